This design comes from an exercise in tuning for small area, a short achievable clock period and few clock cycles per item on the open sky130 flow, not from production work. Function was checked by simulation only, so behaviour that the tests miss may differ from the original. The runs stand in the order in which they began. Some may have run side by side, so a run need not build on the results above it, and the first need not be the original design. Some runs may be left out. An edit can pass the tests and still lose a function that they never use. No activity file was given, so power comes from the tool's default toggle rates.

### design/flow/config.mk
export PLATFORM = sky130hd
export DESIGN_NAME = softened_gravity_accumulator
export DESIGN_NICKNAME = softened_gravity_accumulator
export VERILOG_FILES = /design/flow/design.v
export SDC_FILE = /design/flow/constraint.sdc
export NUM_CORES = 4
export LEC_CHECK = 0
export CAP_MARGIN = 20
export CORE_MARGIN = 2
export CORE_UTILIZATION = 40
export SLEW_MARGIN = 20
### design/flow/constraint.sdc
create_clock -name core_clock -period 8.0 [get_ports {clk}]
set_input_delay 1.6000 -clock core_clock [delete_from_list [all_inputs] [get_ports {clk}]]
set_output_delay 1.6000 -clock core_clock [all_outputs]
set_load 0.01 [all_outputs]
### design/flow/run.sh
#!/bin/bash
# synth_recipe.tcl (not shown) runs the flow's synth.tcl, then flattens the netlist and writes it again
# the make line also repeats each setting of config.mk as NAME=value (left out here)
make -C /OpenROAD-flow-scripts/flow DESIGN_CONFIG=/design/flow/config.mk WORK_HOME=/design/flow/orfs CLKGATE_MAP_FILE= SYNTH_SCRIPT=/design/flow/synth_recipe.tcl finish
### design/flow/design.v
`default_nettype none
package sga_pkg;
  localparam int MASS_W   = 32;
  localparam int EPS_W    = 32;
  localparam int ACC_W    = 64;
  localparam int EPS_SH   = 16;
  localparam int FRAC_SH  = 48;
  typedef enum logic [8:0] {
    S_IDLE   = 9'b000000001,
    S_SQR    = 9'b000000010,
    S_ROOT   = 9'b000000100,
    S_DEN    = 9'b000001000,
    S_MULM   = 9'b000010000,
    S_SATCHK = 9'b000100000,
    S_DIV    = 9'b001000000,
    S_ACCUM  = 9'b010000000,
    S_FIN    = 9'b100000000
  } sga_state_t;
  typedef struct packed {
    logic busy;
    logic done;
    logic last;
  } sga_status_t;
endpackage
`default_nettype wire
`default_nettype none
module sga_alu #(
  parameter int W = 128
) (
  input  wire logic [W-1:0] a,
  input  wire logic [W-1:0] b,
  input  wire logic         sub,
  output logic      [W-1:0] y,
  output logic              ge
);
  logic [W:0] s;
  always_comb begin
    s  = {1'b0, a} + {1'b0, (sub ? ~b : b)} + {{W{1'b0}}, sub};
    y  = s[W-1:0];
    ge = s[W];
  end
endmodule
`default_nettype wire
`default_nettype none
import sga_pkg::*;
module sga_core #(
  parameter int CW = 32,
  parameter int SW = 64
) (
  input  wire logic                         clk,
  input  wire logic                         rst,
  input  wire logic                         start,
  input  wire logic [2:0][CW-1:0]           tgt,
  input  wire logic [2:0][CW-1:0]           src,
  input  wire logic [sga_pkg::MASS_W-1:0]   mass_in,
  input  wire logic                         first_in,
  input  wire logic                         last_in,
  input  wire logic [sga_pkg::EPS_W-1:0]    softening_sq,
  input  wire logic                         out_free,
  output sga_pkg::sga_status_t              status,
  output logic signed [SW-1:0]              sum_x,
  output logic signed [SW-1:0]              sum_y,
  output logic signed [SW-1:0]              sum_z
);
  localparam int DW    = CW + 1;
  localparam int RW0   = (2*CW + 2 > EPS_W + EPS_SH + 1) ? 2*CW + 2 : EPS_W + EPS_SH + 1;
  localparam int RW    = RW0 + 1;
  localparam int SQW   = (RW + 1) / 2;
  localparam int DENW  = RW + SQW;
  localparam int PW    = MASS_W + DW;
  localparam int NUMW  = PW + FRAC_SH;
  localparam int W     = (NUMW > DENW + 2) ? NUMW : DENW + 2;
  localparam int QW    = SW - 1;
  localparam int MPW0  = (DW > SQW) ? DW : SQW;
  localparam int MPW   = (MPW0 > MASS_W) ? MPW0 : MASS_W;
  localparam int MC0   = (MPW > QW) ? MPW : QW;
  localparam int CNTW  = $clog2(MC0 + 1);
  sga_pkg::sga_state_t          state;
  logic [CNTW-1:0]     cnt;
  logic [1:0]          axis;
  logic [2:0][DW-1:0]  ad;
  logic [2:0]          neg;
  logic [MASS_W-1:0]   mass;
  logic                last_f;
  logic [W-1:0]        acc;
  logic [W-1:0]        mcand;
  logic [MPW-1:0]      mplier;
  logic [RW-1:0]       rt;
  logic [RW-1:0]       one;
  logic [RW-1:0]       rreg;
  logic [DENW-1:0]     den;
  logic [QW-1:0]       nlo;
  logic [QW-1:0]       q;
  logic [QW-1:0]       mag;
  logic signed [SW-1:0] sums [3];
  logic [W-1:0]        alu_a, alu_b, alu_y;
  logic                alu_sub, alu_ge;
  logic [W-1:0]        mul_val;
  logic [RW-1:0]       rt_nx;
  logic [NUMW-1:0]     numw;
  logic [2:0][DW-1:0]  ad_in;
  logic [2:0]          neg_in;
  logic [DW-1:0]       ad_nxt;
  logic signed [SW-1:0] term, sum_sel, sat_val;
  logic signed [SW:0]  sum_w;
  logic signed [CW:0]  dd;
  sga_alu #(.W(W)) u_alu (
    .a(alu_a), .b(alu_b), .sub(alu_sub), .y(alu_y), .ge(alu_ge)
  );
  always_comb begin
    for (int i = 0; i < 3; i++) begin
      dd        = {src[i][CW-1], src[i]} - {tgt[i][CW-1], tgt[i]};
      neg_in[i] = dd[CW];
      ad_in[i]  = dd[CW] ? DW'(-dd) : DW'(dd);
    end
  end
  always_comb begin
    alu_a   = acc;
    alu_b   = mcand;
    alu_sub = 1'b0;
    unique case (state)
      S_ROOT: begin
        alu_b   = W'(rt | one);
        alu_sub = 1'b1;
      end
      S_SATCHK: begin
        alu_b   = W'(den);
        alu_sub = 1'b1;
      end
      S_DIV: begin
        alu_a   = {acc[W-2:0], nlo[QW-1]};
        alu_b   = W'(den);
        alu_sub = 1'b1;
      end
      default: begin
      end
    endcase
  end
  always_comb begin
    mul_val = mplier[0] ? alu_y : acc;
    rt_nx   = alu_ge ? ((rt >> 1) | one) : (rt >> 1);
    numw    = {mul_val[PW-1:0], {FRAC_SH{1'b0}}};
    ad_nxt  = (axis == 2'd0) ? ad[1] : ad[2];
  end
  always_comb begin
    term    = neg[axis] ? -(SW'(mag)) : SW'(mag);
    sum_sel = sums[axis];
    sum_w   = {sum_sel[SW-1], sum_sel} + {term[SW-1], term};
    if (sum_w[SW] != sum_w[SW-1]) begin
      sat_val = sum_w[SW] ? {1'b1, {(SW-1){1'b0}}} : {1'b0, {(SW-1){1'b1}}};
    end else begin
      sat_val = sum_w[SW-1:0];
    end
  end
  always_ff @(posedge clk) begin
    if (rst) begin
      state <= S_IDLE;
      cnt   <= '0;
      axis  <= '0;
      for (int i = 0; i < 3; i++) sums[i] <= '0;
    end else begin
      unique case (state)
        S_IDLE: begin
          if (start) begin
            ad     <= ad_in;
            neg    <= neg_in;
            mass   <= mass_in;
            last_f <= last_in;
            if (first_in) begin
              for (int i = 0; i < 3; i++) sums[i] <= '0;
            end
            acc    <= W'(softening_sq) << EPS_SH;
            mcand  <= W'(ad_in[0]);
            mplier <= MPW'(ad_in[0]);
            cnt    <= '0;
            axis   <= '0;
            state  <= S_SQR;
          end
        end
        S_SQR: begin
          acc    <= mul_val;
          mcand  <= mcand << 1;
          mplier <= mplier >> 1;
          cnt    <= cnt + 1'b1;
          if (cnt == CNTW'(DW-1)) begin
            cnt <= '0;
            if (axis == 2'd2) begin
              rreg  <= mul_val[RW-1:0];
              rt    <= '0;
              one   <= RW'(1) << (2*(SQW-1));
              state <= (mul_val[RW-1:0] == '0) ? S_FIN : S_ROOT;
            end else begin
              axis   <= axis + 1'b1;
              mcand  <= W'(ad_nxt);
              mplier <= MPW'(ad_nxt);
            end
          end
        end
        S_ROOT: begin
          if (alu_ge) acc <= alu_y;
          rt  <= rt_nx;
          one <= one >> 2;
          cnt <= cnt + 1'b1;
          if (cnt == CNTW'(SQW-1)) begin
            cnt    <= '0;
            acc    <= '0;
            mcand  <= W'(rreg);
            mplier <= MPW'(rt_nx[SQW-1:0]);
            state  <= S_DEN;
          end
        end
        S_DEN: begin
          acc    <= mul_val;
          mcand  <= mcand << 1;
          mplier <= mplier >> 1;
          cnt    <= cnt + 1'b1;
          if (cnt == CNTW'(SQW-1)) begin
            cnt    <= '0;
            den    <= mul_val[DENW-1:0];
            axis   <= '0;
            acc    <= '0;
            mcand  <= W'(ad[0]);
            mplier <= MPW'(mass);
            state  <= S_MULM;
          end
        end
        S_MULM: begin
          acc    <= mul_val;
          mcand  <= mcand << 1;
          mplier <= mplier >> 1;
          cnt    <= cnt + 1'b1;
          if (cnt == CNTW'(MASS_W-1)) begin
            cnt   <= '0;
            acc   <= W'(numw[NUMW-1:QW]);
            nlo   <= numw[QW-1:0];
            state <= S_SATCHK;
          end
        end
        S_SATCHK: begin
          if (alu_ge) begin
            mag   <= {QW{1'b1}};
            state <= S_ACCUM;
          end else begin
            q     <= '0;
            state <= S_DIV;
          end
        end
        S_DIV: begin
          acc <= alu_ge ? alu_y : alu_a;
          nlo <= nlo << 1;
          q   <= {q[QW-2:0], alu_ge};
          cnt <= cnt + 1'b1;
          if (cnt == CNTW'(QW-1)) begin
            cnt   <= '0;
            mag   <= {q[QW-2:0], alu_ge};
            state <= S_ACCUM;
          end
        end
        S_ACCUM: begin
          sums[axis] <= sat_val;
          if (axis == 2'd2) begin
            state <= S_FIN;
          end else begin
            axis   <= axis + 1'b1;
            acc    <= '0;
            mcand  <= W'(ad_nxt);
            mplier <= MPW'(mass);
            state  <= S_MULM;
          end
        end
        S_FIN: begin
          if (!last_f || out_free) state <= S_IDLE;
        end
        default: state <= S_IDLE;
      endcase
    end
  end
  always_comb begin
    status.busy = (state != S_IDLE);
    status.done = (state == S_FIN);
    status.last = last_f;
    sum_x       = sums[0];
    sum_y       = sums[1];
    sum_z       = sums[2];
  end
endmodule
`default_nettype wire
`default_nettype none
import sga_pkg::*;
module softened_gravity_accumulator #(
  parameter int COORD_WIDTH = 32,
  parameter int SUM_WIDTH   = 64
) (
  input  wire logic clk,
  input  wire logic rst,
  input  wire logic cfg_wr_en,
  input  wire logic [sga_pkg::EPS_W-1:0] cfg_wr_data,
  input  wire logic s_axis_tvalid,
  output logic      s_axis_tready,
  input  wire logic [((6*COORD_WIDTH+sga_pkg::MASS_W+7)/8)*8-1:0] s_axis_tdata,
  input  wire logic s_axis_tuser,
  input  wire logic s_axis_tlast,
  output logic      m_axis_tvalid,
  input  wire logic m_axis_tready,
  output logic [3*sga_pkg::ACC_W-1:0] m_axis_tdata
);
  localparam int CW = COORD_WIDTH;
  logic [EPS_W-1:0]       softening_sq;
  logic [2:0][CW-1:0]     tgt, src;
  logic                   out_free, start;
  sga_pkg::sga_status_t            st;
  logic signed [SUM_WIDTH-1:0] sx, sy, sz;
  always_comb begin
    for (int i = 0; i < 3; i++) begin
      tgt[i] = s_axis_tdata[i*CW +: CW];
      src[i] = s_axis_tdata[(3+i)*CW +: CW];
    end
    s_axis_tready = !st.busy;
    start         = s_axis_tvalid && s_axis_tready;
    out_free      = !m_axis_tvalid || m_axis_tready;
  end
  always_ff @(posedge clk) begin
    if (rst) begin
      softening_sq <= '0;
    end else if (cfg_wr_en) begin
      softening_sq <= cfg_wr_data;
    end
  end
  sga_core #(.CW(CW), .SW(SUM_WIDTH)) u_core (
    .clk(clk), .rst(rst), .start(start),
    .tgt(tgt), .src(src),
    .mass_in(s_axis_tdata[6*CW +: MASS_W]),
    .first_in(s_axis_tuser), .last_in(s_axis_tlast),
    .softening_sq(softening_sq), .out_free(out_free),
    .status(st), .sum_x(sx), .sum_y(sy), .sum_z(sz)
  );
  always_ff @(posedge clk) begin
    if (rst) begin
      m_axis_tvalid <= 1'b0;
    end else if (st.done && st.last && out_free) begin
      m_axis_tvalid <= 1'b1;
    end else if (m_axis_tready) begin
      m_axis_tvalid <= 1'b0;
    end
  end
  always_ff @(posedge clk) begin
    if (st.done && st.last && out_free) begin
      m_axis_tdata <= {ACC_W'(sz), ACC_W'(sy), ACC_W'(sx)};
    end
  end
endmodule
`default_nettype wire
==> results of run 1 <==
## cells by family (layout without fill, tap and decap cells)
| family | Yosys count | count (layout) |
|---|---|---|
| xor+xnor | 372 | 372 |
| compound gates | 1952 | 1952 |
| buf+inv | 692 | 1180 |
| mux | 198 | 198 |
| flops | 1304 | 1304 |
| fa+ha+maj | 292 | 292 |
| simple gates | 2523 | 2523 |
| other cells | 0 | 4 |
## worst reg2reg max path: stages (launching register included)
cell and delay (ns):
dfxtp_1 0.35, or4_1 0.75, nor3_4 0.34, buf_12 0.39
buf_4 0.67, o21ai_0 0.18, o211a_1 0.15, ha_1 0.43
nand2_1 0.21, o21ai_0 0.28, a21oi_1 0.24, a2111oi_0 0.45
o311ai_0 0.25, o21ai_2 0.36, nand3_1 0.19, a211oi_2 0.62
nor2_1 0.25, buf_4 0.23, a21oi_4 0.58, buf_12 0.29
## layout make-up
class | count | area (µm²) | area share, %
Sequential cell | 1304 | 38600 | 43.4
Multi-Input combinational cell | 5337 | 35200 | 39.6
Timing Repair Buffer | 629 | 6090 | 6.84
Clock buffer | 177 | 3810 | 4.28
Tap cell | 2511 | 3140 | 3.53
Inverter | 296 | 1110 | 1.25
Clock inverter | 78 | 991 | 1.11
Antenna cell | 4 | 10.0 | 0.0112
## where the power goes
group / internal [W] / leakage (nW) / switching [W]
Combinational: 0.00160 / 18.6 / 0.00294
Clock: 0.00386 / 2.31 / 0.00287
Sequential: 0.00795 / 12.0 / 0.000201
## metal layers
metal,global-route usage [%],vias to the layer above
met5,0,-
met4,9.89,6
met3,3.64,443
met2,40.7,2287
met1,32.4,29500
li1,-,28000
## metrics by stage
| stage | power (W) | setup slack (ns) | utilization, % | area, µm² |
|---|---|---|---|---|
| 4_1_cts | 0.0195 | 0.522 | 46.9 | 89000 |
| 5_1_grt | 0.0202 | 0.00108 | 46.9 | 89000 |
| 6_report | 0.0194 | 0.442 | 46.9 | 89000 |
| 3_5_place_dp | 0.0127 | 0.633 | 44.4 | 84200 |
| 3_3_place_gp | 0.0127 | 0.752 | 44.4 | 84200 |
| 2_1_floorplan | 0.0111 | -0.671 | - | 76300 |
## synthesized netlist by cell type, types with 43 or more instances
| cell | number | share of area [%] |
|---|---|---|
| nor2_1 | 756 | 3.7 |
| o21bai_1 | 62 | 0.61 |
| nor2b_1 | 58 | 0.48 |
| or3_1 | 45 | 0.37 |
| nand4_1 | 92 | 0.75 |
| dfxtp_1 | 52 | 1.4 |
| edfxtp_1 | 1252 | 49 |
| a21o_1 | 150 | 1.5 |
| ha_1 | 284 | 4.7 |
| a211oi_1 | 43 | 0.42 |
| mux4_2 | 64 | 1.9 |
| xnor2_1 | 230 | 2.6 |
| o21a_1 | 50 | 0.49 |
| and2_1 | 211 | 1.7 |
| a22o_1 | 51 | 0.59 |
| a221oi_1 | 86 | 0.99 |
| mux2_2 | 49 | 0.72 |
| nand2_1 | 800 | 3.9 |
| mux2i_1 | 85 | 1.1 |
| inv_1 | 292 | 1.4 |
| a22oi_1 | 81 | 0.80 |
| o21ai_0 | 355 | 2.3 |
| xor2_1 | 142 | 1.6 |
| o211ai_1 | 50 | 0.49 |
| nor3_1 | 97 | 0.64 |
| clkbuf_1 | 325 | 1.6 |
| o31ai_1 | 51 | 0.50 |
| a21oi_1 | 552 | 3.6 |
| a31oi_1 | 68 | 0.56 |
| nand2b_1 | 119 | 0.98 |
| nand3_1 | 101 | 0.66 |
## placed cells by master, fill, tap and decap left out, types with 94 or more instances in the layout
cell,Yosys,routed
a21o_1,150,150
a21oi_1,552,549
and2_1,211,210
buf_4,8,154
clkbuf_16,0,146
clkdlybuf4s50_1,0,454
edfxtp_1,1252,1252
ha_1,284,283
inv_1,292,291
nand2_1,800,795
nand2b_1,119,119
nand3_1,101,96
nor2_1,756,750
nor3_1,97,94
o21ai_0,355,354
xnor2_1,230,230
xor2_1,142,142
## state kept, by name, summed over array words and instances (netlist names), 3 cells and up, named ones only
| signal | count |
|---|---|
| u_core.sums | 256 |
| m_axis_tdata | 192 |
| u_core.acc | 113 |
| u_core.mcand | 113 |
| u_core.den | 101 |
| u_core.ad | 99 |
| u_core.rreg | 67 |
| u_core.rt | 67 |
| u_core.mag | 63 |
| u_core.q | 62 |
| u_core.mplier | 34 |
| u_core.one | 34 |
| softening_sq | 32 |
| u_core.mass | 32 |
| u_core.nlo | 15 |
| u_core.state | 9 |
| u_core.cnt | 6 |
| u_core.neg | 3 |
## worst paths after layout
path                                    startpoint  slack, ns  depth (start not counted)                end
worst max-delay path               u_core.state[8]       0.44                         19     u_core.acc[81]
worst min-delay path            u_core.sums[2][57]       0.43                          0  m_axis_tdata[185]
worst max register to register     u_core.state[8]       0.44                         19     u_core.acc[81]
worst min register to register  u_core.sums[2][57]       0.43                          0  m_axis_tdata[185]
==> run summary, run 1 <==
Status = no timing/DRC/antenna violations
Simple-Gate Fraction of Synth Area = 15.7%
Detail Route met2 WL = 116 mm
Core Area = 0.190 mm²
Detailed-route via count = 60.2k
Final HPWL DP = 180 mm
DRT Wirelength = 245 mm
Net count after synthesis = 7885
Vias in the first global route = 58.7k
Post-DRT Antenna Nets = 0
CP cell instances = or4_1 > nor3_4 > buf_12 > buf_4 > o21ai_0 > o211a_1 > ha_1 > nand2_1 > o21ai_0 > a21oi_1 > a2111oi_0 > o311ai_0 > o21ai_2 > nand3_1 > a211oi_2 > nor2_1 > buf_4 > a21oi_4 > buf_12
Minimum clock period after layout = 7.56 ns
Final setup fails = 0
CTS Hold Bufs = 0
Hold Crit Class = flip-flop to flip-flop
Final Hold Slack = 0.431 ns
Setup TNS = 0 ns
Clk pin slew, worst setup/hold paths = 0.06 ns
GRT Util Overall = 24.6%
Main synth FF type = edfxtp_1
Mapped cell area = 0.0763 mm²
Die X-Extent = 441 µm
Slowest Stage Delay on Critical Path = 0.75 ns
Total Nets Final = 8263
Worst setup SP type = flip-flop
Area grow syn2layout = 16.7%
Crit Path Max Fanout = 128
Clock tree sinks = 1304
Resized Gates After CTS = 0
Tcrit/Tclk final = 94.5%
DRC violations left = 0
Largest delay contributor family on the critical path = compound AO/OA/AOI/OAI gates
Drt pass-1 iters = 7
Initial antenna violation count = 10
Post-CTS Setup Bufs = 0
CTS HTree Levels = 4
Slew margin rel. = 24.0%
Total placed cells including tap cells = 10.1k
CP arrival = 8.05 ns
MaxCap Viol Count = 0
Final hold vios = 0
DRT met1 WL = 104 mm
WP buf/inv = 4
P_leak = 32.9 nW
WS Path Type = flip-flop to flip-flop
CTS buffer count = 143
Critical path endpoint category = flip-flop
Die footprint = 0.194 mm²
Vias/cell = 5.83
Syn avg cell area = 10.4 µm²
CTS tree = built
Share of post-route cells with drive strength above 1 = 8.46%
Die height = 441 µm
Routed len/inst = 23.7 µm
RSZ-0062 raised after global routing = no
Clock Skew = 0.0615 ns
Max VDD drop = 0.000226 V
CTS Buffer Depth = 3
Synthesis-stage register bit count = 1304
Placer Congestion = 0.966
Max stage delay cell, worst path = or4_1
CTS Root Cell = clkbuf_16
Largest net degree at the start of global routing = 139
Worst slew pin tran = 1.13 ns
Row count = 160
Initial DRC Count = 5630
Max Used Layer = met5
Pwr dens = 218 mW/mm²
Clock latency (worst-skew pair) = 0.83 ns
Critical Path RT = 8.49 ns
Met3 wire len = 15.4 mm
EDFF count, synth = 1252
Main combinational cell family by area after synthesis = compound AO/OA/AOI/OAI gates
Starting Density = 40.2%
Register area share after synthesis = 50.7%
Ys async rst share = 0%
Post-synthesis mux area share = 3.73%
Fmax achieved = 132 MHz
Compound-Gate Fraction of Synth Area = 17.3%
FILL cells = 17.6k
IO Pins = 457
Adder-cell share of the synthesized area = 4.83%
Synth unique cells = 119
Post-Syn Instances = 7333
Ys Warns = 3
Global-route wire length before repair = 366 mm
Xor/xnor share of the synthesized area = 4.27%
Port Buffer Count = 456
Grt ovf = 0
Final slew viol count = 0
Layout Cells excl Fill = 10.3k
Testbench counts, summed over its fixed seeds: cycles 883,208, items 1,920.
==> run 2: changes to the inputs <==
--- a/design/flow/config.mk
+++ b/design/flow/config.mk
@@ -8,4 +8,5 @@
 export CAP_MARGIN = 20
 export CORE_MARGIN = 2
 export CORE_UTILIZATION = 40
+export SETUP_SLACK_MARGIN = 2
 export SLEW_MARGIN = 20
==> run 2 against run 1 <==
Net effect: worst setup slack improved by 1.3 ns; sequential power hardly changed; first-iteration DRC count rose by 21%; hold slack better by 0.013 ns; global-route usage is 1.6 points higher; via count up 3.6%; maximum frequency increased by 21%; highest routed layer unchanged.
==> run summary, run 2 <==
Status = no timing/DRC/antenna violations
Cell mode on critical path = a21o_1
Main synth FF type = edfxtp_1
Register area share after synthesis = 50.7% (unchanged)
Hold Crit Class = flip-flop to flip-flop
Worst setup SP type = flip-flop
Total Nets Final = 8450 (+2.3%)
Post-Syn Instances = 7333 (unchanged)
Starting Density = 40.2% (unchanged)
P_leak = 34.7 nW (+5.3%)
Mapped cell area = 0.0763 mm² (unchanged)
Ys Warns = 3 (unchanged)
Largest delay contributor family on the critical path = simple AND/OR/NAND/NOR gates
Port Buffer Count = 456 (unchanged)
Final setup fails = 0 (unchanged)
Clock tree sinks = 1304 (unchanged)
Detailed-route via count = 62.4k (+3.6%)
Critical path endpoint category = flip-flop
Synth unique cells = 119 (unchanged)
Slowest Stage Delay on Critical Path = 0.51 ns (-0.24 ns)
Worst path depth = 28 (+9)
Setup TNS = 0 ns (unchanged)
Place WS = 0.724 ns (+0.0914 ns)
Max VDD drop = 0.000254 V (+12%)
FF-to-FF path depth = 28 (+9)
Share of post-route cells with drive strength above 1 = 15.7% (+7.2 points)
CTS Root Cell = clkbuf_16
Largest reg by FF count = u_core.sums
CTS buffer count = 142 (-0.70%)
Clk pin slew, worst setup/hold paths = 0.06 ns (about the same)
Final HPWL DP = 179 mm (-0.59%)
Clock Skew = 0.0664 ns (+0.00486 ns)
CTS Buffer Depth = 3 (unchanged)
Pwr dens = 210 mW/mm² (-3.6%)
Sequential share of power = 41.0% (-1.0 points)
Worst slew pin tran = 1.19 ns (+0.0610 ns)
Final hold vios = 0 (unchanged)
Comb pwr share = 26.3% (+3.0 points)
Number of flip-flops under the largest register name = 256 (unchanged)
Row count = 160 (unchanged)
Biggest regs = u_core.sums: 256 flops, m_axis_tdata: 192 flops
Layout Cells excl Fill = 10.5k (+1.9%)
RR Endpoint = u_core.sums[1][47]
Cell Area, Placed = 0.0841 mm² (-0.14%)
Die footprint = 0.194 mm² (unchanged)
Tcrit/Tclk final = 78.0% (-16 points)
Final core occ = 49.8% (+2.9 points)
WP buf/inv = 6 (+2)
CTS tree = built
Top-area cell type share of the netlist area = 49.3% (unchanged)
Syn avg cell area = 10.4 µm² (unchanged)
Vias in the first global route = 60.1k (+2.4%)
WS Path Type = flip-flop to flip-flop
Critical Path RT = 8.57 ns (+0.08 ns)
Final worst slack = 1.76 ns (+1.32 ns)
Top-count cell post-synth = edfxtp_1
Post-DRT Antenna Nets = 0 (unchanged)
Critical Path Start = u_core.mag[4]
Crit Path Max Fanout = 6 (-95%)
MaxCap Viol Count = 0 (unchanged)
Placer Congestion = 0.954 (-1.2%)
RSZ-0062 raised after global routing = yes
Die height = 441 µm (unchanged)
Net Sw Frac = 32.2% (+1.3 points)
Routed len/inst = 25.3 µm (+6.9%)
CTS HTree Levels = 4 (unchanged)
NetSw = 0.00641 W (+6.6%)
Core Area = 0.190 mm² (unchanged)
Most common cell after layout, fill and taps aside = edfxtp_1
CP arrival = 6.81 ns (-1.24 ns)
Synthesis-stage register bit count = 1304 (unchanged)
Clock latency (worst-skew pair) = 0.84 ns (about the same)
Yosys top cell by area = edfxtp_1
Crit path to = u_core.sums[1][47]
Minimum clock period after layout = 6.24 ns (-1.32 ns)
Largest net degree at the start of global routing = 145 (+4.3%)
Initial antenna violation count = 6 (-4)
EDFF count, synth = 1252 (unchanged)
Die X-Extent = 441 µm (unchanged)
Fmax achieved = 160 MHz (+21%)
Slew margin rel. = 20.3% (-3.8 points)
Most frequent cells in the layout = edfxtp_1, nand2_1, nor2_1
DRC violations left = 0 (unchanged)
IO Pins = 457 (unchanged)
Post-synth top cells = edfxtp_1, nand2_1, nor2_1
Initial DRC Count = 6833 (+21%)
Ys async rst share = 0% (unchanged)
Design Area, Final = 0.0945 mm² (+6.2%)
Crit Reg-Reg Startpoint = u_core.mag[4]
Area grow syn2layout = 24.0%
Global-route wire length before repair = 386 mm (+5.4%)
Vias/cell = 5.93 (+1.7%)
GRT Util Overall = 26.3% (+1.6 points)
Pint = 0.0135 W (+0.56%)
Top post-synthesis cells by area = edfxtp_1, ha_1, nand2_1
Net count after synthesis = 7885 (unchanged)
Max stage delay cell, worst path = or4_4
Total placed cells including tap cells = 10.0k (-0.33%)
Reg-to-reg slack, setup = 1.76 ns (+1.32 ns)
Final slew viol count = 0 (unchanged)
DRT Wirelength = 267 mm (+8.9%)
Drt pass-1 iters = 5 (-2)
FILL cells = 17.0k (-3.1%)
Grt ovf = 0 (unchanged)
Clk pwr share = 32.7% (-2.0 points)
-- run 2: timing repair --
item,4_1_cts,5_1_grt
setup buffers,101,72
setup endpoints to repair,677,673
pin swaps,180,144
hold buffers,0,0
cloned,38,10
gates resized for setup,360,383
hold endpoints to repair,0,0
-- run 2: power groups by stage --
stage / clock network [W] / registers [W] / logic [W]
final: 0.00651 / 0.00815 / 0.00523
after global routing: 0.00687 / 0.00817 / 0.00557
after global placement: 0 / 0.00828 / 0.00438
after CTS: 0.00662 / 0.00814 / 0.00481
after floorplan: 0 / 0.00819 / 0.00296
after detailed placement: 0 / 0.00828 / 0.00441
-- run 2: through the flow --
| stage | hold slack (ns) | power, W |
|---|---|---|
| global route | 0.460 | 0.0206 |
| floorplan | 0.421 | 0.0112 |
| detailed placement | 0.433 | 0.0127 |
| CTS | 0.443 | 0.0196 |
| finish | 0.444 | 0.0199 |
| global placement | 0.427 | 0.0127 |
-- run 2: cells by family (layout without fill, tap and decap cells) --
| logic type | count (synthesis) | after routing | synth area share (%) |
|---|---|---|---|
| AND/OR/NAND/NOR | 2523 | 2529 | 15.7 |
| AO/OA/AOI/OAI | 1952 | 1953 | 17.3 |
| flip-flops | 1304 | 1304 | 50.7 |
| buffers and inverters | 692 | 1364 | 3.52 |
| XOR/XNOR | 372 | 372 | 4.27 |
| adder cells (fa/ha/maj) | 292 | 292 | 4.83 |
| multiplexers | 198 | 198 | 3.73 |
| other | 0 | 5 | 0 |
-- run 2: layout make-up --
type	count	area, µm²	area share [%]
diodes	5	12.5	0.0132
multi-input cells	5344	38000	40.2
repair buffers	810	8990	9.51
clock buffers	174	3720	3.93
inverters	296	1120	1.18
flip-flops and latches	1304	38700	40.9
well taps	2511	3140	3.32
clock inverters	84	876	0.926
-- run 2: routing by layer --
layer,routed length (µm),vias to the layer above,GRT usage [%],part of all wire [%]
met5,36,-,0,0.013
met4,13200,6,11.8,4.9
met3,18600,551,3.67,7.0
met2,126000,2693,43.4,47
met1,109000,30800,34.2,41
li1,-,28400,-,-
-- run 2: how the worst min path moves through the flow --
| stage | slack [ns] | cells past startpoint | end | start |
|---|---|---|---|---|
| 3_5_place_dp | 0.43 | 0 | m_axis_tdata[20] | u_core.sums[0][20] |
| 4_1_cts | 0.44 | 0 | m_axis_tdata[20] | u_core.sums[0][20] |
| 3_3_place_gp | 0.43 | 0 | m_axis_tdata[127] | u_core.sums[1][63] |
| 5_1_grt | 0.46 | 0 | m_axis_tdata[20] | u_core.sums[0][20] |
| 2_1_floorplan | 0.42 | 0 | m_axis_tdata[128] | u_core.sums[2][0] |
| 6_report | 0.44 | 0 | m_axis_tdata[20] | u_core.sums[0][20] |
==> run 3: changes to the inputs <==
==> design/flow/design.v (replaced) <==
`default_nettype none
package sga_pkg;
  localparam int MASS_W   = 32;
  localparam int EPS_W    = 32;
  localparam int ACC_W    = 64;
  localparam int EPS_SH   = 16;
  localparam int FRAC_SH  = 48;
  typedef enum logic [8:0] {
    S_IDLE   = 9'b000000001,
    S_SQR    = 9'b000000010,
    S_ROOT   = 9'b000000100,
    S_DEN    = 9'b000001000,
    S_MULM   = 9'b000010000,
    S_SATCHK = 9'b000100000,
    S_DIV    = 9'b001000000,
    S_ACCUM  = 9'b010000000,
    S_FIN    = 9'b100000000
  } sga_state_t;
  typedef struct packed {
    logic busy;
    logic done;
    logic last;
  } sga_status_t;
endpackage
`default_nettype wire
`default_nettype none
module softened_gravity_accumulator #(
  parameter int COORD_WIDTH = 32,
  parameter int SUM_WIDTH   = 64
) (
  input  wire logic clk,
  input  wire logic rst,
  input  wire logic cfg_wr_en,
  input  wire logic [31:0] cfg_wr_data,
  input  wire logic s_axis_tvalid,
  output logic      s_axis_tready,
  input  wire logic [((6*COORD_WIDTH+32+7)/8)*8-1:0] s_axis_tdata,
  input  wire logic s_axis_tuser,
  input  wire logic s_axis_tlast,
  output logic      m_axis_tvalid,
  input  wire logic m_axis_tready,
  output logic [3*64-1:0] m_axis_tdata
);
  localparam int S_IDLE = 0, S_LDY = 1, S_LDZ = 2, S_LDW = 3, S_SQ = 4, S_RES = 5,
                 S_ROOT = 6, S_NORM = 7, S_LOAD = 8, S_DIV = 9, S_FIN = 10;
  localparam int NS = 11;
  logic [NS-1:0] st;
  logic [7:0]   cnt;
  logic [6:0]   nbits;    
  logic [1:0]   axis;
  logic [98:0]  ra;       
  logic [98:0]  rb;       
  logic [62:0]  rq;       
  logic [63:0]  rp;       
  logic [4:0]   pcnt;     
  logic         pbusy, pcar, sqc;
  logic [2:0]   negf;
  logic         firstf, zr;
  logic [31:0]  epsr;
  logic [63:0]  s0, s1, s2;    
  logic         mval;
  logic [31:0]  s_sel, t_sel;
  logic [32:0]  dsel;
  logic [31:0]  amag;
  always_comb begin
    if (st[S_IDLE]) begin
      s_sel = s_axis_tdata[96 +: 32];
      t_sel = s_axis_tdata[0 +: 32];
    end else if (st[S_LDY] || (st[S_LOAD] && axis == 2'd0)) begin
      s_sel = s_axis_tdata[128 +: 32];
      t_sel = s_axis_tdata[32 +: 32];
    end else begin
      s_sel = s_axis_tdata[160 +: 32];
      t_sel = s_axis_tdata[64 +: 32];
    end
    dsel  = {s_sel[31], s_sel} - {t_sel[31], t_sel};
    amag  = 32'(({32{rp[32]}} ^ rp[31:0]) + {31'd0, rp[32]});
  end
  wire [31:0] mass = s_axis_tdata[192 +: 32];
  logic [35:0] q_op [9];
  logic [35:0] q_s1, q_c1, q_s2, q_c2, q_s3, q_c3, q_s4, q_c4, q_s5, q_c5, q_s6, q_c6, q_s, q_c;
  logic [1:0]  q_out;
  logic        q_cy;
  always_comb begin
    q_op[0] = 36'(rq[33:0]);
    q_op[1] = 36'(rp[33:0]);
    q_op[2] = 36'(rb[0]  ? ra[31:0]  : 32'd0);
    q_op[3] = 36'(rb[1]  ? {ra[31:0], 1'b0}  : 33'd0);
    q_op[4] = 36'(rb[32] ? ra[63:32] : 32'd0);
    q_op[5] = 36'(rb[33] ? {ra[63:32], 1'b0} : 33'd0);
    q_op[6] = 36'(rb[64] ? ra[95:64] : 32'd0);
    q_op[7] = 36'(rb[65] ? {ra[95:64], 1'b0} : 33'd0);
    q_op[8] = 36'((cnt == 8'd8) ? epsr : 32'd0);
    q_s1 = q_op[0] ^ q_op[1] ^ q_op[2];
    q_c1 = {((q_op[0] & q_op[1]) | (q_op[0] & q_op[2]) | (q_op[1] & q_op[2])), sqc};
    q_s2 = q_op[3] ^ q_op[4] ^ q_op[5];
    q_c2 = {((q_op[3] & q_op[4]) | (q_op[3] & q_op[5]) | (q_op[4] & q_op[5])), 1'b0};
    q_s3 = q_op[6] ^ q_op[7] ^ q_op[8];
    q_c3 = {((q_op[6] & q_op[7]) | (q_op[6] & q_op[8]) | (q_op[7] & q_op[8])), 1'b0};
    q_s4 = q_s1 ^ q_c1 ^ q_s2;
    q_c4 = {((q_s1 & q_c1) | (q_s1 & q_s2) | (q_c1 & q_s2)), 1'b0};
    q_s5 = q_c2 ^ q_s3 ^ q_c3;
    q_c5 = {((q_c2 & q_s3) | (q_c2 & q_c3) | (q_s3 & q_c3)), 1'b0};
    q_s6 = q_s4 ^ q_c4 ^ q_s5;
    q_c6 = {((q_s4 & q_c4) | (q_s4 & q_s5) | (q_c4 & q_s5)), 1'b0};
    q_s  = q_s6 ^ q_c6 ^ q_c5;
    q_c  = {((q_s6 & q_c6) | (q_s6 & q_c5) | (q_c6 & q_c5)), 1'b0};
    q_out = {q_s[1] ^ q_c[1], q_s[0]};
    q_cy  = q_s[1] & q_c[1];
  end
  logic [1:0]  p_b;
  logic        p_c0, p_cn, p_done;
  logic [34:0] p_sum;
  always_comb begin
    p_b[0] = rp[0] ^ pcar;
    p_c0   = rp[0] & pcar;
    p_b[1] = rp[1] ^ p_c0;
    p_cn   = rp[1] & p_c0;
    p_done = !p_cn;
    for (int i = 2; i < 32; i++) begin
      if (rp[i] && (6'(i) + {pcnt, 1'b0} <= 6'd31)) p_done = 1'b0;
    end
    p_sum  = 35'(rp[63:32])
           + 35'(p_b[0] ? mass : 32'd0)
           + 35'(p_b[1] ? {mass, 1'b0} : 33'd0);
  end
  wire  [65:0] rr = {rq[33:0], rb[31:0]};
  logic [1:0]  rpr;      
  logic [1:0]  rp1, rp4;
  logic [7:0]  rwin;
  logic [35:0] rx;
  logic [36:0] rdiff;
  logic        rge, rskip;
  always_comb begin
    rp1 = 2'b00;
    rp4 = 2'b00;
    for (int j = 1; j < 33; j++) begin
      if (cnt == 8'(j - 1)) rp1 = rr[65 - 2*j -: 2];
    end
    for (int j = 4; j < 33; j++) begin
      if (cnt == 8'(j - 4)) rp4 = rr[65 - 2*j -: 2];
    end
    rwin = 8'hff;
    for (int j = 0; j < 8; j++) begin
      if (cnt[4:2] == 3'(j)) rwin = rr[65 - 8*j -: 8];
    end
    rx    = {rb[98:65], rpr};
    rdiff = {1'b0, rx} - {2'b00, rb[64:32], 2'b01};
    rge   = !rdiff[36];
    rskip = (rb[64:32] == '0) && (cnt[1:0] == 2'd0) && (cnt <= 8'd28) && (rwin == '0);
  end
  logic        accm, divm, resm, accneg;
  logic [63:0] sbase;
  logic [64:0] qx;
  logic [100:0] ba, bb;
  logic        bc;
  logic [101:0] bsx;
  logic [100:0] bs;
  always_comb begin
    accm   = st[S_LOAD] || st[S_FIN];
    divm   = st[S_DIV];
    resm   = st[S_RES];
    accneg = negf[0];    
    sbase  = firstf ? 64'd0 : s0;
    qx     = {65{accneg}} ^ {2'b00, rq};
    ba     = accm ? {{37{sbase[63]}}, sbase} : resm ? {67'd0, rq[33:0]} : {1'b0, ra, 1'b0};
    bb     = accm ? {{36{accneg}}, qx} : resm ? {67'd0, rp[33:0]} :
             divm ? ~{2'b00, rb} : {35'd0, rb[32] ? rr : 66'd0};
    bc     = accm ? accneg : resm ? sqc : divm;
    bsx    = {ba, 1'b1} + {bb, bc};
    bs     = bsx[101:1];
  end
  logic        dge;
  logic [63:0] sres;
  always_comb begin
    dge = !bs[100];
    if (bs[64] != bs[63]) sres = bs[64] ? {1'b1, 63'd0} : {1'b0, {63{1'b1}}};
    else                  sres = bs[63:0];
  end
  logic k32, k8, k2;
  wire  qz = (rq == '0);
  always_comb begin
    k32 = qz && (cnt >= 8'd32) && (ra[98:66] == '0);
    k8  = qz && !k32 && (cnt >= 8'd8) && (ra[98:90] == '0);
    k2  = qz && !k32 && !k8 && (cnt >= 8'd2) && (ra[98:96] == '0);
  end
  logic n32, n8, n2, n1, ndone;
  always_comb begin
    n32   = (ra[98:67] == '0);
    n8    = !n32 && (ra[98:91] == '0);
    n2    = !n32 && !n8 && (ra[98:97] == '0);
    n1    = !n32 && !n8 && !n2 && !ra[98];
    ndone = n32 ? ra[66] : n8 ? ra[90] : n2 ? ra[96] : n1 ? ra[97] : 1'b1;
  end
  logic out_free;
  always_comb begin
    out_free      = !mval;
    s_axis_tready = st[S_FIN] && out_free;
    m_axis_tvalid = mval;
    m_axis_tdata  = {s2, s1, s0};
  end
  always_ff @(posedge clk) begin
    if (rst) begin
      epsr <= '0;
    end else if (cfg_wr_en) begin
      epsr <= cfg_wr_data;
    end
  end
  logic div_last;
  always_comb begin
    if (k32)      div_last = (cnt == 8'd32);
    else if (k8)  div_last = (cnt == 8'd8);
    else if (k2)  div_last = (cnt == 8'd2);
    else          div_last = (cnt == 8'd1) || (dge && cnt >= 8'd64);
  end
  always_ff @(posedge clk) begin
    if (rst) begin
      st    <= NS'(1) << S_IDLE;
      mval  <= 1'b0;
      pbusy <= 1'b0;
      s0    <= '0;
      s1    <= '0;
      s2    <= '0;
    end else begin
      if (mval && m_axis_tready) mval <= 1'b0;
      if (pbusy) begin
        rp    <= {p_sum[33:2], p_sum[1:0], rp[31:2]};
        pcar  <= p_cn;
        pcnt  <= pcnt + 5'd1;
        if (pcnt == 5'd15 || p_done) pbusy <= 1'b0;
      end
      if (st[S_IDLE]) begin
        if (s_axis_tvalid) begin
          rp[32:0]  <= dsel;
          firstf    <= s_axis_tuser;
          st        <= NS'(1) << S_LDY;
        end
      end
      if (st[S_LDY]) begin
        ra[31:0]  <= amag;
        rb[31:0]  <= amag;
        negf[0]   <= rp[32];
        rp[32:0]  <= dsel;
        st        <= NS'(1) << S_LDZ;
      end
      if (st[S_LDZ]) begin
        ra[63:32] <= amag;
        rb[63:32] <= amag;
        negf[1]   <= rp[32];
        rp[32:0]  <= dsel;
        st        <= NS'(1) << S_LDW;
      end
      if (st[S_LDW]) begin
        ra[95:64] <= amag;
        rb[98:64] <= {3'd0, amag};
        negf[2]   <= rp[32];
        rq[34:0]  <= '0;
        rp[34:0]  <= '0;
        sqc       <= 1'b0;
        cnt       <= '0;
        st        <= NS'(1) << S_SQ;
      end
      if (st[S_SQ]) begin
        rq[34:0]   <= {1'b0, q_s[35:2]};
        rp[34:0]   <= {1'b0, q_c[35:2]};
        sqc        <= q_cy;
        rb[31:0]   <= {q_out, rb[31:2]};
        rb[63:32]  <= {2'b0, rb[63:34]};
        rb[95:64]  <= {2'b0, rb[95:66]};
        cnt        <= cnt + 8'd1;
        if (cnt == 8'd15) st <= NS'(1) << S_RES;
      end
      if (st[S_RES]) begin
        rq    <= {29'd0, bs[33:0]};
        rpr   <= bs[33:32];
        ra    <= '0;
        zr    <= (epsr == '0) && (ra[95:0] == '0);
        rp    <= {32'd0, ra[31:0]};
        pcnt  <= '0;
        pbusy <= 1'b1;
        pcar  <= 1'b0;
        cnt   <= '0;
        st    <= NS'(1) << S_ROOT;
      end
      if (st[S_ROOT]) begin
        rpr <= rskip ? rp4 : rp1;
        if (rskip) begin
          cnt <= cnt + 8'd4;
        end else begin
          rb[98:65] <= rge ? rdiff[33:0] : rx[33:0];
          rb[64:32] <= {rb[63:32], rge};
          ra        <= bs[98:0];
          cnt       <= cnt + 8'd1;
          if (cnt == 8'd33) begin
            nbits <= 7'd14;
            axis  <= 2'd0;
            st    <= zr ? (NS'(1) << S_LOAD) : (NS'(1) << S_NORM);
          end
        end
      end
      if (st[S_NORM]) begin
        if (n32) begin
          ra    <= {ra[66:0], 32'd0};
          nbits <= nbits + 7'd32;
        end else if (n8) begin
          ra    <= {ra[90:0], 8'd0};
          nbits <= nbits + 7'd8;
        end else if (n2) begin
          ra    <= {ra[96:0], 2'd0};
          nbits <= nbits + 7'd2;
        end else if (n1) begin
          ra    <= {ra[97:0], 1'b0};
          nbits <= nbits + 7'd1;
        end
        if (ndone) st <= NS'(1) << S_LOAD;
      end
      if (st[S_LOAD]) begin
        if (!pbusy && (axis == 2'd0 || out_free)) begin
          if (axis != 2'd0) begin
            s0   <= s1;
            s1   <= s2;
            s2   <= sres;
            negf <= {1'b0, negf[2:1]};
          end
          if (axis == 2'd0) rb <= ra;
          ra    <= {33'd0, rp, 2'd0};
          rq    <= '0;
          cnt   <= {1'b0, nbits} + {2'b0, pcnt, 1'b0};
          if (axis != 2'd2) begin
            rp    <= {32'd0, dsel[31:0] ^ {32{dsel[32]}}};
            pcar  <= dsel[32];
            pcnt  <= '0;
            pbusy <= 1'b1;
          end
          if (zr) begin
            if (axis == 2'd2) st <= NS'(1) << S_FIN;
            else begin
              axis  <= axis + 2'd1;
              st    <= NS'(1) << S_LOAD;
            end
          end else begin
            st <= NS'(1) << S_DIV;
          end
        end
      end
      if (st[S_DIV]) begin
        if (k32) begin
          ra  <= {ra[66:0], 32'd0};
          cnt <= cnt - 8'd32;
        end else if (k8) begin
          ra  <= {ra[90:0], 8'd0};
          cnt <= cnt - 8'd8;
        end else if (k2) begin
          ra  <= {ra[96:0], 2'd0};
          cnt <= cnt - 8'd2;
        end else begin
          ra  <= dge ? bs[98:0] : {ra[97:0], 1'b0};
          rq  <= {rq[61:0], dge};
          cnt <= cnt - 8'd1;
          if (dge && cnt >= 8'd64) rq <= '1;
        end
        if (div_last) begin
          if (axis == 2'd2) st <= NS'(1) << S_FIN;
          else begin
            axis  <= axis + 2'd1;
            st    <= NS'(1) << S_LOAD;
          end
        end
      end
      if (st[S_FIN]) begin
        if (out_free) begin
          s0 <= s1;
          s1 <= s2;
          s2 <= sres;
          if (s_axis_tlast) mval <= 1'b1;
          st <= NS'(1) << S_IDLE;
        end
      end
    end
  end
endmodule
`default_nettype wire
--- a/design/flow/config.mk
+++ b/design/flow/config.mk
@@ -6,7 +6,9 @@
 export NUM_CORES = 4
 export LEC_CHECK = 0
 export CAP_MARGIN = 20
+export CELL_PAD_IN_SITES_DETAIL_PLACEMENT = 2
+export CELL_PAD_IN_SITES_GLOBAL_PLACEMENT = 2
 export CORE_MARGIN = 2
 export CORE_UTILIZATION = 40
-export SETUP_SLACK_MARGIN = 2
+export SETUP_SLACK_MARGIN = 3
 export SLEW_MARGIN = 20
==> run 3 against run 2 <==
Net effect: the run now fails in global routing; synthesized area shrank 12%; synthesized cell count increased by 22%.
==> run summary, run 3 <==
Clock tree sinks = 592 (-55%)
Row count = 150 (-6.3%)
IO Pins = 457 (unchanged)
Syn avg cell area = 7.54 µm² (-28%)
CTS Buffer Depth = 3 (unchanged)
Grt ovf = 24
Top-area cell type share of the netlist area = 15.8% (-34 points)
Die X-Extent = 415 µm (-5.9%)
Status = stopped before the end
Top-count cell post-synth = nand2_1
CTS buffer count = 83 (-42%)
Main synth FF type = edfxtp_1
Synthesis-stage register bit count = 592 (-55%)
Adder-cell share of the synthesized area = 12.5% (+7.7 points)
Port Buffer Count = 456 (unchanged)
Err = [ERROR GRT-0232] Routing congestion too high. Check the congestion heatmap in the GUI.
EDFF count, synth = 355 (-72%)
Post-synthesis mux area share = 4.99% (+1.3 points)
Mapped cell area = 0.0675 mm² (-12%)
Fail Step = global routing
Top post-synthesis cells by area = edfxtp_1, fa_1, a21oi_1
Synth unique cells = 102 (-14%)
Post-synth top cells = nand2_1, a21oi_1, nor2_1
Xor/xnor share of the synthesized area = 4.56% (+0.28 points)
Compound-Gate Fraction of Synth Area = 28.6% (+11 points)
Register area share after synthesis = 22.8% (-28 points)
CTS Hold Bufs = 0 (unchanged)
Placer Congestion = 1.13 (+19%)
Post-Syn Instances = 8955 (+22%)
Ys Warns = 2 (-1)
GRT Util Overall = 71.1%
Starting Density = 40.3% (+0.13 points)
Cell Area, Placed = 0.0753 mm² (-10%)
Final HPWL DP = 354 mm (+98%)
Ys async rst share = 0% (unchanged)
Total placed cells including tap cells = 11.2k (+11%)
Main combinational cell family by area after synthesis = compound AO/OA/AOI/OAI gates
CTS HTree Levels = 3 (-1)
Net count after synthesis = 9737 (+23%)
Largest net degree at the start of global routing = 149
Yosys top cell by area = edfxtp_1
Die height = 415 µm (-5.9%)
CTS Root Cell = clkbuf_16
Simple-Gate Fraction of Synth Area = 19.8% (+4.1 points)
-- run 3: cell count changes after synthesis, sizes merged, moves of 193 or more --
cell	delta
o21ai	+415
nand2	+193
fa	+253
edfxtp	-897
a21oi	+397
mux2i	+228
clkbuf	+369
-- run 3: layer usage --
metal	global-route usage, %	overflow
met1	71.7	2
met2	88.0	8
met3	55.2	1
met4	66.4	13
met5	36.8	0
-- run 3: repair_timing --
action | 4_1_cts
cloned | 18
pin swaps | 131
endpoints found under the setup margin | 363
hold endpoints to repair | 0
setup buffers | 160
resized for setup | 506
-- run 3: how the worst min path moves through the flow --
| stage | start | end | slack, ns | depth (start not counted) |
|---|---|---|---|---|
| 2_1_floorplan | epsr[10] | epsr[10] | 0.48 | 2 |
| 3_3_place_gp | s1[61] | s1[61] | 0.45 | 2 |
| 3_5_place_dp | s1[48] | s1[48] | 0.47 | 2 |
| 4_1_cts | s1[48] | s1[48] | 0.47 | 2 |
-- run 3: cell families after synthesis --
group           Yosys count
flops                   592
buf+inv                1194
xor+xnor                351
simple gates           2893
fa+ha+maj               520
compound gates         3071
mux                     334
-- run 3: metrics by stage --
stage | total power (W) | setup WS [ns] | hold slack [ns]
4_1_cts | 0.0171 | 2.90 | 0.475
3_5_place_dp | 0.0124 | 0.897 | 0.468
3_3_place_gp | 0.0119 | 1.02 | 0.453
2_1_floorplan | 0.00819 | 3.01 | 0.475
-- run 3: power groups by stage --
stage / Clock (W) / Sequential (W) / Combinational, W
floorplan: 0 / 0.00371 / 0.00449
global placement: 0 / 0.00401 / 0.00794
CTS: 0.00405 / 0.00394 / 0.00908
detailed placement: 0 / 0.00401 / 0.00837
Testbench counts for the RTL of run 3, summed over its fixed seeds: cycles 235,186, items 1,920.
==> run 4: changes to the inputs <==
--- a/design/flow/config.mk
+++ b/design/flow/config.mk
@@ -6,9 +6,9 @@
 export NUM_CORES = 4
 export LEC_CHECK = 0
 export CAP_MARGIN = 20
-export CELL_PAD_IN_SITES_DETAIL_PLACEMENT = 2
-export CELL_PAD_IN_SITES_GLOBAL_PLACEMENT = 2
 export CORE_MARGIN = 2
-export CORE_UTILIZATION = 40
+export CORE_UTILIZATION = 30
+export MIN_ROUTING_LAYER = met2
+export PLACE_DENSITY = 0.5
 export SETUP_SLACK_MARGIN = 3
 export SLEW_MARGIN = 20
==> run 4 against run 3 <==
Net effect: the run again fails in global routing; synthesized cell count is the same; synthesized area did not move.
==> run summary, run 4 <==
Adder-cell share of the synthesized area = 12.5% (unchanged)
Mapped cell area = 0.0675 mm² (unchanged)
Post-synth top cells = nand2_1, a21oi_1, nor2_1
Placer Congestion = 1.27 (+13%)
Net count after synthesis = 9737 (unchanged)
Compound-Gate Fraction of Synth Area = 28.6% (unchanged)
Starting Density = 30.1% (-10 points)
Top-area cell type share of the netlist area = 15.8% (unchanged)
CTS Hold Bufs = 0 (unchanged)
IO Pins = 457 (unchanged)
Largest net degree at the start of global routing = 165
Final HPWL DP = 381 mm (+7.8%)
Top post-synthesis cells by area = edfxtp_1, fa_1, a21oi_1
Top-count cell post-synth = nand2_1
Status = stopped before the end
CTS Buffer Depth = 3 (unchanged)
Simple-Gate Fraction of Synth Area = 19.8% (unchanged)
Synthesis-stage register bit count = 592 (unchanged)
Fail Step = global routing
Ys async rst share = 0% (unchanged)
CTS Root Cell = clkbuf_16
EDFF count, synth = 355 (unchanged)
CTS buffer count = 86 (+3.6%)
CTS HTree Levels = 3 (unchanged)
Main synth FF type = edfxtp_1
Grt ovf = 155
Vias in the first global route = 124k
Row count = 174 (+16%)
Ys Warns = 2 (unchanged)
Post-synthesis mux area share = 4.99% (unchanged)
Yosys top cell by area = edfxtp_1
Xor/xnor share of the synthesized area = 4.56% (unchanged)
GRT Util Overall = 77.6%
Port Buffer Count = 456 (unchanged)
Cell Area, Placed = 0.0772 mm² (+2.6%)
Synth unique cells = 102 (unchanged)
Die height = 478 µm (+15%)
Register area share after synthesis = 22.8% (unchanged)
Die X-Extent = 478 µm (+15%)
Clock tree sinks = 592 (unchanged)
Err = [ERROR GRT-0116] Global routing finished with congestion. Check the congestion regions in the DRC Viewer.
Syn avg cell area = 7.54 µm² (unchanged)
Global-route wire length before repair = 830 mm
Main combinational cell family by area after synthesis = compound AO/OA/AOI/OAI gates
Post-Syn Instances = 8955 (unchanged)
-- run 4: through the flow --
stage	worst slack (ns)	hold slack [ns]	total power [W]	cells
CTS	2.64	0.465	0.0176	12400
detailed placement	0.652	0.460	0.0129	12100
floorplan	3.01	0.475	0.00819	8955
global placement	0.521	0.454	0.0129	12100
-- run 4: power groups by stage --
| stage | registers (W) | logic [W] | clock network [W] |
|---|---|---|---|
| 4_1_cts | 0.00397 | 0.00958 | 0.00407 |
| 3_5_place_dp | 0.00405 | 0.00888 | 0 |
| 2_1_floorplan | 0.00371 | 0.00449 | 0 |
| 3_3_place_gp | 0.00405 | 0.00889 | 0 |
-- run 4: logic make-up after synthesis --
family                     count (synthesis)
and+or+nand+nor                         2893
AOI/OAI and AO/OA                       3071
buffers and inverters                   1194
muxes                                    334
adders and majority gates                520
xor gates and xnor gates                 351
DFF                                      592
-- run 4: repair_timing --
action                                  CTS
gates resized for setup                 568
cloned                                   35
endpoints found under the setup margin  364
setup buffers                           179
pin swaps                               122
-- run 4: worst max path at each step --
stage	start	end	slack (ns)
floorplan	s_axis_tdata[193]	rp[61]	3.01
global placement	st[8]	ra[46]	0.52
detailed placement	st[8]	ra[57]	0.65
CTS	rb[32]	ra[63]	2.64
-- run 4: metal layers --
| metal | GRT overflow | track usage, % |
|---|---|---|
| met5 | 12 | 69.2 |
| met4 | 9 | 58.4 |
| met3 | 122 | 85.7 |
| met2 | 12 | 81.2 |
| met1 | - | - |
==> run 5: changes to the inputs <==
==> design/flow/design.v (replaced) <==
`default_nettype none
package sga_pkg;
  localparam int MASS_W   = 32;
  localparam int EPS_W    = 32;
  localparam int ACC_W    = 64;
  localparam int EPS_SH   = 16;
  localparam int FRAC_SH  = 48;
  typedef enum logic [8:0] {
    S_IDLE   = 9'b000000001,
    S_SQR    = 9'b000000010,
    S_ROOT   = 9'b000000100,
    S_DEN    = 9'b000001000,
    S_MULM   = 9'b000010000,
    S_SATCHK = 9'b000100000,
    S_DIV    = 9'b001000000,
    S_ACCUM  = 9'b010000000,
    S_FIN    = 9'b100000000
  } sga_state_t;
  typedef struct packed {
    logic busy;
    logic done;
    logic last;
  } sga_status_t;
endpackage
`default_nettype wire
`default_nettype none
module sga_alu #(
  parameter int W = 128
) (
  input  wire logic [W-1:0] a,
  input  wire logic [W-1:0] b,
  input  wire logic         sub,
  output logic      [W-1:0] y,
  output logic              ge
);
  logic [W:0] s;
  always_comb begin
    s  = {1'b0, a} + {1'b0, (sub ? ~b : b)} + {{W{1'b0}}, sub};
    y  = s[W-1:0];
    ge = s[W];
  end
endmodule
`default_nettype wire
`default_nettype none
import sga_pkg::*;
module sga_core #(
  parameter int CW = 32,
  parameter int SW = 64
) (
  input  wire logic                         clk,
  input  wire logic                         rst,
  input  wire logic                         start,
  input  wire logic [2:0][CW-1:0]           tgt,
  input  wire logic [2:0][CW-1:0]           src,
  input  wire logic [sga_pkg::MASS_W-1:0]   mass_in,
  input  wire logic                         first_in,
  input  wire logic                         last_in,
  input  wire logic [sga_pkg::EPS_W-1:0]    softening_sq,
  input  wire logic                         out_free,
  output sga_pkg::sga_status_t              status,
  output logic signed [SW-1:0]              sum_x,
  output logic signed [SW-1:0]              sum_y,
  output logic signed [SW-1:0]              sum_z
);
  localparam int DW    = CW + 1;
  localparam int RW0   = (2*CW + 2 > EPS_W + EPS_SH + 1) ? 2*CW + 2 : EPS_W + EPS_SH + 1;
  localparam int RW    = RW0 + 1;
  localparam int SQW   = (RW + 1) / 2;
  localparam int DENW  = RW + SQW;
  localparam int PW    = MASS_W + DW;
  localparam int NUMW  = PW + FRAC_SH;
  localparam int W     = (NUMW > DENW + 2) ? NUMW : DENW + 2;
  localparam int QW    = SW - 1;
  localparam int MPW0  = (DW > SQW) ? DW : SQW;
  localparam int MPW   = (MPW0 > MASS_W) ? MPW0 : MASS_W;
  localparam int MC0   = (MPW > QW) ? MPW : QW;
  localparam int CNTW  = $clog2(MC0 + 1);
  sga_pkg::sga_state_t          state;
  logic [CNTW-1:0]     cnt;
  logic [1:0]          axis;
  logic [2:0][DW-1:0]  ad;
  logic [2:0]          neg;
  logic [MASS_W-1:0]   mass;
  logic                last_f;
  logic [W-1:0]        acc;
  logic [W-1:0]        mcand;
  logic [MPW-1:0]      mplier;
  logic [RW-1:0]       rt;
  logic [RW-1:0]       one;
  logic [RW-1:0]       rreg;
  logic [DENW-1:0]     den;
  logic [QW-1:0]       nlo;
  logic [QW-1:0]       q;
  logic [QW-1:0]       mag;
  logic signed [SW-1:0] sums [3];
  logic [W-1:0]        alu_a, alu_b, alu_y;
  logic                alu_sub, alu_ge;
  logic [W-1:0]        mul_val;
  logic [RW-1:0]       rt_nx;
  logic [NUMW-1:0]     numw;
  logic [2:0][DW-1:0]  ad_in;
  logic [2:0]          neg_in;
  logic [DW-1:0]       ad_nxt;
  logic signed [SW-1:0] term, sum_sel, sat_val;
  logic signed [SW:0]  sum_w;
  logic signed [CW:0]  dd;
  sga_alu #(.W(W)) u_alu (
    .a(alu_a), .b(alu_b), .sub(alu_sub), .y(alu_y), .ge(alu_ge)
  );
  always_comb begin
    for (int i = 0; i < 3; i++) begin
      dd        = {src[i][CW-1], src[i]} - {tgt[i][CW-1], tgt[i]};
      neg_in[i] = dd[CW];
      ad_in[i]  = dd[CW] ? DW'(-dd) : DW'(dd);
    end
  end
  always_comb begin
    alu_a   = acc;
    alu_b   = mcand;
    alu_sub = 1'b0;
    unique case (state)
      S_ROOT: begin
        alu_b   = W'(rt | one);
        alu_sub = 1'b1;
      end
      S_SATCHK: begin
        alu_b   = W'(den);
        alu_sub = 1'b1;
      end
      S_DIV: begin
        alu_a   = {acc[W-2:0], nlo[QW-1]};
        alu_b   = W'(den);
        alu_sub = 1'b1;
      end
      default: begin
      end
    endcase
  end
  always_comb begin
    mul_val = mplier[0] ? alu_y : acc;
    rt_nx   = alu_ge ? ((rt >> 1) | one) : (rt >> 1);
    numw    = {mul_val[PW-1:0], {FRAC_SH{1'b0}}};
    ad_nxt  = (axis == 2'd0) ? ad[1] : ad[2];
  end
  always_comb begin
    term    = neg[axis] ? -(SW'(mag)) : SW'(mag);
    sum_sel = sums[axis];
    sum_w   = {sum_sel[SW-1], sum_sel} + {term[SW-1], term};
    if (sum_w[SW] != sum_w[SW-1]) begin
      sat_val = sum_w[SW] ? {1'b1, {(SW-1){1'b0}}} : {1'b0, {(SW-1){1'b1}}};
    end else begin
      sat_val = sum_w[SW-1:0];
    end
  end
  always_ff @(posedge clk) begin
    if (rst) begin
      state <= S_IDLE;
      cnt   <= '0;
      axis  <= '0;
      for (int i = 0; i < 3; i++) sums[i] <= '0;
    end else begin
      unique case (state)
        S_IDLE: begin
          if (start) begin
            ad     <= ad_in;
            neg    <= neg_in;
            mass   <= mass_in;
            last_f <= last_in;
            if (first_in) begin
              for (int i = 0; i < 3; i++) sums[i] <= '0;
            end
            acc    <= W'(softening_sq) << EPS_SH;
            mcand  <= W'(ad_in[0]);
            mplier <= MPW'(ad_in[0]);
            cnt    <= '0;
            axis   <= '0;
            state  <= S_SQR;
          end
        end
        S_SQR: begin
          acc    <= mul_val;
          mcand  <= mcand << 1;
          mplier <= mplier >> 1;
          cnt    <= cnt + 1'b1;
          if (cnt == CNTW'(DW-1) || (mplier >> 1) == '0) begin
            cnt <= '0;
            if (axis == 2'd2) begin
              rreg  <= mul_val[RW-1:0];
              rt    <= '0;
              one   <= RW'(1) << (2*(SQW-1));
              state <= (mul_val[RW-1:0] == '0) ? S_FIN : S_ROOT;
            end else begin
              axis   <= axis + 1'b1;
              mcand  <= W'(ad_nxt);
              mplier <= MPW'(ad_nxt);
            end
          end
        end
        S_ROOT: begin
          if (alu_ge) acc <= alu_y;
          rt  <= rt_nx;
          one <= one >> 2;
          cnt <= cnt + 1'b1;
          if (cnt == CNTW'(SQW-1)) begin
            cnt    <= '0;
            acc    <= '0;
            mcand  <= W'(rreg);
            mplier <= MPW'(rt_nx[SQW-1:0]);
            state  <= S_DEN;
          end
        end
        S_DEN: begin
          acc    <= mul_val;
          mcand  <= mcand << 1;
          mplier <= mplier >> 1;
          cnt    <= cnt + 1'b1;
          if (cnt == CNTW'(SQW-1) || (mplier >> 1) == '0) begin
            cnt    <= '0;
            den    <= mul_val[DENW-1:0];
            axis   <= '0;
            acc    <= '0;
            mcand  <= W'(ad[0]);
            mplier <= MPW'(mass);
            state  <= S_MULM;
          end
        end
        S_MULM: begin
          acc    <= mul_val;
          mcand  <= mcand << 1;
          mplier <= mplier >> 1;
          cnt    <= cnt + 1'b1;
          if (cnt == CNTW'(MASS_W-1) || (mplier >> 1) == '0) begin
            cnt   <= '0;
            acc   <= W'(numw[NUMW-1:QW]);
            nlo   <= numw[QW-1:0];
            state <= S_SATCHK;
          end
        end
        S_SATCHK: begin
          if (alu_ge) begin
            mag   <= {QW{1'b1}};
            state <= S_ACCUM;
          end else begin
            q     <= '0;
            state <= S_DIV;
          end
        end
        S_DIV: begin
          acc <= alu_ge ? alu_y : alu_a;
          nlo <= nlo << 1;
          q   <= {q[QW-2:0], alu_ge};
          cnt <= cnt + 1'b1;
          if (cnt == CNTW'(QW-1)) begin
            cnt   <= '0;
            mag   <= {q[QW-2:0], alu_ge};
            state <= S_ACCUM;
          end
        end
        S_ACCUM: begin
          sums[axis] <= sat_val;
          if (axis == 2'd2) begin
            state <= S_FIN;
          end else begin
            axis   <= axis + 1'b1;
            acc    <= '0;
            mcand  <= W'(ad_nxt);
            mplier <= MPW'(mass);
            state  <= S_MULM;
          end
        end
        S_FIN: begin
          if (!last_f || out_free) state <= S_IDLE;
        end
        default: state <= S_IDLE;
      endcase
    end
  end
  always_comb begin
    status.busy = (state != S_IDLE);
    status.done = (state == S_FIN);
    status.last = last_f;
    sum_x       = sums[0];
    sum_y       = sums[1];
    sum_z       = sums[2];
  end
endmodule
`default_nettype wire
`default_nettype none
import sga_pkg::*;
module softened_gravity_accumulator #(
  parameter int COORD_WIDTH = 32,
  parameter int SUM_WIDTH   = 64
) (
  input  wire logic clk,
  input  wire logic rst,
  input  wire logic cfg_wr_en,
  input  wire logic [sga_pkg::EPS_W-1:0] cfg_wr_data,
  input  wire logic s_axis_tvalid,
  output logic      s_axis_tready,
  input  wire logic [((6*COORD_WIDTH+sga_pkg::MASS_W+7)/8)*8-1:0] s_axis_tdata,
  input  wire logic s_axis_tuser,
  input  wire logic s_axis_tlast,
  output logic      m_axis_tvalid,
  input  wire logic m_axis_tready,
  output logic [3*sga_pkg::ACC_W-1:0] m_axis_tdata
);
  localparam int CW = COORD_WIDTH;
  logic [EPS_W-1:0]       softening_sq;
  logic [2:0][CW-1:0]     tgt, src;
  logic                   out_free, start;
  sga_pkg::sga_status_t            st;
  logic signed [SUM_WIDTH-1:0] sx, sy, sz;
  always_comb begin
    for (int i = 0; i < 3; i++) begin
      tgt[i] = s_axis_tdata[i*CW +: CW];
      src[i] = s_axis_tdata[(3+i)*CW +: CW];
    end
    s_axis_tready = !st.busy;
    start         = s_axis_tvalid && s_axis_tready;
    out_free      = !m_axis_tvalid || m_axis_tready;
  end
  always_ff @(posedge clk) begin
    if (rst) begin
      softening_sq <= '0;
    end else if (cfg_wr_en) begin
      softening_sq <= cfg_wr_data;
    end
  end
  sga_core #(.CW(CW), .SW(SUM_WIDTH)) u_core (
    .clk(clk), .rst(rst), .start(start),
    .tgt(tgt), .src(src),
    .mass_in(s_axis_tdata[6*CW +: MASS_W]),
    .first_in(s_axis_tuser), .last_in(s_axis_tlast),
    .softening_sq(softening_sq), .out_free(out_free),
    .status(st), .sum_x(sx), .sum_y(sy), .sum_z(sz)
  );
  always_ff @(posedge clk) begin
    if (rst) begin
      m_axis_tvalid <= 1'b0;
    end else if (st.done && st.last && out_free) begin
      m_axis_tvalid <= 1'b1;
    end else if (m_axis_tready) begin
      m_axis_tvalid <= 1'b0;
    end
  end
  always_ff @(posedge clk) begin
    if (st.done && st.last && out_free) begin
      m_axis_tdata <= {ACC_W'(sz), ACC_W'(sy), ACC_W'(sx)};
    end
  end
endmodule
`default_nettype wire
--- a/design/flow/config.mk
+++ b/design/flow/config.mk
@@ -7,8 +7,6 @@
 export LEC_CHECK = 0
 export CAP_MARGIN = 20
 export CORE_MARGIN = 2
-export CORE_UTILIZATION = 30
-export MIN_ROUTING_LAYER = met2
-export PLACE_DENSITY = 0.5
-export SETUP_SLACK_MARGIN = 3
+export CORE_UTILIZATION = 40
+export SETUP_SLACK_MARGIN = 2
 export SLEW_MARGIN = 20
==> run 5 against run 4 <==
Net effect: the run now finishes clean; synthesized area is 9.0% higher; synthesized cell count is 23% lower.
==> run summary, run 5 <==
Largest net degree at the start of global routing = 136
Clk pin slew, worst setup/hold paths = 0.07 ns
Final slew viol count = 0
Clock latency (worst-skew pair) = 0.83 ns
Main synth FF type = edfxtp_1
CP arrival = 6.72 ns
Slew margin rel. = 21.4%
Vias/cell = 5.77
Worst slew pin tran = 1.18 ns
Layout Cells excl Fill = 10.1k
CTS buffer count = 149 (+73%)
MaxCap Viol Count = 0
Routed len/inst = 24.0 µm
Clock Skew = 0.0513 ns
WS Path Type = flip-flop to flip-flop
Core Area = 0.183 mm²
Post-Syn Instances = 6931 (-23%)
Number of flip-flops under the largest register name = 256
Placer Congestion = 0.933 (-27%)
Minimum clock period after layout = 6.05 ns
CTS HTree Levels = 4 (+1)
Most common cell after layout, fill and taps aside = edfxtp_1
Die height = 433 µm (-9.5%)
FILL cells = 16.5k
Top-area cell type share of the netlist area = 51.1% (+35 points)
Yosys top cell by area = edfxtp_1
Top-count cell post-synth = edfxtp_1
Initial DRC Count = 6062
Syn avg cell area = 10.6 µm² (+41%)
Initial antenna violation count = 7
Most frequent cells in the layout = edfxtp_1, nor2_1, nand2_1
Vias in the first global route = 56.2k
Max stage delay cell, worst path = or4_4
Die X-Extent = 433 µm (-9.5%)
CTS Buffer Depth = 3 (unchanged)
Pwr dens = 216 mW/mm²
Synthesis-stage register bit count = 1304 (+120%)
Largest delay contributor family on the critical path = simple AND/OR/NAND/NOR gates
Largest reg by FF count = u_core.sums
Biggest regs = u_core.sums: 256 flops, m_axis_tdata: 192 flops
CTS tree = built
Final setup fails = 0
Share of post-route cells with drive strength above 1 = 13.9%
Crit Path Max Fanout = 9
Status = no timing/DRC/antenna violations
CP cell instances = or4_4 > nor3_4 > buf_12 > buf_12 > nand2_1 > nand2_1 > ha_4 > a21oi_1 > o21ai_0 > a21oi_2 > a21oi_1 > a211o_1 > buf_4 > a21boi_2 > and2_2 > xnor2_1 > mux2_4 > a2111oi_4 > buf_4 > nand4_1 > or4_4 > nor4_4 > buf_4 > o22ai_1
Max VDD drop = 0.000192 V
Critical Path RT = 8.68 ns
RSZ-0062 raised after global routing = yes
IO Pins = 457 (unchanged)
Hold Crit Class = flip-flop to flip-flop
Grt ovf = 0
Mapped cell area = 0.0736 mm² (+9.0%)
DRT Wirelength = 242 mm
WP buf/inv = 5
EDFF count, synth = 1252 (+250%)
Slowest Stage Delay on Critical Path = 0.60 ns
Die footprint = 0.187 mm²
Top post-synthesis cells by area = edfxtp_1, ha_1, nor2_1
Critical path endpoint category = flip-flop
DRC violations left = 0
Final HPWL DP = 166 mm (-56%)
Post-synth top cells = edfxtp_1, nor2_1, nand2_1
Drt pass-1 iters = 8
Post-DRT Antenna Nets = 0
Overall power = 0.0194 W
Clock tree sinks = 1304 (+120%)
Ys async rst share = 0% (unchanged)
Fmax achieved = 165 MHz
Global-route wire length before repair = 354 mm
P_leak = 33.5 nW
Worst setup SP type = flip-flop
Register area share after synthesis = 52.5% (+30 points)
Starting Density = 40.2% (+10 points)
Cell mode on critical path = buf_4
Synth unique cells = 94 (-7.8%)
Row count = 157 (-9.8%)
Detailed-route via count = 58.1k
Tcrit/Tclk final = 75.6%
Total placed cells including tap cells = 9633 (-20%)
GRT Util Overall = 24.7%
Total Nets Final = 8031
Final hold vios = 0
Area grow syn2layout = 22.5%
Net count after synthesis = 7483 (-23%)
Port Buffer Count = 456 (unchanged)
Ys Warns = 3 (+1)
CTS Root Cell = clkbuf_16
Setup TNS = 0 ns
==> run 5: cell types whose count changed after synthesis, moves of 133 or more <==
cell      change
o21ai_0     -459
a211oi_1    -137
nand2_1     -232
a21oi_1     -442
dfxtp_1     -185
and2_1      -133
mux2i_1     -214
clkbuf_1    -372
fa_1        -253
edfxtp_1    +897
==> run 5: per-stage QoR <==
step                      instance area (µm²)  utilization, %  setup slack [ns]  hold WS [ns]
after floorplan                         74000               -             0.581         0.421
after global placement                  81600            44.6             0.362         0.425
after detailed placement                81600            44.6             0.231         0.429
after CTS                               88000            48.1              1.86         0.443
after global routing                    90100            49.3              1.82         0.448
final                                   90100            49.3              1.95         0.441
==> run 5: final cells by class <==
cell class | count | area [µm²] | share of cell area (%)
Antenna cell | 5 | 12.5 | 0.0139
Multi-Input combinational cell | 5024 | 34900 | 38.8
Timing Repair inverter | 2 | 12.5 | 0.0139
Sequential cell | 1304 | 38700 | 42.9
Timing Repair Buffer | 749 | 7620 | 8.46
Tap cell | 2464 | 3080 | 3.42
Inverter | 249 | 953 | 1.06
Clock inverter | 86 | 890 | 0.987
Clock buffer | 185 | 3910 | 4.33
==> run 5: cells by family after synthesis <==
logic type	share of synthesized area, %
and+or+nand+nor	15.1
AOI/OAI and AO/OA	15.2
DFF	52.5
buffers and inverters	3.13
xor gates and xnor gates	4.73
adders and majority gates	4.97
muxes	4.32
==> run 5: layer usage <==
layer / vias up / track usage [%] / part of all wire, %
met5: - / 0 / 0.0054
met4: 2 / 7.67 / 3.1
met3: 401 / 3.43 / 6.7
met2: 2200 / 42.2 / 49
met1: 28700 / 32.4 / 41
li1: 26800 / - / -
==> run 5: repair_timing <==
item | 4_1_cts | 5_1_grt
setup endpoints to repair | 724 | 679
resized for setup | 202 | 272
pin swaps | 32 | 83
gates cloned | 15 | 10
hold buffers | 0 | 0
setup buffers | 48 | 86
==> run 5: power by group <==
group | switching, W | internal (W) | leakage [nW]
Sequential | 0.000217 | 0.00795 | 12.0
Combinational | 0.00280 | 0.00171 | 19.2
Clock | 0.00297 | 0.00379 | 2.32
==> run 5: worst paths after layout <==
| path | start | to | slack [ns] | cells after the start |
|---|---|---|---|---|
| min reg2reg | u_core.sums[1][34] | m_axis_tdata[98] | 0.44 | 0 |
| max | u_core.state[0] | u_core.state[2] | 1.95 | 24 |
| max reg2reg | u_core.state[0] | u_core.state[2] | 1.95 | 24 |
| min | u_core.sums[1][34] | m_axis_tdata[98] | 0.44 | 0 |
Testbench counts for the RTL of run 5, summed over its fixed seeds: cycles 732,450, items 1,920.
==> run 6: changes to the inputs <==
--- a/design/flow/design.v
+++ b/design/flow/design.v
@@ -142,6 +142,25 @@
     numw    = {mul_val[PW-1:0], {FRAC_SH{1'b0}}};
     ad_nxt  = (axis == 2'd0) ? ad[1] : ad[2];
   end
+  logic [14:0]  anz, dnz8;
+  logic [16:0]  dsf;
+  logic         k8;
+  logic [119:0] accx, denx;
+  always_comb begin
+    accx = 120'(acc);
+    denx = 120'(den);
+    for (int j = 0; j < 15; j++) begin
+      anz[j]  = |accx[8*j +: 8];
+      dnz8[j] = |denx[8*j +: 8];
+    end
+    dsf[16] = 1'b0;
+    dsf[15] = 1'b0;
+    for (int j = 14; j >= 0; j--) dsf[j] = dsf[j+1] | dnz8[j];
+    k8 = dsf[1] && (q == '0) && (cnt < CNTW'(QW - 8));
+    for (int j = 0; j < 15; j++) begin
+      if (anz[j] && !dsf[j+2]) k8 = 1'b0;
+    end
+  end
   always_comb begin
     term    = neg[axis] ? -(SW'(mag)) : SW'(mag);
     sum_sel = sums[axis];
@@ -246,14 +265,20 @@
           end
         end
         S_DIV: begin
-          acc <= alu_ge ? alu_y : alu_a;
-          nlo <= nlo << 1;
-          q   <= {q[QW-2:0], alu_ge};
-          cnt <= cnt + 1'b1;
-          if (cnt == CNTW'(QW-1)) begin
-            cnt   <= '0;
-            mag   <= {q[QW-2:0], alu_ge};
-            state <= S_ACCUM;
+          if (k8) begin
+            acc <= {acc[W-9:0], nlo[QW-1 -: 8]};
+            nlo <= nlo << 8;
+            cnt <= cnt + CNTW'(8);
+          end else begin
+            acc <= alu_ge ? alu_y : alu_a;
+            nlo <= nlo << 1;
+            q   <= {q[QW-2:0], alu_ge};
+            cnt <= cnt + 1'b1;
+            if (cnt == CNTW'(QW-1)) begin
+              cnt   <= '0;
+              mag   <= {q[QW-2:0], alu_ge};
+              state <= S_ACCUM;
+            end
           end
         end
         S_ACCUM: begin
==> run 6 against run 5 <==
Net effect: via count rose by 8.3%; non-clock buffer count rose by 69; largest cell class unchanged; combinational power rose by 140%; critical endpoint is now u_core.state[8]; flip-flop and latch count rose by 1; first-iteration DRC count rose by 20%; register-to-register slack got worse by 0.07 ns; sequential share of layout area fell by 1.4 points.
==> run summary, run 6 <==
FF-to-FF path depth = 24 (unchanged)
Initial antenna violation count = 9 (+2)
RR Endpoint = u_core.state[8]
Worst setup SP type = flip-flop
Vias in the first global route = 59.0k (+5.0%)
Most frequent cells in the layout = edfxtp_1, nand2_1, nor2_1
Clk pin slew, worst setup/hold paths = 0.06 ns (about the same)
Die X-Extent = 439 µm (+1.5%)
Detailed-route via count = 62.9k (+8.3%)
Setup TNS = 0 ns (unchanged)
Biggest regs = u_core.sums: 256 flops, m_axis_tdata: 192 flops
Syn avg cell area = 10.4 µm² (-1.6%)
CTS buffer count = 143 (-4.0%)
CTS HTree Levels = 4 (unchanged)
Main synth FF type = edfxtp_1
WS Path Type = flip-flop to flip-flop
Share of post-route cells with drive strength above 1 = 14.0% (+0.091 points)
DRT Wirelength = 273 mm (+13%)
Design Area, Final = 0.0932 mm² (+3.5%)
MaxCap Viol Count = 0 (unchanged)
Die footprint = 0.193 mm² (+3.0%)
CTS Root Cell = clkbuf_16
Max VDD drop = 0.000160 V (-17%)
Largest reg by FF count = u_core.sums
Clock latency (worst-skew pair) = 0.85 ns (+0.02 ns)
Final HPWL DP = 194 mm (+17%)
Hold path start = u_core.sums[2][16]
Total Nets Final = 8405 (+4.7%)
CP arrival = 6.87 ns (+0.15 ns)
Ys Warns = 3 (unchanged)
Port Buffer Count = 456 (unchanged)
Yosys top cell by area = edfxtp_1
DRC violations left = 0 (unchanged)
Slew margin rel. = 13.1% (-8.2 points)
Top-area cell type share of the netlist area = 49.7% (-1.4 points)
Top post-synthesis cells by area = edfxtp_1, ha_1, nand2_1
Minimum clock period after layout = 6.12 ns (+0.0738 ns)
FF/Latch Area = 0.0387 mm² (about the same)
Most common cell after layout, fill and taps aside = edfxtp_1
Post-synth top cells = edfxtp_1, nand2_1, nor2_1
Crit Path Max Fanout = 7 (-2)
WHS Endpoint = m_axis_tdata[144]
Tcrit/Tclk final = 76.5% (+0.92 points)
Top-count cell post-synth = edfxtp_1
Drt pass-1 iters = 8 (unchanged)
Post-DRT Antenna Nets = 0 (unchanged)
Core Area = 0.188 mm² (+2.8%)
Row count = 159 (+1.3%)
Register area share after synthesis = 51.0% (-1.5 points)
Ys async rst share = 0% (unchanged)
Die height = 439 µm (+1.5%)
Mapped cell area = 0.0758 mm² (+3.0%)
Fmax achieved = 163 MHz (-1.2%)
Number of flip-flops under the largest register name = 256 (unchanged)
Vias/cell = 6.01 (+4.3%)
Clock tree sinks = 1305 (+0.077%)
Final hold vios = 0 (unchanged)
IO Pins = 457 (unchanged)
Routed len/inst = 26.1 µm (+8.6%)
Initial DRC Count = 7260 (+20%)
P_leak = 34.5 nW (+2.8%)
Global-route wire length before repair = 389 mm (+10%)
Clock Skew = 0.0811 ns (+0.0297 ns)
RSZ-0062 raised after global routing = yes
Reg-to-reg slack, setup = 1.88 ns (-0.07 ns)
Status = no timing/DRC/antenna violations
Crit Reg-Reg Startpoint = u_core.state[2]
Post-Syn Instances = 7256 (+4.7%)
FILL cells = 17.0k (+2.7%)
Worst slew pin tran = 1.29 ns (+0.110 ns)
Hold Crit Class = flip-flop to flip-flop
Worst Hold Path Cells = 0 (unchanged)
Starting Density = 40.3% (+0.078 points)
CTS tree = built
Placer Congestion = 1.02 (+8.9%)
Net count after synthesis = 7809 (+4.4%)
Critical path endpoint category = flip-flop
CTS Buffer Depth = 3 (unchanged)
Final setup fails = 0 (unchanged)
Largest net degree at the start of global routing = 146 (+7.4%)
Pwr dens = 284 mW/mm² (+32%)
GRT Util Overall = 26.7% (+2.0 points)
EDFF count, synth = 1253 (+0.080%)
Grt ovf = 0 (unchanged)
Synthesis-stage register bit count = 1305 (+0.077%)
Critical Path RT = 8.75 ns (+0.07 ns)
Synth unique cells = 114 (+21%)
Cell Area, Placed = 0.0838 mm² (+2.7%)
Multi-input logic area = 0.0373 mm² (+6.8%)
Final slew viol count = 0 (unchanged)
Area grow syn2layout = 23.0%
## run 6: cell types whose count changed after synthesis, moves of 24 or more
cell      previous run  this run
nor2_1             817       712
o21ai_0            323       470
buf_2               12        36
mux2i_1             99       144
o21ai_1              9        53
a22oi_1             86        38
o221a_2             35         1
o211ai_1            18        51
nor4_1              36       104
nand2_1            759       826
mux2_2              65        36
o211a_1              2        41
## run 6: logic make-up after synthesis
| kind of cell | Yosys count | share of synthesized area [%] |
|---|---|---|
| AO/OA/AOI/OAI | 1952 | 16.8 |
| XOR/XNOR | 392 | 4.54 |
| adder cells (fa/ha/maj) | 294 | 4.89 |
| buffers and inverters | 608 | 3.10 |
| flip-flops | 1305 | 51.0 |
| multiplexers | 246 | 4.38 |
| AND/OR/NAND/NOR | 2459 | 15.2 |
## run 6: metal layers
layer  up-vias  part of all wire, %  global-route usage [%]
met3       560                  8.1                    4.11
met2      3059                   47                    43.5
li1      28300                    -                       -
met5         -                0.015                       0
met1     30900                   41                    35.7
met4         6                  4.3                    10.4
## run 6: how the worst max path moves through the flow
stage	end	start	slack [ns]	cells after the start
6_report	u_core.state[8]	u_core.state[2]	1.88	24
5_1_grt	u_core.den[100]	u_core.state[2]	1.77	23
4_1_cts	u_core.den[100]	u_core.state[5]	1.99	23
3_5_place_dp	u_core.sums[0][48]	u_core.mag[2]	0.87	26
3_3_place_gp	u_core.sums[0][50]	u_core.mag[2]	0.88	31
2_1_floorplan	u_core.acc[0]	u_core.state[0]	0.59	21
## run 6: area by class of cell
class | count | area share, %
diodes | 1 | 0.00268
clock buffers | 182 | 4.04
clock inverters | 74 | 1.04
inverters | 234 | 0.952
multi-input cells | 5350 | 40.0
flip-flops and latches | 1305 | 41.5
well taps | 2495 | 3.35
repair buffers | 818 | 9.10
## run 6: stage by stage
step	std cells	utilization, %	power [W]	setup slack, ns	hold WS [ns]
finish	10500	49.6	0.0265	1.88	0.434
CTS	10300	48.0	0.0254	1.99	0.443
global placement	9996	44.6	0.0182	0.884	0.428
floorplan	7256	-	0.0149	0.590	0.421
detailed placement	9998	44.6	0.0183	0.866	0.433
global route	10500	49.6	0.0275	1.77	0.442
## run 6: power by group
part | internal [W] | total, W | switching (W)
clock network | 0.00378 | 0.00671 | 0.00293
registers | 0.00855 | 0.00912 | 0.000570
logic | 0.00385 | 0.0107 | 0.00682
total | 0.0162 | 0.0265 | 0.0103
## run 6: worst max-delay path, cell delays in order, from the launching register on
cell,delay (ns)
dfxtp_4,0.40
or3b_4,0.42
nor2_4,0.24
clkinv_4,0.16
nand2_8,0.15
buf_12,0.18
nor2_1,0.05
a221o_1,0.33
fa_2,0.38
nor2b_2,0.14
o31a_1,0.23
buf_4,0.16
o2111ai_4,0.21
a21oi_4,0.31
o21ai_2,0.14
o21ai_2,0.17
xor2_2,0.16
mux2_4,0.38
or2_2,0.31
a211o_1,0.27
nor4_1,0.24
nand4_1,0.25
buf_4,0.24
or3_1,0.37
a21oi_2,0.13
## run 6: what timing repair did
action,CTS,global route
hold buffers,0,0
pin swaps,39,120
cloned,12,23
setup endpoints to repair,678,640
gates resized for setup,176,374
setup buffers,56,111
Testbench counts for the RTL of run 6, summed over its fixed seeds: cycles 529,079, items 1,920.
==> run 7: changes to the inputs <==
--- a/design/flow/config.mk
+++ b/design/flow/config.mk
@@ -8,5 +8,5 @@
 export CAP_MARGIN = 20
 export CORE_MARGIN = 2
 export CORE_UTILIZATION = 40
-export SETUP_SLACK_MARGIN = 2
+export SETUP_SLACK_MARGIN = 3
 export SLEW_MARGIN = 20
==> run 7 against run 6 <==
Net effect: sequential share of layout area down 4.9 points; hold slack worse by 0.0035 ns; largest cell class is now multi-input gates; combinational power is 35% higher; global-route usage rose by 2.7 points; sequential power barely moved; highest routed layer unchanged.
==> run summary, run 7 <==
Final HPWL DP = 194 mm (unchanged)
Tcrit/Tclk final = 74.5% (-2.0 points)
CTS tree = built
Largest reg by FF count = u_core.sums
Status = no timing/DRC/antenna violations
Mapped cell area = 0.0758 mm² (unchanged)
Placer Congestion = 1.02 (unchanged)
Critical Path RT = 8.76 ns (about the same)
Slew margin rel. = 25.8% (+13 points)
Cell mode on critical path = nand4_1
Ys async rst share = 0% (unchanged)
Worst slew pin tran = 1.10 ns (-0.188 ns)
Clock latency (worst-skew pair) = 0.86 ns (about the same)
Core Area = 0.188 mm² (unchanged)
Total Nets Final = 8964 (+6.7%)
CTS Hold Bufs = 0 (unchanged)
Register area share after synthesis = 51.0% (unchanged)
Biggest regs = u_core.sums: 256 flops, m_axis_tdata: 192 flops
WP buf/inv = 5 (+1)
Net count after synthesis = 7809 (unchanged)
Vias/cell = 6.08 (+1.1%)
CTS Root Cell = clkbuf_16
RR Endpoint = u_core.state[8]
Final setup fails = 0 (unchanged)
Global-route wire length before repair = 424 mm (+9.1%)
Largest net degree at the start of global routing = 146 (unchanged)
Die X-Extent = 439 µm (unchanged)
Final hold vios = 0 (unchanged)
Die footprint = 0.193 mm² (unchanged)
Top-area cell type share of the netlist area = 49.7% (unchanged)
Clock Skew = 0.0762 ns (-0.00482 ns)
Detailed-route via count = 67.0k (+6.5%)
IO Pins = 457 (unchanged)
Grt ovf = 0 (unchanged)
DRT Wirelength = 299 mm (+9.5%)
Yosys top cell by area = edfxtp_1
Hold path start = u_core.sums[2][16]
WS Path Type = flip-flop to flip-flop
Area grow syn2layout = 39.4%
Initial DRC Count = 8037 (+11%)
Vias in the first global route = 63.5k (+7.6%)
Reg-to-reg slack, setup = 2.04 ns (+0.16 ns)
Initial antenna violation count = 12 (+3)
Top post-synthesis cells by area = edfxtp_1, ha_1, nand2_1
Post-synth top cells = edfxtp_1, nand2_1, nor2_1
Fmax achieved = 168 MHz (+2.7%)
Synthesis-stage register bit count = 1305 (unchanged)
Port Buffer Count = 456 (unchanged)
Pwr dens = 286 mW/mm² (+0.71%)
Top-count cell post-synth = edfxtp_1
Syn avg cell area = 10.4 µm² (unchanged)
FF-to-FF path depth = 25 (+4.2%)
Worst setup SP type = flip-flop
MaxCap Viol Count = 0 (unchanged)
Clock tree sinks = 1305 (unchanged)
Share of post-route cells with drive strength above 1 = 28.0% (+14 points)
Final core occ = 56.2% (+6.6 points)
DRC violations left = 0 (unchanged)
Hold Crit Class = flip-flop to flip-flop
Post-DRT Antenna Nets = 0 (unchanged)
Minimum clock period after layout = 5.96 ns (-0.163 ns)
Routed len/inst = 27.1 µm (+3.9%)
Starting Density = 40.3% (unchanged)
RSZ-0062 raised after global routing = yes
Setup TNS = 0 ns (unchanged)
Final slew viol count = 0 (unchanged)
Max VDD drop = 0.000183 V (+15%)
CTS Buffer Depth = 3 (unchanged)
EDFF count, synth = 1253 (unchanged)
Crit Path Max Fanout = 5 (-2)
GRT Util Overall = 29.4% (+2.7 points)
Crit Reg-Reg Startpoint = u_core.state[2]
Largest delay contributor family on the critical path = simple AND/OR/NAND/NOR gates
Main synth FF type = edfxtp_1
Post-Syn Instances = 7256 (unchanged)
WHS Endpoint = m_axis_tdata[144]
Max stage delay cell, worst path = or4_1
Worst Hold Path Cells = 0 (unchanged)
Most frequent cells in the layout = edfxtp_1, nand2_1, buf_4
Drt pass-1 iters = 9 (+1)
P_leak = 39.3 nW (+14%)
Die height = 439 µm (unchanged)
Clk pin slew, worst setup/hold paths = 0.06 ns (about the same)
Slowest Stage Delay on Critical Path = 0.49 ns (+0.07 ns)
Critical path endpoint category = flip-flop
CTS buffer count = 143 (unchanged)
CP arrival = 6.72 ns (-0.15 ns)
Number of flip-flops under the largest register name = 256 (unchanged)
Most common cell after layout, fill and taps aside = edfxtp_1
CTS HTree Levels = 4 (unchanged)
Ys Warns = 3 (unchanged)
Row count = 159 (unchanged)
Synth unique cells = 114 (unchanged)
==> run 7: changes by cell type in the layout (fill, tap and decap cells not counted), sizes merged, moves of 3 or more <==
cell | previous run | this run
buf | 343 | 903
clkdlybuf4s50 | 454 | 437
clkbuf | 201 | 192
dlymetal6s2s | 0 | 9
bufbuf | 2 | 8
diode | 1 | 6
dlygate4sd2 | 0 | 4
clkinvlp | 6 | 9
==> run 7: metrics by stage <==
stage / instance area [µm²] / hold WS, ns / setup slack (ns) / total power, W / instances
global route: 106000 / 0.460 / 1.92 / 0.0312 / 11000
detailed placement: 83800 / 0.433 / 0.866 / 0.0183 / 9998
finish: 106000 / 0.430 / 2.04 / 0.0302 / 11000
floorplan: 76100 / 0.421 / 0.590 / 0.0149 / 7256
CTS: 101000 / 0.443 / 2.23 / 0.0283 / 10800
global placement: 83800 / 0.428 / 0.884 / 0.0182 / 9996
==> run 7: cell families after synthesis <==
group                      after synthesis  synth area share [%]
buffers and inverters                  608                  3.10
xor gates and xnor gates               392                  4.54
AOI/OAI and AO/OA                     1952                  16.8
adders and majority gates              294                  4.89
DFF                                   1305                  51.0
and+or+nand+nor                       2459                  15.2
muxes                                  246                  4.38
==> run 7: timing repair <==
action                                   CTS  global route
cloned                                   103            11
resized for setup                       1359           788
endpoints found under the setup margin   974           876
pin swaps                                425           347
setup buffers                            459           188
==> run 7: cell type report <==
| class | instances | area (µm²) |
|---|---|---|
| repair inverters | 1 | 7.51 |
| repair buffers | 1373 | 15800 |
| well taps | 2495 | 3120 |
| inverters | 234 | 907 |
| fillers | 15500 | 82400 |
| multi-input cells | 5353 | 42400 |
| clock inverters | 74 | 972 |
| clock buffers | 182 | 3770 |
| diodes | 6 | 15.0 |
| flip-flops and latches | 1305 | 38700 |
==> run 7: worst max path at each step <==
stage	startpoint	to	depth (start not counted)
2_1_floorplan	u_core.state[0]	u_core.acc[0]	21
3_3_place_gp	u_core.mag[2]	u_core.sums[0][50]	31
3_5_place_dp	u_core.mag[2]	u_core.sums[0][48]	26
4_1_cts	u_core.mag[2]	u_core.sums[2][0]	28
5_1_grt	u_core.mag[2]	u_core.sums[3][37]	30
6_report	u_core.state[2]	u_core.state[8]	25
==> run 7: metal layers <==
metal	global-route usage (%)	vias up	part of all wire, %
li1	-	29500	-
met1	37.8	32800	39
met2	47.3	3728	46
met3	5.73	949	9.1
met4	14.5	6	6.2
met5	0	-	0.014
==> run 7: power by group <==
part	switching, W	internal [W]
logic	0.00842	0.00596
clock network	0.00295	0.00378
registers	0.000596	0.00855
==> run 8: changes to the inputs <==
--- a/design/flow/design.v
+++ b/design/flow/design.v
@@ -161,6 +161,12 @@
       if (anz[j] && !dsf[j+2]) k8 = 1'b0;
     end
   end
+  logic         rskip;
+  logic [7:0]   rzero;
+  always_comb begin
+    for (int j = 0; j < 8; j++) rzero[j] = ((acc >> (2*SQW - 8 - 8*j)) == '0);
+    rskip = (rt == '0) && (cnt[1:0] == 2'd0) && (cnt <= CNTW'(SQW - 5)) && rzero[cnt[4:2]];
+  end
   always_comb begin
     term    = neg[axis] ? -(SW'(mag)) : SW'(mag);
     sum_sel = sums[axis];
@@ -215,7 +221,10 @@
             end
           end
         end
-        S_ROOT: begin
+        S_ROOT: if (rskip) begin
+          one <= one >> 8;
+          cnt <= cnt + CNTW'(4);
+        end else begin
           if (alu_ge) acc <= alu_y;
           rt  <= rt_nx;
           one <= one >> 2;
--- a/design/flow/config.mk
+++ b/design/flow/config.mk
@@ -8,5 +8,5 @@
 export CAP_MARGIN = 20
 export CORE_MARGIN = 2
 export CORE_UTILIZATION = 40
-export SETUP_SLACK_MARGIN = 3
+export SETUP_SLACK_MARGIN = 2
 export SLEW_MARGIN = 20
==> run 8 against run 7 <==
Net effect: still clean on timing, DRC and antenna; clock power up 4.0%; register-to-register slack better by 0.03 ns; worst setup slack better by 0.027 ns; wire length down 1.5%; combinational power down 9.7%; count of clock-buffer cells in the layout down 4; core utilization down 7.4 points; cell area down 11%; first-iteration DRC count down 12%; non-clock buffer count down 627; hold slack better by 0.011 ns; via count down 1.9%; critical path type unchanged; critical endpoint is now u_core.acc[23]; highest routed layer unchanged.
==> run summary, run 8 <==
Status = no timing/DRC/antenna violations
Ys Warns = 3 (unchanged)
RR Endpoint = u_core.acc[23]
Worst Hold Path Cells = 0 (unchanged)
CTS HTree Levels = 4 (unchanged)
Crit Reg-Reg Startpoint = u_core.state[3]
Post-synth top cells = edfxtp_1, nand2_1, nor2_1
CTS buffer count = 150 (+4.9%)
Yosys top cell by area = edfxtp_1
Ys async rst share = 0% (unchanged)
Critical path endpoint category = flip-flop
Syn avg cell area = 10.3 µm² (-0.91%)
Post-Syn Instances = 7463 (+2.9%)
Vias in the first global route = 63.3k (-0.33%)
Synthesis-stage register bit count = 1305 (unchanged)
Detailed-route via count = 65.7k (-1.9%)
IO Pins = 457 (unchanged)
CP arrival = 6.54 ns (-0.18 ns)
Worst setup SP type = flip-flop
Slew margin rel. = 11.0% (-15 points)
Tcrit/Tclk final = 74.2% (-0.34 points)
Final hold vios = 0 (unchanged)
Share of post-route cells with drive strength above 1 = 12.8% (-15 points)
Top-area cell type share of the netlist area = 48.7% (-0.93 points)
Slowest Stage Delay on Critical Path = 0.61 ns (+0.12 ns)
FF-to-FF path depth = 20 (-20%)
EDFF count, synth = 1253 (unchanged)
CP cell instances = nor3_4 > nand2_4 > nor3_4 > buf_4 > buf_12 > buf_8 > a221o_1 > inv_1 > ha_1 > a21oi_1 > o211ai_1 > a221o_2 > o211ai_4 > nand2_2 > xnor2_1 > o21ai_0 > a221o_1 > a21oi_1 > o221ai_1 > o21a_1
Final slew viol count = 0 (unchanged)
Global-route wire length before repair = 424 mm (about the same)
Pwr dens = 313 mW/mm² (+9.4%)
Most frequent cells in the layout = edfxtp_1, nand2_1, nor2_1
Routed len/inst = 27.7 µm (+2.1%)
Final setup fails = 0 (unchanged)
Clk pin slew, worst setup/hold paths = 0.07 ns (about the same)
Hold path start = u_core.sums[1][12]
Die height = 443 µm (+0.94%)
Max stage delay cell, worst path = o21ai_0
MaxCap Viol Count = 0 (unchanged)
Hold Crit Class = flip-flop to flip-flop
WHS Endpoint = m_axis_tdata[76]
WS Path Type = flip-flop to flip-flop
Total Nets Final = 8544 (-4.7%)
Synth unique cells = 109 (-4.4%)
Final HPWL DP = 210 mm (+8.1%)
CTS tree = built
Row count = 161 (+1.3%)
P_leak = 34.2 nW (-13%)
Largest reg by FF count = u_core.sums
Worst slew pin tran = 1.32 ns (+0.219 ns)
CTS Hold Bufs = 0 (unchanged)
Fmax achieved = 169 MHz (+0.46%)
Vias/cell = 6.17 (+1.6%)
Critical Path RT = 8.61 ns (-0.15 ns)
Mapped cell area = 0.0772 mm² (+1.9%)
Placer Congestion = 1.00 (-1.2%)
Core Area = 0.192 mm² (+2.2%)
Initial antenna violation count = 15 (+3)
Layout Cells excl Fill = 10.6k (-3.5%)
Reg-to-reg slack, setup = 2.07 ns (+0.03 ns)
Die footprint = 0.197 mm² (+1.9%)
GRT Util Overall = 28.6% (-0.74 points)
RSZ-0062 raised after global routing = yes
Most common cell after layout, fill and taps aside = edfxtp_1
Starting Density = 40.2% (-0.12 points)
Design Area, Final = 0.0938 mm² (-11%)
Setup TNS = 0 ns (unchanged)
Clock latency (worst-skew pair) = 0.85 ns (about the same)
Main synth FF type = edfxtp_1
Max VDD drop = 0.000185 V (+1.2%)
Cell Area, Placed = 0.0853 mm² (+1.8%)
DRC violations left = 0 (unchanged)
Post-DRT Antenna Nets = 0 (unchanged)
Net count after synthesis = 8020 (+2.7%)
Register area share after synthesis = 50.1% (-0.96 points)
Top-count cell post-synth = edfxtp_1
Clock tree sinks = 1305 (unchanged)
Area grow syn2layout = 21.5%
Total placed cells including tap cells = 10.2k (+2.4%)
Largest net degree at the start of global routing = 128 (-12%)
Top post-synthesis cells by area = edfxtp_1, ha_1, nand2_1
Die X-Extent = 443 µm (+0.94%)
Grt ovf = 0 (unchanged)
Crit Path Max Fanout = 23 (+18)
Port Buffer Count = 456 (unchanged)
Biggest regs = u_core.sums: 256 flops, m_axis_tdata: 192 flops
CTS Root Cell = clkbuf_16
Minimum clock period after layout = 5.93 ns (-0.0273 ns)
Clock Skew = 0.0507 ns (-0.0255 ns)
Initial DRC Count = 7086 (-12%)
CTS Buffer Depth = 3 (unchanged)
Drt pass-1 iters = 8 (-1)
DRT Wirelength = 295 mm (-1.5%)
Number of flip-flops under the largest register name = 256 (unchanged)
[run 8: cell count changes in the layout (fill, tap and decap cells not counted), sizes merged, moves of 30 or more]
cell   delta
and2     -77
and3     +47
buf     -626
mux2     +34
nand2    +36
nor2     +36
o21ai    -30
[run 8: repair_timing]
action / in CTS / in global routing
setup buffers: 30 / 68
gates resized for setup: 173 / 288
pin swaps: 35 / 84
setup endpoints to repair: 676 / 626
cloned: 12 / 13
[run 8: layout make-up]
cell class / count / area [µm²]
antenna: 7 / 17.5
clock buffer: 178 / 3900
multi-input combinational: 5559 / 38500
clock inverter: 95 / 1070
timing repair buffer: 746 / 7610
inverter: 225 / 853
tap: 2526 / 3160
fill: 17500 / 98400
sequential: 1305 / 38700
[run 8: metal layers]
layer	routed length [µm]	global-route usage [%]
met5	291	0
met1	119000	37.2
met2	135000	45.9
met4	15700	13.9
met3	24000	5.42
[run 8: kinds of logic (layout without fill, tap and decap cells)]
| logic type | count (synthesis) | after routing | synth area share, % |
|---|---|---|---|
| xor+xnor | 408 | 408 | 4.64 |
| fa+ha+maj | 302 | 302 | 4.92 |
| mux | 291 | 291 | 4.93 |
| simple gates | 2562 | 2566 | 15.5 |
| flops | 1305 | 1305 | 50.1 |
| buf+inv | 603 | 1244 | 2.99 |
| compound gates | 1992 | 1992 | 17.0 |
| other cells | 0 | 7 | 0 |
[run 8: worst max-delay path by stage]
| stage | from | endpoint |
|---|---|---|
| floorplan | rst | u_core.rt[0] |
| finish | u_core.state[3] | u_core.acc[23] |
| global placement | u_core.mag[4] | u_core.sums[3][61] |
| detailed placement | u_core.mag[4] | u_core.sums[0][60] |
| global route | u_core.mag[4] | u_core.sums[1][59] |
| CTS | u_core.state[1] | u_core.state[8] |
[run 8: critical path: cells and delay by family, from the launching register on]
kind | cells | cell delay (ns)
AOI/OAI and AO/OA | 10 | 3.07
xor gates and xnor gates | 1 | 0.56
adders and majority gates | 1 | 0.18
buffers and inverters | 4 | 0.66
DFF | 1 | 0.36
and+or+nand+nor | 4 | 0.80
[run 8: power by group]
| part | internal (W) | switching (W) | total, W | leakage, nW |
|---|---|---|---|---|
| Clock | 0.00394 | 0.00306 | 0.00700 | 2.38 |
| Combinational | 0.00446 | 0.00850 | 0.0130 | 19.8 |
| Sequential | 0.00876 | 0.000665 | 0.00942 | 12.0 |
| Total | 0.0171 | 0.0122 | 0.0294 | 34.2 |
[run 8: metrics by stage]
stage / total power [W] / utilization, % / worst slack (ns) / hold slack (ns)
final: 0.0294 / 48.8 / 2.07 / 0.441
after detailed placement: 0.0210 / 44.4 / 0.569 / 0.428
after global placement: 0.0209 / 44.4 / 0.745 / 0.425
after floorplan: 0.0166 / - / 0.888 / 0.421
after global routing: 0.0305 / 48.8 / 1.93 / 0.444
after CTS: 0.0284 / 47.7 / 1.98 / 0.440
Testbench counts for the RTL of run 8, summed over its fixed seeds: cycles 519,551, items 1,920.

==> re-timing with driven ports <==
The results above use ideal ports. As a check the final layouts listed here were re-extracted and re-timed, cells and wires unchanged.
Step 1, drivers: a clkbuf_16 drives clk and a buf_2 each remaining input, both assumed.
Step 2 adds t to the input delays and takes it off the output delays; t is the mean of the earliest and latest rising clock arrival at the registers after step 1. Input paths then give back, and output paths get back, about the clock's delay inside the block.
Slacks: ideal / step 1 / step 2; pairs: ideal / step 1.
run | t (ns) | setup WS [ns] | worst setup path after step 2 | worst register clock-pin slew, ns
run 1 | 0.887 | 0.442 / 0.442 / 0.442 | register to register | 0.07 / 0.07
run 2 | 0.896 | 1.759 / 1.759 / 1.225 | input to register | 0.07 / 0.07
run 5 | 0.889 | 1.951 / 1.951 / 1.266 | input to register | 0.07 / 0.07
run 6 | 0.900 | 1.878 / 1.878 / 1.347 | input to register | 0.07 / 0.07
run 7 | 0.912 | 2.040 / 2.040 / 2.040 | register to register | 0.07 / 0.07
run 8 | 0.909 | 2.068 / 2.068 / 1.456 | input to register | 0.07 / 0.07
After both steps every run listed still meets setup and hold. For run 5, which loses most, drivers alone change the setup slack by 0.000 ns; drivers and shift together by -0.685 ns.
